This design comes from an exercise in tuning for small area on the open sky130 flow, not from production work.
RTL that was checked went through simulation tests only; none was proved equivalent to the original.
Runs are listed by start time; runs that overlapped did not see each other's results, and the first one shown may already differ from the original design.
Some runs may be left out. An edit can pass the tests and still lose a function that they never use.
Function not checked in runs 3 and 6: the RTL went through the layout flow alone.
Power figures rest on the tool's default switching activity, not on a simulated workload. The flow treats the clock pin as an ideal source, which a real chip does not have.

==> design/flow/config.mk <==
export PLATFORM = sky130hd
export DESIGN_NAME = llc_front
export DESIGN_NICKNAME = llc_front
export VERILOG_FILES = /design/flow/design.v
export SDC_FILE = /design/flow/constraint.sdc
export NUM_CORES = 4
export LEC_CHECK = 0
export CAP_MARGIN = 20
export CORE_MARGIN = 2
export CORE_UTILIZATION = 40
export SLEW_MARGIN = 20
==> design/flow/constraint.sdc <==
create_clock -name core_clock -period 5.0 [get_ports {clk}]
set_input_delay 1.0000 -clock core_clock [delete_from_list [all_inputs] [get_ports {clk}]]
set_output_delay 1.0000 -clock core_clock [all_outputs]
set_load 0.01 [all_outputs]
==> design/flow/design.v <==
package llc_pkg;
    typedef struct packed {
        logic flush;                        
    } llc_rst_t;
    typedef struct packed {
        logic [32-1:0] addr;
        logic [32-1:0] data;
    } llc_rsp_t;
    typedef struct packed {
        logic [1:0]             op;
        logic [32-1:0] addr;
        logic [32-1:0] data;
    } llc_req_t;
    typedef struct packed {
        logic                   write;
        logic [32-1:0] addr;
        logic [32-1:0] data;
    } llc_dma_req_t;
    typedef struct packed {
        logic recall_pending;
        logic recall_valid;
        logic rst_stall;
        logic flush_stall;
        logic req_stall;
        logic dma_read_pending;
        logic dma_write_pending;
        logic save_req;                     
    } llc_status_t;
    typedef enum logic [3:0] {
        kind_rst,
        kind_rsp,
        kind_req,
        kind_stalled_req,
        kind_dma_req,
        kind_rst_resume,
        kind_flush_resume,
        kind_dma_read_resume,
        kind_dma_write_resume
    } llc_kind_t;
    typedef struct packed {
        logic rst_to_resume;
        logic flush_to_resume;
        logic rst_to_get;
        logic rsp_to_get;
        logic req_to_get;
        logic dma_req_to_get;
    } llc_sel_t;
    typedef struct packed {
        llc_kind_t              kind;
        logic                   look;       
        logic [1:0]             op;
        logic [32-1:0] addr;
        logic [32-1:0] data;
    } llc_dispatch_t;
endpackage
`timescale 1ns/1ps
module llc_in_fifo #(
    parameter int W = 1
) (
    input  logic           clk,
    input  logic           rst,
    input  logic           in_req,
    input  logic [W-1:0]   in_data,
    output logic           in_ack,
    input  logic           pop,
    output logic           valid,
    output logic [3:0]     rd_oh,
    output logic [4*W-1:0] ents
);
    logic [W-1:0] mem [4];
    logic [1:0]   wr_ptr;
    logic [1:0]   rd_ptr;
    logic [2:0]   count;
    logic         push;
    assign push  = in_req && !in_ack && !count[2];
    assign valid = (count != '0);
    always_comb begin
        for (int i = 0; i < 4; i++) begin
            rd_oh[i] = (rd_ptr == 2'(i));
            ents[i*W +: W] = mem[i];
        end
    end
    always_ff @(posedge clk or negedge rst) begin
        if (!rst) begin
            wr_ptr <= '0;
            rd_ptr <= '0;
            count  <= '0;
            in_ack <= 1'b0;
        end else begin
            if (push) begin
                wr_ptr <= wr_ptr + 1'b1;
                in_ack <= 1'b1;
            end else if (in_ack && !in_req) begin
                in_ack <= 1'b0;
            end
            if (pop) begin
                rd_ptr <= rd_ptr + 1'b1;
            end
            case ({push, pop})
                2'b10:   count <= count + 1'b1;
                2'b01:   count <= count - 1'b1;
                default: count <= count;
            endcase
        end
    end
    always_ff @(posedge clk) begin
        for (int i = 0; i < 4; i++) begin
            if (push && wr_ptr == 2'(i)) mem[i] <= in_data;
        end
    end
endmodule
`timescale 1ns/1ps
module llc_front (
    input  logic        clk,
    input  logic        rst,
    input  logic        rst_in_req,
    input  logic [0:0]  rst_in_data,
    output logic        rst_in_ack,
    input  logic        rsp_in_req,
    input  logic [63:0] rsp_in_data,
    output logic        rsp_in_ack,
    input  logic        req_in_req,
    input  logic [65:0] req_in_data,
    output logic        req_in_ack,
    input  logic        dma_in_req,
    input  logic [64:0] dma_in_data,
    output logic        dma_in_ack,
    input  logic [7:0]  status,
    output logic        out_req,
    input  logic        out_ack,
    output logic [70:0] out_rec
);
    localparam logic [3:0] K_RST = 4'd0, K_RSP = 4'd1, K_REQ = 4'd2, K_STL = 4'd3,
                           K_DMA = 4'd4, K_RRES = 4'd5, K_FRES = 4'd6, K_DRD = 4'd7,
                           K_DWR = 4'd8, K_NONE = 4'd15;
    logic rp, rv, rs, fs, qs, drp, dwp, save;
    assign {rp, rv, rs, fs, qs, drp, dwp, save} = status;
    logic [1:0] state;
    logic       st_idle, st_dec, st_bld;
    assign st_idle = (state == 2'd0);
    assign st_dec  = (state == 2'd1);
    assign st_bld  = (state == 2'd2);
    assign out_req = (state == 2'd3);
    logic [3:0]  kind;       
    logic [65:0] pay;        
    logic        look_r;
    logic [65:0] last_req;
    logic [65:0] stl;
    logic        stl_v;
    logic        rst_v, rsp_v, req_v, dma_v;
    logic [3:0]  rst_oh, rsp_oh, req_oh, dma_oh;
    logic [3:0]        rst_e;
    logic [4*64-1:0]   rsp_e;
    logic [4*66-1:0]   req_e;
    logic [4*65-1:0]   dma_e;
    logic [3:0] kind_n;
    logic       get_req, get_dma, use_stl;
    logic       pop_rst, pop_rsp;
    llc_in_fifo #(.W(1)) u_rst_fifo (
        .clk, .rst, .in_req(rst_in_req), .in_data(rst_in_data), .in_ack(rst_in_ack),
        .pop(pop_rst), .valid(rst_v), .rd_oh(rst_oh), .ents(rst_e)
    );
    llc_in_fifo #(.W(64)) u_rsp_fifo (
        .clk, .rst, .in_req(rsp_in_req), .in_data(rsp_in_data), .in_ack(rsp_in_ack),
        .pop(pop_rsp), .valid(rsp_v), .rd_oh(rsp_oh), .ents(rsp_e)
    );
    llc_in_fifo #(.W(66)) u_req_fifo (
        .clk, .rst, .in_req(req_in_req), .in_data(req_in_data), .in_ack(req_in_ack),
        .pop(get_req), .valid(req_v), .rd_oh(req_oh), .ents(req_e)
    );
    llc_in_fifo #(.W(65)) u_dma_fifo (
        .clk, .rst, .in_req(dma_in_req), .in_data(dma_in_data), .in_ack(dma_in_ack),
        .pop(get_dma), .valid(dma_v), .rd_oh(dma_oh), .ents(dma_e)
    );
    always_comb begin
        kind_n  = K_NONE;
        use_stl = 1'b0;
        if (rp) begin
            if (!rv)      kind_n = rsp_v ? K_RSP : K_NONE;
            else if (drp) kind_n = K_DRD;
        end else if (rs) begin
            kind_n = K_RRES;
        end else if (fs) begin
            kind_n = K_FRES;
        end else if (rst_v && !(drp || dwp)) begin
            kind_n = K_RST;
        end else if (rsp_v) begin
            kind_n = K_RSP;
        end else if (!qs && (req_v || stl_v)) begin
            kind_n  = stl_v ? K_STL : K_REQ;
            use_stl = stl_v;
        end else if (drp) begin
            kind_n = K_DRD;
        end else if (dwp) begin
            if (dma_v) kind_n = K_DWR;
        end else if (dma_v && !qs) begin
            kind_n = K_DMA;
        end
    end
    assign get_req = st_dec && (kind_n == K_REQ);
    assign get_dma = st_dec && (kind_n == K_DMA || kind_n == K_DWR);
    logic [65:0] pay_n;
    always_comb begin
        pay_n = '0;
        for (int i = 0; i < 4; i++) begin
            if (kind_n == K_RST && rst_oh[i]) pay_n[0] = pay_n[0] | rst_e[i];
            if (kind_n == K_RSP && rsp_oh[i]) pay_n = pay_n | {2'b00, rsp_e[i*64 +: 64]};
            if (kind_n == K_REQ && req_oh[i]) pay_n = pay_n | req_e[i*66 +: 66];
            if ((kind_n == K_DMA || kind_n == K_DWR) && dma_oh[i])
                pay_n = pay_n | {1'b0, dma_e[i*65 +: 65]};
        end
        if (use_stl) pay_n = pay_n | stl;
    end
    logic due, look;
    assign due  = (kind != K_NONE) && (kind != K_DRD || !rp);
    assign look = (kind == K_RSP) || (kind == K_REQ) || (kind == K_STL) || (kind == K_DMA)
               || (kind == K_FRES) || ((kind == K_DRD || kind == K_DWR) && !rp);
    assign pop_rst = st_bld && (kind == K_RST);
    assign pop_rsp = st_bld && (kind == K_RSP);
    assign out_rec = {kind, look_r, pay};
    always_ff @(posedge clk or negedge rst) begin
        if (!rst) begin
            state <= 2'd0;
            stl_v <= 1'b0;
        end else begin
            case (state)
                2'd0:    if (!out_ack) state <= 2'd1;
                2'd1:    state <= 2'd2;
                2'd2:    state <= due ? 2'd3 : 2'd1;
                default: if (out_ack) state <= 2'd0;
            endcase
            if (save)                  stl_v <= 1'b1;
            else if (st_dec && use_stl) stl_v <= 1'b0;
        end
    end
    always_ff @(posedge clk) begin
        if (st_dec) begin
            kind <= kind_n;
            pay  <= pay_n;
        end
        if (st_bld) begin
            look_r <= look;
            if (kind == K_REQ || kind == K_STL) last_req <= pay;
        end
        if (save) stl <= last_req;
    end
endmodule
==> design/flow/run.sh <==
#!/bin/bash
# synth_recipe.tcl (not shown) runs the flow's synth.tcl, then flattens the netlist and writes it again
# the make line also repeats each setting of config.mk as NAME=value (left out here)
make -C /OpenROAD-flow-scripts/flow DESIGN_CONFIG=/design/flow/config.mk WORK_HOME=/design/flow/orfs CLKGATE_MAP_FILE= SYNTH_SCRIPT=/design/flow/synth_recipe.tcl finish
==> results of run 1 <==
==> final cells by class <==
type	count	share of cell area
clock inverters	62	0.0141
well taps	1243	0.0345
inverters	42	0.00353
diodes	13	0.000722
multi-input cells	818	0.137
clock buffers	124	0.0597
repair buffers	322	0.0735
flip-flops and latches	1022	0.677
==> final timing paths <==
kind	startpoint	endpoint	slack [ns]
min	last_req[16]	stl[16]	0.42
min reg2reg	last_req[16]	stl[16]	0.42
max reg2reg	u_dma_fifo.count[2]	pay[51]	1.43
max	status[7]	u_dma_fifo.count[2]	1.28
min in group asynchronous	rst	u_req_fifo.count[2]	0.47
max in group asynchronous	rst	u_dma_fifo.wr_ptr[1]	3.90
==> power breakdown <==
part	leakage, nW	total, mW	internal (mW)	switching (mW)
Clock	1.60	7.62	4.44	3.18
Combinational	3.74	5.48	1.91	3.57
Sequential	9.43	11.1	10.7	0.465
==> state kept, by name, summed over array words and instances, names as in the netlist, 3 cells and up <==
register,count
u_rsp_fifo.count,3
u_dma_fifo.mem,260
u_dma_fifo.count,3
u_rst_fifo.mem,4
kind,4
u_rst_fifo.count,3
stl,66
u_req_fifo.count,3
pay,66
u_req_fifo.mem,264
last_req,66
u_rsp_fifo.mem,256
==> cells by family (layout without fill, tap and decap cells) <==
kind of cell,Yosys count,in the layout,synth area share
flip-flops,1022,1022,0.821
AO/OA/AOI/OAI,614,614,0.122
buffers and inverters,157,550,0.0170
AND/OR/NAND/NOR,138,138,0.0201
adder cells (fa/ha/maj),41,41,0.0145
XOR/XNOR,21,21,0.00495
multiplexers,4,4,0.00118
other,0,13,0
==> layer usage <==
metal,vias to the layer above,GRT usage
met5,-,0
met4,32,0.0672
met3,152,0.0545
met2,881,0.323
met1,10500,0.296
li1,8862,-
==> cell usage after synthesis (2+ instances only) <==
cell type and n:
buf_1 7, a21oi_1 99, a21boi_0 4, nand2b_1 2, a221oi_1 99, and2_1 17
nand3b_1 2, xor2_1 9, inv_1 41, fa_1 4, o21ai_0 44, mux2_2 3
nor2_1 10, buf_6 3, a22oi_1 188, a222oi_1 3, nor3b_1 5, o22ai_1 33
buf_2 13, nor2b_1 3, ha_1 36, a22o_1 99, nand2_1 49, nor3_1 8
or3_1 31, xnor2_1 12, dfrtp_1 35, edfxtp_1 987, a211o_1 35, clkbuf_1 91
==> critical path, stage by stage <==
cell and delay [ns]:
clkdlybuf4s50_1 0.54, nor2_1 0.23, nand2_2 0.11, or4_1 0.50
o221ai_2 0.12, inv_2 0.08, or3_4 0.44, nor2_4 0.18
ha_1 0.22, inv_1 0.08, fa_1 0.38, xor2_1 0.16
nor2_1 0.11, xor2_1 0.16
==> metrics by stage <==
stage	area, sq um	util	instances	hold WS [ns]	setup WS (ns)
2_1_floorplan	37200	-	1997	0.400	1.29
3_3_place_gp	41700	0.453	3447	0.401	0.720
3_5_place_dp	41700	0.453	3447	0.405	0.628
4_1_cts	45000	0.490	3633	0.421	1.31
5_1_grt	45000	0.490	3641	0.424	1.08
6_report	45000	0.490	3646	0.417	1.28
==> out/results.ini, run 1 <==
[floorplan]
die_h_um=309
coreArea_sq_um=91900
die_x_um=309
dieArea_sq_um=95400
floorplan.io_pins=287
initial_core_util=0.404
rows=111

[clock_tree]
cts_tree=done
path_clk_slew_ns=0.06
cts_root_buf=clkbuf_16
cts_made_buffers=100
hold_buffers=0
post_cts.repair.setup_buffers=0
clk_latency_ns=0.67
clock-sinks=1022
ctsHtreeMaxLevel=3
cts-resized-gates=0
clock_path_buffers=3

[pwr]
p_total_mw=24.2
peakVddDrop_mv=0.333
power.density_nw_per_um2=538
power.leakage_nw=14.8

[cells_and_area]
area_growth_pct=21.1
nets=2557
final_common_cell=edfxtp_1
drive_above_1_share=0.0929
fillerInstances=7592
final_cell_mix=edfxtp_1 (987), clkdlybuf4s50_1 (284), a22oi_1 (188), clkbuf_16 (104)
seq_area_sq_um=30500
multiInputGateArea_sq_um=6150

[setup_path]
r2r.worst_path.cells=9
required_ns=5.59
cp-start-kind=input port
critPathCaptureType=flip-flop
worstPathArrival_ns=4.30
worstSetupPathType=input port to flip-flop
path_max_fanout=9

[synth]
synth_top_cell_area_share=0.797
synth_area_sq_um=37200
avgSynthCellArea_sq_um=18.6
yosys-top-cells-area=edfxtp_1 (80%), a22oi_1 (3.8%), dfrtp_1 (2.4%)
ys.flop_type=edfxtp_1
synth.ff_latch_count=1022
seq_area_frac_synth=0.821
async_flop_share=0.0342
synthesis.nets=2248
yosysUniqueCellTypes=55
synth_top_area_cell=edfxtp_1
synthCells=1997
synth_edf_count=987
ys_warn_count=9

[route]
routed_wl_um=102000
met1_length_um=43200
met2WireLength_um=46900
topRoutingLayerUsed=met5
firstDrtPassIters=5
viasPerCell=5.60
antenna_left=0
wl_per_cell_um=27.8
wl_met3_um=8710
vias=20400
drt_iter0_drc=2339
drc=0

[placement]
hpwl_um=63900
io_buffers=286
gp_congestion=0.793

[min_path]
holdPathStages=0
min_path_type=flip-flop to flip-flop

[sta]
fin_crit_ns=3.72
clock_skew_ns=0.0208
rsz0062_at_grt=no
worst_slew_pin_slew_ns=1.10
fin_setup_tns_ns=0
hold_viol=0
slew-limit-headroom=0.269
fin_crit_sh=0.743
setup_viol_count_final=0
maxSlewViolCount=0
timing.fmax_mhz=269

[global_routing]
antenna_found_initial=31
first_global_vias=20200
grt_start_max_net_pins=67
grt_pass1_wl_um=145000
grt_usage=0.211
grt-ovfl-total=0

[outcome]
status=no timing/DRC/antenna violations

[job]
cap_violations=0

==> inputs of run 2 (changes only) <==
--- a/design/flow/config.mk
+++ b/design/flow/config.mk
@@ -8,4 +8,6 @@
 export CAP_MARGIN = 20
 export CORE_MARGIN = 2
-export CORE_UTILIZATION = 40
+export CORE_UTILIZATION = 65
+export CTS_BUF_LIST = sky130_fd_sc_hd__clkbuf_4 sky130_fd_sc_hd__clkbuf_8
+export CTS_CLUSTER_SIZE = 20
 export SLEW_MARGIN = 20
==> out/results.ini, run 2 <==
[outcome]
status=no timing/DRC/antenna violations

[clock_tree]
cts_made_buffers=154
cts-resized-gates=0
clock-sinks=1022
hold_buffers=0
clk_latency_ns=0.78
cts_tree=done
path_clk_slew_ns=0.06
post_cts.repair.setup_buffers=0
cts_root_buf=clkbuf_8
ctsHtreeMaxLevel=4
clock_path_buffers=3

[cells_and_area]
largest_register_ffs=264
final_cell_mix=edfxtp_1 (987), clkdlybuf4s50_1 (285), a22oi_1 (188), clkbuf_8 (167)
largestRegisters=u_req_fifo.mem: 264 flops, u_dma_fifo.mem: 260 flops, u_rsp_fifo.mem: 256 flops
area_growth_pct=18.9
final_common_cell=edfxtp_1
top_register=u_req_fifo.mem
nets=2635
final_area_sq_um=44200
drive_above_1_share=0.139

[synth]
synth_compound_area_frac=0.122
synthCells=1997
synth_fa_ha_area_frac=0.0145
yosysMostFrequentCell=edfxtp_1
synth_comb_area_leader=compound AO/OA/AOI/OAI gates
seq_area_frac_synth=0.821
synth_area_sq_um=37200
synth_top_cell_area_share=0.797
synth_xor_area_frac=0.00495
synth-simple-area-share=0.0201
yosys-top-cells-area=edfxtp_1 (80%), a22oi_1 (3.8%), dfrtp_1 (2.4%)
synth_edf_count=987
avgSynthCellArea_sq_um=18.6
muxShareOfSynthArea=0.00118
synthesis.nets=2248
synth.ff_latch_count=1022
synth_top_area_cell=edfxtp_1
yosysUniqueCellTypes=55
ys_warn_count=9
async_flop_share=0.0342
ys.flop_type=edfxtp_1
synth_common_cells=edfxtp_1 (987), a22oi_1 (188), a21oi_1 (99), a221oi_1 (99), a22o_1 (99)

[placement]
hpwl_um=60500
placed_area_sq_um=41200
io_buffers=286
gp_congestion=0.880

[sta]
slew-limit-headroom=0.247
rsz0062_at_grt=no
clock_skew_ns=0.0263
fin_crit_sh=0.796
timing.fmax_mhz=251
worst_slew_pin_slew_ns=1.13
setup_viol_count_final=0
fin_crit_ns=3.98
maxSlewViolCount=0
hold_viol=0
fin_setup_tns_ns=0

[route]
firstDrtPassIters=7
viasPerCell=6.56
routed_wl_um=94800
drt_iter0_drc=2966
drc=0
vias=21400
wl_per_cell_um=29.0
antenna_left=0

[pwr]
power.leakage_nw=14.9
pwr-share-seq=0.479
swShare=0.305
peakVddDrop_mv=0.482
clkPwrFrac=0.284
power.density_nw_per_um2=528
p_int_mw=16.2
switchingPower_mw=7.12
combinationalPowerShare=0.237

[setup_path]
rr_startpoint=u_dma_fifo.count[0]
r2r.worst_path.cells=9
critPathCaptureType=flip-flop
cp-endpoint=pay[57]
reg2reg_to=pay[57]
required_ns=5.50
path_max_fanout=38
worstSetupPathType=flip-flop to flip-flop
worstPathArrival_ns=4.48
r2r_slack_ns=1.02
cp-start-kind=flip-flop
critPathLaunch=u_dma_fifo.count[0]

[global_routing]
first_global_vias=20700
antenna_found_initial=15
grt_start_max_net_pins=67
grt_usage=0.323
grt-ovfl-total=0
grt_pass1_wl_um=137000

[floorplan]
floorplan.io_pins=287
coreArea_sq_um=56500
initial_core_util=0.658
dieArea_sq_um=59100
die_h_um=243
die_x_um=243
rows=87

[min_path]
min_path_type=flip-flop to flip-flop
holdPathStages=0

[job]
cap_violations=0

[run 2: worst min-delay path by stage]
| stage | startpoint | to | slack, ns |
|---|---|---|---|
| after detailed placement | last_req[4] | stl[4] | 0.40 |
| after global placement | last_req[30] | stl[30] | 0.40 |
| after global routing | last_req[9] | stl[9] | 0.42 |
| after CTS | last_req[9] | stl[9] | 0.41 |
| after floorplan | last_req[0] | stl[0] | 0.40 |
| final | last_req[9] | stl[9] | 0.41 |
[run 2: layout make-up]
cell class | instances | area, sq um
clock buffer | 227 | 2750
inverter | 42 | 159
sequential | 1022 | 30500
timing repair buffer | 346 | 3440
fill | 3143 | 12300
antenna | 7 | 17.5
tap | 756 | 946
clock inverter | 45 | 263
multi-input combinational | 818 | 6130
[run 2: metrics by stage]
stage	util	setup slack (ns)	cells	hold slack [ns]	total power [mW]
after floorplan	-	1.29	1997	0.400	14.1
after global placement	0.729	0.783	2983	0.401	16.7
after detailed placement	0.729	0.573	2983	0.405	16.8
after CTS	0.782	1.12	3255	0.413	23.3
after global routing	0.782	0.872	3262	0.420	24.2
final	0.783	1.02	3263	0.410	23.3
[run 2: cell families after synthesis]
kind of cell	Yosys count
adder cells (fa/ha/maj)	41
buffers and inverters	157
AND/OR/NAND/NOR	138
XOR/XNOR	21
multiplexers	4
AO/OA/AOI/OAI	614
flip-flops	1022
[run 2: routing by layer]
metal,vias up,global-route usage,share of wire
met5,-,0,0.00025
met4,4,0.0965,0.018
met3,111,0.0822,0.12
met2,1386,0.465,0.46
met1,10900,0.497,0.40
li1,9027,-,-
[run 2: power by group through the flow]
stage | logic [mW] | registers [mW] | clock network [mW]
finish | 5.53 | 11.2 | 6.63
global route | 5.88 | 11.3 | 7.07
CTS | 5.48 | 11.2 | 6.70
detailed placement | 5.46 | 11.3 | 0
global placement | 5.41 | 11.3 | 0
floorplan | 2.80 | 11.3 | 0
[run 2: critical path, cell delays in order, from the launching register on]
cell and delay [ns]:
dfrtp_1 0.40, nor3_1 0.67, nor3b_1 0.16, o41ai_1 0.62
xor2_1 0.20, or3_4 0.16, buf_4 0.44, buf_4 0.47
o21ai_0 0.18, or3_1 0.35
==> inputs of run 3 (changes only) <==
--- a/design/flow/design.v
+++ b/design/flow/design.v
@@ -73,6 +73,7 @@
     logic [2:0]   count;
     logic         push;
-    assign push  = in_req && !in_ack && !count[2];
-    assign valid = (count != '0);
+    assign wr_ptr = rd_ptr + count[1:0];
+    assign push   = in_req && !in_ack && !count[2];
+    assign valid  = (count != '0);
     always_comb begin
         for (int i = 0; i < 4; i++) begin
@@ -83,17 +84,11 @@
     always_ff @(posedge clk or negedge rst) begin
         if (!rst) begin
-            wr_ptr <= '0;
-            rd_ptr <= '0;
             count  <= '0;
             in_ack <= 1'b0;
         end else begin
             if (push) begin
-                wr_ptr <= wr_ptr + 1'b1;
                 in_ack <= 1'b1;
             end else if (in_ack && !in_req) begin
                 in_ack <= 1'b0;
-            end
-            if (pop) begin
-                rd_ptr <= rd_ptr + 1'b1;
             end
             case ({push, pop})
@@ -105,4 +100,5 @@
     end
     always_ff @(posedge clk) begin
+        if (pop) rd_ptr <= rd_ptr + 1'b1;
         for (int i = 0; i < 4; i++) begin
             if (push && wr_ptr == 2'(i)) mem[i] <= in_data;
==> design/flow/flow/run.sh (new file) <==
#!/bin/bash
set -o pipefail
bash standard.sh BUFFER_PORTS_ARGS="-buffer_cell sky130_fd_sc_hd__buf_1" finish > standard_run.log 2>&1
==> design/flow/standard.sh (new file) <==
#!/bin/bash
# synth_recipe.tcl (not shown) runs the flow's synth.tcl, then flattens the netlist and writes it again
# the make line also repeats each setting of config.mk as NAME=value (left out here)
make -C /OpenROAD-flow-scripts/flow DESIGN_CONFIG=/design/flow/config.mk WORK_HOME=/design/flow/orfs CLKGATE_MAP_FILE= SYNTH_SCRIPT=/design/flow/synth_recipe.tcl "${@:-finish}"
--- a/design/flow/config.mk
+++ b/design/flow/config.mk
@@ -8,6 +8,7 @@
 export CAP_MARGIN = 20
 export CORE_MARGIN = 2
-export CORE_UTILIZATION = 65
-export CTS_BUF_LIST = sky130_fd_sc_hd__clkbuf_4 sky130_fd_sc_hd__clkbuf_8
-export CTS_CLUSTER_SIZE = 20
+export CORE_UTILIZATION = 70
+export CTS_BUF_LIST = sky130_fd_sc_hd__clkbuf_16
+export CTS_CLUSTER_DIAMETER = 100
+export CTS_CLUSTER_SIZE = 25
 export SLEW_MARGIN = 20
removed: design/flow/run.sh
==> out/results.ini, run 3 <==
[outcome]
status=no timing/DRC/antenna violations

[synth]
synth_xor_area_frac=0.00567
synth.ff_latch_count=1014
synthCells=2003
synth_compound_area_frac=0.111
synth_edf_count=995
yosys-top-cells-area=edfxtp_1 (81%), a22oi_1 (3.3%), a222oi_1 (1.7%)
synth_area_sq_um=37000
seq_area_frac_synth=0.819
muxShareOfSynthArea=0.00111
synth_comb_area_leader=compound AO/OA/AOI/OAI gates
synthesis.nets=2242
synth_fa_ha_area_frac=0.0105
synth_top_area_cell=edfxtp_1
yosysMostFrequentCell=edfxtp_1
synth-simple-area-share=0.0349
yosysUniqueCellTypes=72
synth_top_cell_area_share=0.807
ys.flop_type=edfxtp_1
avgSynthCellArea_sq_um=18.5
ys_warn_count=9
async_flop_share=0.0187
synth_common_cells=edfxtp_1 (995), a22oi_1 (161), clkbuf_1 (84)

[sta]
hold_viol=0
maxSlewViolCount=0
fin_crit_ns=3.94
fin_crit_sh=0.788
slew-limit-headroom=0.216
fin_setup_tns_ns=0
rsz0062_at_grt=no
worst_slew_pin_slew_ns=1.18
setup_viol_count_final=0
worst_hold_slack_ns=0.291
setup_ws_ns=1.06
timing.fmax_mhz=254
clock_skew_ns=0.0288

[min_path]
min_path_type=input port to asynchronous set/reset pin

[clock_tree]
cts-resized-gates=0
clock_path_buffers=3
cts_root_buf=clkbuf_16
clk_latency_ns=0.65
ctsHtreeMaxLevel=2
clock-sinks=1014
cts_tree=done
cts_made_buffers=46
hold_buffers=0
path_clk_slew_ns=0.10
post_cts.repair.setup_buffers=0

[placement]
dpl_worst_slack_ns=0.665
placed_area_sq_um=39200
hpwl_um=59200
dp_cells=2913
gp_congestion=0.884
io_buffers=286

[global_routing]
grt_start_max_net_pins=67
grt_pass1_wl_um=141000
grt_usage=0.367
antenna_found_initial=27
first_global_vias=20800
grt-ovfl-total=0

[cells_and_area]
final_cell_mix=edfxtp_1 (995), buf_1 (284), a22oi_1 (161), a222oi_1 (64), nand2_1 (63)
post-route-util=0.772
stdcell_count=2987
largest_register_ffs=264
area_growth_pct=9.35
final_area_sq_um=40500
largestRegisters=u_req_fifo.mem: 264 flops, u_dma_fifo.mem: 260 flops, u_rsp_fifo.mem: 256 flops
drive_above_1_share=0.0631
top_register=u_req_fifo.mem
final_common_cell=edfxtp_1
nets=2512

[route]
routed_wl_um=100000
wl_per_cell_um=33.6
drt_iter0_drc=3663
drc=0
antenna_left=0
viasPerCell=7.29
firstDrtPassIters=8
vias=21800

[setup_path]
path_max_fanout=7
critPathLaunch=u_req_fifo.count[0]
rr_startpoint=u_req_fifo.count[0]
crit_slowest_cell=o211ai_1
crit_top_cell=nor2_1
cpPeakStageDelay_ns=0.55
crit_chain=nor4_2, o2111ai_1, o211ai_1, inv_1, nor2_1, nand2_1, nor2_1, ha_1, inv_1, fa_1, xor2_1, nor2_1, xor2_1
cp-start-kind=flip-flop
required_ns=5.57
worstSetupPathType=flip-flop to flip-flop
critPathCaptureType=flip-flop
worstPathArrival_ns=4.51

[floorplan]
dieArea_sq_um=54800
initial_core_util=0.706
rows=84
floorplan.io_pins=287
coreArea_sq_um=52400
die_x_um=234
die_h_um=234

[pwr]
peakVddDrop_mv=0.421
power.density_nw_per_um2=437
power.leakage_nw=12.8
p_total_mw=17.7

[job]
cap_violations=0

[run 3: cell count changes after synthesis, moves of 31 or more]
cell / delta
a21oi_1: -44
nor2_1: +44
a222oi_1: +61
a22o_1: -37
a221oi_1: -42
nand3_1: +31
[run 3: layout make-up]
cell class | instances | area [sq um]
well taps | 688 | 861
fillers | 2888 | 11900
flip-flops and latches | 1014 | 30400
diodes | 17 | 42.5
multi-input cells | 838 | 6250
inverters | 36 | 138
clock buffers | 47 | 1180
repair buffers | 337 | 1620
clock inverters | 10 | 71.3
[run 3: power breakdown]
| part | internal (mW) | switching [mW] | total [mW] | leakage (nW) |
|---|---|---|---|---|
| logic | 0.602 | 1.78 | 2.38 | 2.82 |
| registers | 10.7 | 0.455 | 11.1 | 9.32 |
| clock network | 1.71 | 2.45 | 4.16 | 0.638 |
[run 3: kinds of logic after synthesis]
| logic type | Yosys count |
|---|---|
| AOI/OAI and AO/OA | 525 |
| muxes | 4 |
| and+or+nand+nor | 256 |
| adders and majority gates | 29 |
| buffers and inverters | 151 |
| xor gates and xnor gates | 24 |
| DFF | 1014 |
[run 3: metal layers]
layer  global-route usage  part of all wire  vias up
li1                     -                 -     8845
met1                0.508              0.36    10900
met2                0.573              0.47     1714
met3                0.100              0.14      266
met4                0.129             0.035       26
met5                    0            0.0016        -
[run 3: worst max-delay path, delay by kind of cell (launching register included)]
kind                       cells  cell delay, ns
DFF                            1            0.47
and+or+nand+nor                5            1.37
buffers and inverters          2            0.30
xor gates and xnor gates       2            0.30
AOI/OAI and AO/OA              2            0.80
adders and majority gates      2            0.61
[run 3: worst paths after layout]
kind / to / depth (start not counted) / slack [ns]
max in group asynchronous: u_req_fifo.count[1] / 1 / 4.37
hold reg to reg: stl[36] / 0 / 0.42
hold / removal: u_rsp_fifo.count[1] / 1 / 0.29
setup / recovery: u_dma_fifo.count[2] / 13 / 1.06
min in group core_clock: stl[36] / 0 / 0.42
setup reg to reg: u_dma_fifo.count[2] / 13 / 1.06
==> inputs of run 4 (changes only) <==
--- a/design/flow/design.v
+++ b/design/flow/design.v
@@ -196,16 +196,40 @@
     assign get_req = st_dec && (kind_n == K_REQ);
     assign get_dma = st_dec && (kind_n == K_DMA || kind_n == K_DWR);
+    logic [3:0]  s_rsp, s_req, s_dma;
+    logic        s_rst, s_stl;
     logic [65:0] pay_n;
     always_comb begin
-        pay_n = '0;
         for (int i = 0; i < 4; i++) begin
-            if (kind_n == K_RST && rst_oh[i]) pay_n[0] = pay_n[0] | rst_e[i];
-            if (kind_n == K_RSP && rsp_oh[i]) pay_n = pay_n | {2'b00, rsp_e[i*64 +: 64]};
-            if (kind_n == K_REQ && req_oh[i]) pay_n = pay_n | req_e[i*66 +: 66];
-            if ((kind_n == K_DMA || kind_n == K_DWR) && dma_oh[i])
-                pay_n = pay_n | {1'b0, dma_e[i*65 +: 65]};
-        end
-        if (use_stl) pay_n = pay_n | stl;
-    end
+            s_rsp[i] = (kind_n == K_RSP) && rsp_oh[i];
+            s_req[i] = (kind_n == K_REQ) && req_oh[i];
+            s_dma[i] = (kind_n == K_DMA || kind_n == K_DWR) && dma_oh[i];
+        end
+        s_rst = (kind_n == K_RST);
+        s_stl = use_stl;
+    end
+    logic [3:0] rst_pick;
+    assign rst_pick = {4{s_rst}} & rst_oh;
+    for (genvar b = 0; b < 64; b++) begin : g_pay
+        logic [3:0] g;
+        llc_aoi3 u_rsp (.s(s_rsp[2:0]), .d({rsp_e[2*64+b], rsp_e[64+b], rsp_e[b]}), .y(g[0]));
+        llc_aoi3 u_req (.s(s_req[2:0]), .d({req_e[2*66+b], req_e[66+b], req_e[b]}), .y(g[1]));
+        llc_aoi3 u_dma (.s(s_dma[2:0]), .d({dma_e[2*65+b], dma_e[65+b], dma_e[b]}), .y(g[2]));
+        llc_aoi3 u_top (.s({s_rsp[3], s_req[3], s_dma[3]}),
+                        .d({rsp_e[3*64+b], req_e[3*66+b], dma_e[3*65+b]}), .y(g[3]));
+        if (b == 0) begin : g_rst
+            assign pay_n[b] = ~(&g) | (s_stl & stl[b]) | (|(rst_pick & rst_e));
+        end else begin : g_plain
+            assign pay_n[b] = ~(&g) | (s_stl & stl[b]);
+        end
+    end
+    logic [2:0] g64;
+    llc_aoi3 u_req64 (.s(s_req[2:0]), .d({req_e[2*66+64], req_e[66+64], req_e[64]}), .y(g64[0]));
+    llc_aoi3 u_dma64 (.s(s_dma[2:0]), .d({dma_e[2*65+64], dma_e[65+64], dma_e[64]}), .y(g64[1]));
+    llc_aoi3 u_top64 (.s({s_req[3], s_dma[3], s_stl}),
+                      .d({req_e[3*66+64], dma_e[3*65+64], stl[64]}), .y(g64[2]));
+    assign pay_n[64] = ~(&g64);
+    logic g65;
+    llc_aoi3 u_req65 (.s(s_req[2:0]), .d({req_e[2*66+65], req_e[66+65], req_e[65]}), .y(g65));
+    assign pay_n[65] = ~g65 | (s_req[3] & req_e[3*66+65]) | (s_stl & stl[65]);
     logic due, look;
     assign due  = (kind != K_NONE) && (kind != K_DRD || !rp);
@@ -242,2 +266,9 @@
     end
 endmodule
+module llc_aoi3 (
+    input  logic [2:0] s,
+    input  logic [2:0] d,
+    output logic       y
+);
+    assign y = ~((s[0] & d[0]) | (s[1] & d[1]) | (s[2] & d[2]));
+endmodule
==> design/flow/flow/run.sh (replaced) <==
#!/bin/bash
set -o pipefail
bash standard.sh BUFFER_PORTS_ARGS="-buffer_cell sky130_fd_sc_hd__buf_1" RECOVER_POWER=100 finish > standard_run.log 2>&1
--- a/design/flow/config.mk
+++ b/design/flow/config.mk
@@ -13,2 +13,4 @@
 export CTS_CLUSTER_SIZE = 25
 export SLEW_MARGIN = 20
+export SYNTH_HIERARCHICAL = 1
+export SYNTH_MINIMUM_KEEP_SIZE = 0
==> out/results.ini, run 4 <==
[synth]
synth_area_sq_um=35400
ys_warn_count=15
synth_common_cells=edfxtp_1 (995), a222oi_1 (260), a21o_1 (64), nand4_1 (64), inv_1 (37)
synth-simple-area-share=0.0253
yosys-top-cells-area=edfxtp_1 (84%), a222oi_1 (7.3%), a21o_1 (1.4%)
synthCells=1620
async_flop_share=0.0187
synth_top_cell_area_share=0.844
synth_top_area_cell=edfxtp_1
synth_fa_ha_area_frac=0.0110
seq_area_frac_synth=0.857
synth_comb_area_leader=compound AO/OA/AOI/OAI gates
muxShareOfSynthArea=0.00127
ys.flop_type=edfxtp_1
synth.ff_latch_count=1014
synth_xor_area_frac=0.00678
synth_compound_area_frac=0.0925
yosysMostFrequentCell=edfxtp_1
synthesis.nets=1859
avgSynthCellArea_sq_um=21.9
yosysUniqueCellTypes=49
synth_edf_count=995

[floorplan]
rows=82
die_x_um=229
dieArea_sq_um=52400
die_h_um=229
floorplan.io_pins=287
initial_core_util=0.707
coreArea_sq_um=50100

[route]
firstDrtPassIters=10
met1_length_um=31800
vias=19600
routed_wl_um=90300
antenna_left=0
wl_met3_um=12100
topRoutingLayerUsed=met5
met2WireLength_um=43400
wl_per_cell_um=33.6
drt_iter0_drc=3890
drc=0
viasPerCell=7.28

[cells_and_area]
post-route-util=0.780
area_growth_pct=10.2
largestRegisters=u_req_fifo.mem: 264 flops, u_dma_fifo.mem: 260 flops, u_rsp_fifo.mem: 256 flops
final_cell_mix=edfxtp_1 (995), buf_1 (271), a222oi_1 (260), nand4_1 (64), a21o_1 (64)
largest_register_ffs=264
drive_above_1_share=0.0563
fillerInstances=2774
final_common_cell=edfxtp_1
nets=2236
top_register=u_req_fifo.mem

[sta]
slew-limit-headroom=-1.35
fin_crit_ns=4.45
timing.fmax_mhz=225
hold_viol=0
maxSlewViolCount=784
rsz0062_at_grt=no
clock_skew_ns=0.0272
worst_slew_pin_slew_ns=3.52
fin_crit_sh=0.889
setup_ws_ns=0.554
setup_viol_count_final=0

[placement]
dpl_worst_slack_ns=0.420
hpwl_um=51800
io_buffers=286
gp_congestion=0.820

[pwr]
power.leakage_nw=12.6
switchingPower_mw=4.09
swShare=0.245
combinationalPowerShare=0.106
clkPwrFrac=0.246
p_total_mw=16.7
power.density_nw_per_um2=427
peakVddDrop_mv=0.358
pwr-share-seq=0.648
p_int_mw=12.6

[clock_tree]
clk_latency_ns=0.63
path_clk_slew_ns=0.10
cts_tree=done
ctsHtreeMaxLevel=2
cts_made_buffers=46
hold_buffers=0
cts_root_buf=clkbuf_16
clock-sinks=1014
post_cts.repair.setup_buffers=0
cts-resized-gates=0
clock_path_buffers=3

[global_routing]
grt_pass1_wl_um=129000
grt_usage=0.346
grt-ovfl-total=0
antenna_found_initial=25
first_global_vias=19500
grt_start_max_net_pins=67

[setup_path]
worstPathArrival_ns=4.69
cp-start-kind=flip-flop
critPathCaptureType=flip-flop
required_ns=5.24
worstSetupPathType=flip-flop to flip-flop
path_max_fanout=35

[outcome]
so_faults=max-capacitance violations, max-slew violations
status=finished with violations

[min_path]
min_path_type=flip-flop to flip-flop

[job]
cap_violations=20

[run 4: cell types whose count changed in the layout (fill, tap and decap cells not counted), moves of 28 or more]
cell / change
a21o_1: +63
a21oi_1: -48
a221oi_1: -57
a222oi_1: +196
a22o_1: -61
a22oi_1: -158
clkbuf_1: +28
nand2_1: -55
nand4_1: +37
nor2_1: -34
[run 4: area by class of cell]
| cell class | instances | area (sq um) | share of cell area |
|---|---|---|---|
| multi-input cells | 556 | 4910 | 0.126 |
| repair buffers | 342 | 1530 | 0.0391 |
| diodes | 14 | 35.0 | 0.000898 |
| inverters | 37 | 139 | 0.00356 |
| clock inverters | 10 | 55.1 | 0.00141 |
| clock buffers | 47 | 1180 | 0.0301 |
| well taps | 672 | 841 | 0.0215 |
| flip-flops and latches | 1014 | 30400 | 0.778 |
[run 4: final timing paths]
path	start	to	slack (ns)	cells after the start
max	u_req_fifo.rd_ptr[0]	u_req_fifo.mem[1][61]	0.55	5
min	last_req[59]	stl[59]	0.42	0
max reg2reg	u_req_fifo.rd_ptr[0]	u_req_fifo.mem[1][61]	0.55	5
min reg2reg	last_req[59]	stl[59]	0.42	0
max in group asynchronous	rst	u_req_fifo.count[0]	3.72	1
min in group asynchronous	rst	u_rst_fifo.count[2]	0.57	1
[run 4: critical path: stages (launching register included)]
cell and delay (ns):
edfxtp_1 0.49, ha_1 0.25, xnor2_1 0.24, xnor2_1 0.20, and3_1 1.80, clkbuf_2 1.03
[run 4: per-layer routing]
layer | GRT usage | vias to the layer above
met5 | 0 | -
met4 | 0.126 | 26
met3 | 0.0781 | 191
met2 | 0.545 | 1599
met1 | 0.489 | 9816
li1 | - | 7975
[run 4: Yosys stat by module (local to each module, per instance), excerpt]
module     cell area, sq um  copies in the design
llc_front              7640                     1
llc_aoi3               10.0                   260
[run 4: stage by stage]
stage                     instance area (sq um)  std cells  setup TNS (ns)  hold slack [ns]
after global placement                    37900       2617               0            0.401
after floorplan                           35500       1620         -172.27            0.400
after CTS                                 39200       2678               0            0.426
after global routing                      39000       2688               0            0.430
after detailed placement                  38000       2621               0            0.405
final                                     39000       2692               0            0.417
[run 4: power by group through the flow]
| stage | logic, mW | clock network (mW) | registers (mW) |
|---|---|---|---|
| floorplan | 0.867 | 0 | 10.9 |
| global placement | 1.76 | 0 | 10.9 |
| detailed placement | 1.83 | 0 | 10.9 |
| CTS | 1.84 | 4.12 | 10.7 |
| global route | 1.88 | 4.40 | 10.8 |
| finish | 1.77 | 4.10 | 10.8 |
[run 4: logic make-up (layout without fill, tap and decap cells)]
group,Yosys count,count (layout)
flip-flops,1014,1014
AO/OA/AOI/OAI,352,352
AND/OR/NAND/NOR,147,147
buffers and inverters,50,436
adder cells (fa/ha/maj),29,29
XOR/XNOR,24,24
multiplexers,4,4
other,0,14
==> inputs of run 5 (changes only) <==
==> design/flow/flow/run.sh (replaced) <==
#!/bin/bash
set -o pipefail
bash standard.sh BUFFER_PORTS_ARGS="-buffer_cell sky130_fd_sc_hd__buf_1" finish > standard_run.log 2>&1
==> out/results.ini, run 5 <==
[outcome]
status=no timing/DRC/antenna violations

[clock_tree]
path_clk_slew_ns=0.10
hold_buffers=0
post_cts.repair.setup_buffers=0
ctsHtreeMaxLevel=2
clk_latency_ns=0.62
cts_root_buf=clkbuf_16
cts_tree=done
cts-resized-gates=0
cts_made_buffers=46
clock-sinks=1014
clock_path_buffers=3

[route]
drt_iter0_drc=3930
antenna_left=0
firstDrtPassIters=8
routed_wl_um=90300
viasPerCell=7.32
drc=0
wl_per_cell_um=33.5
vias=19700

[synth]
synth_top_area_cell=edfxtp_1
yosys-top-cells-area=edfxtp_1 (84%), a222oi_1 (7.3%), a21o_1 (1.4%)
synth.ff_latch_count=1014
synthesis.nets=1859
yosysMostFrequentCell=edfxtp_1
synth_edf_count=995
async_flop_share=0.0187
yosysUniqueCellTypes=49
ys.flop_type=edfxtp_1
synth_top_cell_area_share=0.844
synth_area_sq_um=35400
synth_common_cells=edfxtp_1 (995), a222oi_1 (260), a21o_1 (64), nand4_1 (64), inv_1 (37)
synthCells=1620
ys_warn_count=15
avgSynthCellArea_sq_um=21.9
seq_area_frac_synth=0.857

[placement]
gp_congestion=0.820
hpwl_um=51800
io_buffers=286
placed_area_sq_um=38000

[setup_path]
path_max_fanout=49
cp-start-kind=flip-flop
worstSetupPathType=flip-flop to flip-flop
r2r_slack_ns=0.77
reg2reg_to=pay[34]
required_ns=5.48
cp-endpoint=pay[34]
r2r.worst_path.cells=10
critPathCaptureType=flip-flop
critPathLaunch=u_rsp_fifo.count[0]
rr_startpoint=u_rsp_fifo.count[0]
worstPathArrival_ns=4.71

[sta]
slew-limit-headroom=0.158
rsz0062_at_grt=no
worst_slew_pin_slew_ns=1.26
fin_setup_tns_ns=0
setup_viol_count_final=0
fin_crit_ns=4.23
timing.fmax_mhz=236
maxSlewViolCount=0
clock_skew_ns=0.0220
hold_viol=0
fin_crit_sh=0.846

[global_routing]
grt_start_max_net_pins=67
grt_pass1_wl_um=129000
antenna_found_initial=25
first_global_vias=19500
grt-ovfl-total=0
grt_usage=0.346

[floorplan]
coreArea_sq_um=50100
rows=82
die_h_um=229
die_x_um=229
dieArea_sq_um=52400
initial_core_util=0.707
floorplan.io_pins=287

[cells_and_area]
largestRegisters=u_req_fifo.mem: 264 flops, u_dma_fifo.mem: 260 flops, u_rsp_fifo.mem: 256 flops
final_area_sq_um=39300
fillerInstances=2730
area_growth_pct=10.9
largest_register_ffs=264
drive_above_1_share=0.0708
final_common_cell=edfxtp_1
final_cell_mix=edfxtp_1 (995), buf_1 (284), a222oi_1 (260), nand4_1 (64), a21o_1 (64)
nets=2236
top_register=u_req_fifo.mem

[min_path]
min_path_type=input port to asynchronous set/reset pin

[pwr]
power.density_nw_per_um2=425
power.leakage_nw=12.7
peakVddDrop_mv=0.360

[job]
cap_violations=0

==> run 5: cell types whose count changed in the layout (fill, tap and decap cells not counted), moves of 5 or more <==
cell	delta
clkbuf_1	-28
buf_4	+21
buf_1	+13
clkbuf_2	-11
and3_4	+7
and3_1	-5
==> run 5: Yosys stat by module, one instance, submodules excluded, excerpt <==
| module | copies in the design | area (sq um) | cells inside |
|---|---|---|---|
| llc_front | 1 | 7640 | 427 |
| llc_aoi3 | 260 | 10.0 | 1 |
==> run 5: metal layers <==
layer	global-route usage	up-vias	wire, um
met5	0	-	167
met4	0.126	26	2640
met3	0.0781	181	12000
met2	0.545	1566	43500
met1	0.489	9957	31900
li1	-	7979	-
==> run 5: worst max-delay path: stages, from the launching register on <==
cell and delay (ns):
dfrtp_1 0.43, inv_1 0.12, nand3_1 0.34, or4_1 0.65, or2_0 0.24, mux2_4 0.35, nor3b_4 1.03, buf_12 0.38
a222oi_1 0.18, nand4_1 0.13, a21o_1 0.14
==> run 5: how the worst min path moves through the flow <==
stage,from,end,cells past startpoint
floorplan,last_req[0],stl[0],0
global placement,last_req[13],stl[13],0
detailed placement,last_req[12],stl[12],0
CTS,last_req[48],stl[48],0
global route,rst,u_rst_fifo.count[2],1
finish,rst,u_rst_fifo.count[2],1
==> run 5: kinds of logic (layout without fill, tap and decap cells) <==
kind of cell,count (synthesis),in the layout,share of synthesized area
fa+ha+maj,29,29,0.0110
flops,1014,1014,0.857
xor+xnor,24,24,0.00678
mux,4,4,0.00127
buf+inv,50,436,0.00597
compound gates,352,352,0.0925
simple gates,147,147,0.0253
other cells,0,15,0
==> run 5: area by class of cell <==
class                   count  area [sq um]  share of cell area
diodes                     15          37.5            0.000956
clock buffers              47          1180              0.0299
clock inverters            10          55.1             0.00140
inverters                  37           139             0.00354
multi-input cells         556          5020               0.128
flip-flops and latches   1014         30400               0.773
well taps                 672           841              0.0214
repair buffers            342          1650              0.0420
==> run 5: power breakdown <==
part	total [mW]	internal, mW	leakage [nW]	switching, mW
Combinational	1.85	0.479	2.80	1.37
Sequential	10.7	10.4	9.29	0.347
Clock	4.09	1.70	0.633	2.39
==> run 5: through the flow <==
| stage | std cells | util | total power [mW] | setup WS (ns) | hold WS [ns] |
|---|---|---|---|---|---|
| finish | 2693 | 0.784 | 16.7 | 0.768 | 0.333 |
| global route | 2688 | 0.784 | 17.2 | 0.748 | 0.377 |
| CTS | 2678 | 0.784 | 16.7 | 0.920 | 0.426 |
| detailed placement | 2621 | 0.759 | 12.7 | 0.420 | 0.405 |
| global placement | 2617 | 0.757 | 12.6 | 0.239 | 0.401 |
| floorplan | 1620 | - | 11.8 | -1.31 | 0.400 |
==> inputs of run 6 (changes only) <==
--- a/design/flow/design.v
+++ b/design/flow/design.v
@@ -65,18 +65,21 @@
     input  logic           pop,
     output logic           valid,
-    output logic [3:0]     rd_oh,
+    output logic [1:0]     rd_ptr,
     output logic [4*W-1:0] ents
 );
     logic [W-1:0] mem [4];
-    logic [1:0]   wr_ptr;
-    logic [1:0]   rd_ptr;
-    logic [2:0]   count;
+    logic [1:0]   cnt;                  
+    logic         nfull;                
     logic         push;
-    assign wr_ptr = rd_ptr + count[1:0];
-    assign push   = in_req && !in_ack && !count[2];
-    assign valid  = (count != '0);
+    logic         chg;                  
+    logic         wr0, wr1, cy;
+    assign push  = in_req && !in_ack && nfull;
+    assign valid = !(nfull && !(cnt[0] || cnt[1]));
+    assign chg   = push ^ pop;
+    assign wr0 = rd_ptr[0] ^ cnt[0];
+    assign cy  = rd_ptr[0] & cnt[0];
+    assign wr1 = rd_ptr[1] ^ cnt[1] ^ cy;
     always_comb begin
         for (int i = 0; i < 4; i++) begin
-            rd_oh[i] = (rd_ptr == 2'(i));
             ents[i*W +: W] = mem[i];
         end
@@ -84,23 +87,18 @@
     always_ff @(posedge clk or negedge rst) begin
         if (!rst) begin
-            count  <= '0;
+            cnt    <= '0;
+            nfull  <= 1'b1;
             in_ack <= 1'b0;
         end else begin
-            if (push) begin
-                in_ack <= 1'b1;
-            end else if (in_ack && !in_req) begin
-                in_ack <= 1'b0;
-            end
-            case ({push, pop})
-                2'b10:   count <= count + 1'b1;
-                2'b01:   count <= count - 1'b1;
-                default: count <= count;
-            endcase
+            in_ack <= in_req && (in_ack || nfull);
+            cnt[0] <= cnt[0] ^ chg;
+            cnt[1] <= cnt[1] ^ (chg && !(push ^ cnt[0]));
+            nfull  <= pop || (nfull && !(push && cnt[1] && cnt[0]));
         end
     end
     always_ff @(posedge clk) begin
-        if (pop) rd_ptr <= rd_ptr + 1'b1;
+        if (pop) rd_ptr <= {rd_ptr[1] ^ rd_ptr[0], !rd_ptr[0]};
         for (int i = 0; i < 4; i++) begin
-            if (push && wr_ptr == 2'(i)) mem[i] <= in_data;
+            if (push && {wr1, wr0} == 2'(i)) mem[i] <= in_data;
         end
     end
@@ -145,5 +143,5 @@
     logic        stl_v;
     logic        rst_v, rsp_v, req_v, dma_v;
-    logic [3:0]  rst_oh, rsp_oh, req_oh, dma_oh;
+    logic [1:0]  rst_rd, rsp_rd, req_rd, dma_rd;
     logic [3:0]        rst_e;
     logic [4*64-1:0]   rsp_e;
@@ -155,17 +153,17 @@
     llc_in_fifo #(.W(1)) u_rst_fifo (
         .clk, .rst, .in_req(rst_in_req), .in_data(rst_in_data), .in_ack(rst_in_ack),
-        .pop(pop_rst), .valid(rst_v), .rd_oh(rst_oh), .ents(rst_e)
+        .pop(pop_rst), .valid(rst_v), .rd_ptr(rst_rd), .ents(rst_e)
     );
     llc_in_fifo #(.W(64)) u_rsp_fifo (
         .clk, .rst, .in_req(rsp_in_req), .in_data(rsp_in_data), .in_ack(rsp_in_ack),
-        .pop(pop_rsp), .valid(rsp_v), .rd_oh(rsp_oh), .ents(rsp_e)
+        .pop(pop_rsp), .valid(rsp_v), .rd_ptr(rsp_rd), .ents(rsp_e)
     );
     llc_in_fifo #(.W(66)) u_req_fifo (
         .clk, .rst, .in_req(req_in_req), .in_data(req_in_data), .in_ack(req_in_ack),
-        .pop(get_req), .valid(req_v), .rd_oh(req_oh), .ents(req_e)
+        .pop(get_req), .valid(req_v), .rd_ptr(req_rd), .ents(req_e)
     );
     llc_in_fifo #(.W(65)) u_dma_fifo (
         .clk, .rst, .in_req(dma_in_req), .in_data(dma_in_data), .in_ack(dma_in_ack),
-        .pop(get_dma), .valid(dma_v), .rd_oh(dma_oh), .ents(dma_e)
+        .pop(get_dma), .valid(dma_v), .rd_ptr(dma_rd), .ents(dma_e)
     );
     always_comb begin
@@ -197,17 +195,16 @@
     assign get_dma = st_dec && (kind_n == K_DMA || kind_n == K_DWR);
     logic [3:0]  s_rsp, s_req, s_dma;
-    logic        s_rst, s_stl;
+    logic        s_stl;
+    logic [3:0]  rst_pick;
     logic [65:0] pay_n;
     always_comb begin
         for (int i = 0; i < 4; i++) begin
-            s_rsp[i] = (kind_n == K_RSP) && rsp_oh[i];
-            s_req[i] = (kind_n == K_REQ) && req_oh[i];
-            s_dma[i] = (kind_n == K_DMA || kind_n == K_DWR) && dma_oh[i];
-        end
-        s_rst = (kind_n == K_RST);
+            s_rsp[i] = (kind_n == K_RSP) && (rsp_rd == 2'(i));
+            s_req[i] = (kind_n == K_REQ) && (req_rd == 2'(i));
+            s_dma[i] = (kind_n == K_DMA || kind_n == K_DWR) && (dma_rd == 2'(i));
+            rst_pick[i] = (kind_n == K_RST) && (rst_rd == 2'(i));
+        end
         s_stl = use_stl;
     end
-    logic [3:0] rst_pick;
-    assign rst_pick = {4{s_rst}} & rst_oh;
     for (genvar b = 0; b < 64; b++) begin : g_pay
         logic [3:0] g;
==> out/results.ini, run 6 <==
[sta]
slew-limit-headroom=0.227
maxSlewViolCount=0
setup_viol_count_final=0
fin_crit_sh=0.776
rsz0062_at_grt=no
clock_skew_ns=0.0221
worst_hold_slack_ns=0.341
worst_slew_pin_slew_ns=1.16
fin_setup_tns_ns=0
fin_crit_ns=3.88
timing.fmax_mhz=258
hold_viol=0

[synth]
synth.ff_latch_count=1014
synth_area_sq_um=35100
seq_area_frac_synth=0.864
synth_top_area_cell=edfxtp_1
async_flop_share=0.0187
yosysMostFrequentCell=edfxtp_1
yosys-top-cells-area=edfxtp_1 (85%), a222oi_1 (7.4%), a21o_1 (1.4%)
synth_top_cell_area_share=0.850
avgSynthCellArea_sq_um=22.1
synthCells=1593
synth_common_cells=edfxtp_1 (995), a222oi_1 (260), a21o_1 (64), nand4_1 (64), nor2_1 (17)
synthesis.nets=1808
yosysUniqueCellTypes=52
ys_warn_count=15
synth_edf_count=995
ys.flop_type=edfxtp_1

[global_routing]
antenna_found_initial=29
first_global_vias=19500
grt_pass1_wl_um=128000
grt_usage=0.343
grt-ovfl-total=0
grt_start_max_net_pins=67

[route]
met2WireLength_um=43500
drt_iter0_drc=3730
wl_per_cell_um=33.1
drc=0
vias=19400
viasPerCell=7.25
routed_wl_um=88500
firstDrtPassIters=7
antenna_left=0
wl_met3_um=11500
met1_length_um=30900
topRoutingLayerUsed=met5

[job]
cap_violations=0

[clock_tree]
clk_latency_ns=0.61
ctsHtreeMaxLevel=2
clock-sinks=1014
cts_made_buffers=46
clock_path_buffers=3
cts_tree=done
post_cts.repair.setup_buffers=0
path_clk_slew_ns=0.09
cts_root_buf=clkbuf_16
cts-resized-gates=0
hold_buffers=0

[setup_path]
path_buf_inv=1
critPathCaptureType=flip-flop
r2r.worst_path.cells=10
path_max_fanout=25
required_ns=5.49
worstPathArrival_ns=4.37
crit_family=simple AND/OR/NAND/NOR gates
crit_slowest_cell=nor3b_4
rr_startpoint=u_req_fifo.nfull
cp-start-kind=flip-flop
reg2reg_to=pay[59]
crit_chain=or3b_2, nor3_1, a21oi_1, o221ai_1, nand4bb_1, nor3b_4, buf_4, a222oi_1, nand4_1, a21o_1
worstSetupPathType=flip-flop to flip-flop
cpPeakStageDelay_ns=0.66
r2r_slack_ns=1.12

[cells_and_area]
largestRegisters=u_req_fifo.mem: 264 flops, u_dma_fifo.mem: 260 flops, u_rsp_fifo.mem: 256 flops
final_common_cell=edfxtp_1
largest_register_ffs=264
post-route-util=0.786
final_cell_mix=edfxtp_1 (995), buf_1 (284), a222oi_1 (260), nand4_1 (64), a21o_1 (64)
area_growth_pct=11.5
nets=2184
top_register=u_req_fifo.mem
drive_above_1_share=0.0763
fillerInstances=2748

[pwr]
peakVddDrop_mv=0.422
p_total_mw=16.6
power.leakage_nw=12.5
power.density_nw_per_um2=423

[placement]
io_buffers=286
gp_congestion=0.834
hpwl_um=47600

[min_path]
min_path_type=input port to asynchronous set/reset pin

[outcome]
status=no timing/DRC/antenna violations

[floorplan]
initial_core_util=0.705
dieArea_sq_um=52000
rows=82
coreArea_sq_um=49900
floorplan.io_pins=287
die_h_um=228
die_x_um=228

-- run 6: cell types whose count changed in the layout (fill, tap and decap cells not counted), sizes merged, moves of 6 or more --
| cell | previous run | this run |
|---|---|---|
| nand2 | 8 | 15 |
| diode | 15 | 24 |
| nand2b | 4 | 10 |
| inv | 46 | 20 |
| and3 | 17 | 5 |
| ha | 24 | 4 |
| xnor2 | 20 | 13 |
| nor3b | 5 | 11 |
| nor2b | 3 | 11 |
-- run 6: layout make-up --
class / count / area [sq um] / area share
antenna: 24 / 60.1 / 0.00153
clock inverter: 10 / 55.1 / 0.00141
inverter: 12 / 46.3 / 0.00118
clock buffer: 47 / 1180 / 0.0300
sequential: 1014 / 30400 / 0.775
timing repair buffer: 342 / 1710 / 0.0438
multi-input combinational: 553 / 4920 / 0.126
tap: 672 / 841 / 0.0215
-- run 6: how the worst max path moves through the flow --
stage                                start  slack, ns  cells past startpoint      end
after CTS                 u_req_fifo.nfull       1.16                     10  pay[59]
after global routing      u_req_fifo.nfull       0.91                     10  pay[29]
after floorplan                  status[2]       0.10                      9   pay[0]
after global placement           status[3]       1.06                     10  pay[57]
after detailed placement         status[3]       0.97                     10  pay[56]
final                     u_req_fifo.nfull       1.12                     10  pay[59]
-- run 6: cell families after synthesis --
kind of cell / count (synthesis) / share of synthesized area
flops: 1014 / 0.864
compound gates: 356 / 0.0944
simple gates: 167 / 0.0297
buf+inv: 26 / 0.00338
xor+xnor: 21 / 0.00523
mux: 5 / 0.00178
fa+ha+maj: 4 / 0.00142
-- run 6: modules after synthesis, one instance, submodules excluded, a selection --
module / area (sq um) / flip-flops and latches / copies in the design / cells inside
llc_aoi3: 10.0 / 0 / 260 / 1
llc_front: 7650 / 206 / 1 / 429
-- run 6: power breakdown --
part / switching [mW] / internal, mW
clock: 2.37 / 1.70
sequential: 0.347 / 10.4
combinational: 1.30 / 0.495
total: 4.02 / 12.6
-- run 6: per-stage QoR --
stage | std cells | cell area [sq um] | setup WS (ns)
global placement | 2591 | 37900 | 1.06
global route | 2665 | 39200 | 0.915
finish | 2674 | 39200 | 1.12
floorplan | 1593 | 35300 | 0.102
detailed placement | 2592 | 37900 | 0.969
CTS | 2649 | 39100 | 1.16
-- run 6: layer usage --
| layer | vias to the layer above | track usage |
|---|---|---|
| met5 | - | 0 |
| met4 | 20 | 0.132 |
| met3 | 162 | 0.0726 |
| met2 | 1519 | 0.560 |
| met1 | 9738 | 0.464 |
| li1 | 7939 | - |
==> inputs of run 7 (changes only) <==
--- a/design/flow/design.v
+++ b/design/flow/design.v
@@ -68,5 +68,7 @@
     output logic [4*W-1:0] ents
 );
-    logic [W-1:0] mem [4];
+    logic [3:0][W-1:0] mem;
+    logic [3:0][W-1:0] mem_d;
+    logic [3:0]   we, we_n;             
     logic [1:0]   cnt;                  
     logic         nfull;                
@@ -97,10 +99,28 @@
         end
     end
+    always_comb begin
+        for (int i = 0; i < 4; i++) begin
+            we[i]   = push && ({wr1, wr0} == 2'(i));
+            we_n[i] = !we[i];
+        end
+    end
+    for (genvar i = 0; i < 4; i++) begin : g_slot
+        for (genvar b = 0; b < W; b++) begin : g_bit
+            llc_hold u_hold (.e(we[i]), .en(we_n[i]), .d(in_data[b]), .q(mem[i][b]), .y(mem_d[i][b]));
+        end
+    end
     always_ff @(posedge clk) begin
-        if (pop) rd_ptr <= {rd_ptr[1] ^ rd_ptr[0], !rd_ptr[0]};
-        for (int i = 0; i < 4; i++) begin
-            if (push && {wr1, wr0} == 2'(i)) mem[i] <= in_data;
-        end
-    end
+        rd_ptr <= {rd_ptr[1] ^ (pop && rd_ptr[0]), rd_ptr[0] ^ pop};
+        mem    <= mem_d;
+    end
+endmodule
+module llc_hold (
+    input  logic e,
+    input  logic en,
+    input  logic d,
+    input  logic q,
+    output logic y
+);
+    assign y = (e & d) | (en & q);
 endmodule
 `timescale 1ns/1ps
@@ -198,12 +218,14 @@
     logic [3:0]  rst_pick;
     logic [65:0] pay_n;
+    logic        hold_pay;
+    assign hold_pay = !st_dec;
     always_comb begin
         for (int i = 0; i < 4; i++) begin
-            s_rsp[i] = (kind_n == K_RSP) && (rsp_rd == 2'(i));
-            s_req[i] = (kind_n == K_REQ) && (req_rd == 2'(i));
-            s_dma[i] = (kind_n == K_DMA || kind_n == K_DWR) && (dma_rd == 2'(i));
-            rst_pick[i] = (kind_n == K_RST) && (rst_rd == 2'(i));
-        end
-        s_stl = use_stl;
+            s_rsp[i] = st_dec && (kind_n == K_RSP) && (rsp_rd == 2'(i));
+            s_req[i] = st_dec && (kind_n == K_REQ) && (req_rd == 2'(i));
+            s_dma[i] = st_dec && (kind_n == K_DMA || kind_n == K_DWR) && (dma_rd == 2'(i));
+            rst_pick[i] = st_dec && (kind_n == K_RST) && (rst_rd == 2'(i));
+        end
+        s_stl = st_dec && use_stl;
     end
     for (genvar b = 0; b < 64; b++) begin : g_pay
@@ -215,7 +237,9 @@
                         .d({rsp_e[3*64+b], req_e[3*66+b], dma_e[3*65+b]}), .y(g[3]));
         if (b == 0) begin : g_rst
-            assign pay_n[b] = ~(&g) | (s_stl & stl[b]) | (|(rst_pick & rst_e));
+            logic y;
+            llc_fin u_fin (.g, .s(s_stl), .d(stl[b]), .h(hold_pay), .q(pay[b]), .y);
+            assign pay_n[b] = y | (|(rst_pick & rst_e));
         end else begin : g_plain
-            assign pay_n[b] = ~(&g) | (s_stl & stl[b]);
+            llc_fin u_fin (.g, .s(s_stl), .d(stl[b]), .h(hold_pay), .q(pay[b]), .y(pay_n[b]));
         end
     end
@@ -225,8 +249,8 @@
     llc_aoi3 u_top64 (.s({s_req[3], s_dma[3], s_stl}),
                       .d({req_e[3*66+64], dma_e[3*65+64], stl[64]}), .y(g64[2]));
-    assign pay_n[64] = ~(&g64);
+    assign pay_n[64] = ~(&g64) | (hold_pay & pay[64]);
     logic g65;
     llc_aoi3 u_req65 (.s(s_req[2:0]), .d({req_e[2*66+65], req_e[66+65], req_e[65]}), .y(g65));
-    assign pay_n[65] = ~g65 | (s_req[3] & req_e[3*66+65]) | (s_stl & stl[65]);
+    assign pay_n[65] = ~g65 | (s_req[3] & req_e[3*66+65]) | (s_stl & stl[65]) | (hold_pay & pay[65]);
     logic due, look;
     assign due  = (kind != K_NONE) && (kind != K_DRD || !rp);
@@ -251,14 +275,26 @@
         end
     end
+    logic       ld_last, ld_last_n, save_n, st_bld_n;
+    logic [3:0] kind_d;
+    logic       look_d;
+    logic [65:0] last_d, stl_d;
+    assign st_bld_n  = !st_bld;
+    assign ld_last   = st_bld && (kind == K_REQ || kind == K_STL);
+    assign ld_last_n = !ld_last;
+    assign save_n    = !save;
+    for (genvar k = 0; k < 4; k++) begin : g_kind
+        llc_hold u_hold (.e(st_dec), .en(hold_pay), .d(kind_n[k]), .q(kind[k]), .y(kind_d[k]));
+    end
+    llc_hold u_look (.e(st_bld), .en(st_bld_n), .d(look), .q(look_r), .y(look_d));
+    for (genvar b = 0; b < 66; b++) begin : g_keep
+        llc_hold u_last (.e(ld_last), .en(ld_last_n), .d(pay[b]), .q(last_req[b]), .y(last_d[b]));
+        llc_hold u_stl (.e(save), .en(save_n), .d(last_req[b]), .q(stl[b]), .y(stl_d[b]));
+    end
     always_ff @(posedge clk) begin
-        if (st_dec) begin
-            kind <= kind_n;
-            pay  <= pay_n;
-        end
-        if (st_bld) begin
-            look_r <= look;
-            if (kind == K_REQ || kind == K_STL) last_req <= pay;
-        end
-        if (save) stl <= last_req;
+        kind     <= kind_d;
+        pay      <= pay_n;
+        look_r   <= look_d;
+        last_req <= last_d;
+        stl      <= stl_d;
     end
 endmodule
@@ -270,2 +306,12 @@
     assign y = ~((s[0] & d[0]) | (s[1] & d[1]) | (s[2] & d[2]));
 endmodule
+module llc_fin (
+    input  logic [3:0] g,
+    input  logic       s,
+    input  logic       d,
+    input  logic       h,
+    input  logic       q,
+    output logic       y
+);
+    assign y = ~(&g) | (s & d) | (h & q);
+endmodule
==> out/results.ini, run 7 <==
[outcome]
status=no timing/DRC/antenna violations

[cells_and_area]
final_common_cell=dfxtp_1
area_growth_pct=12.1
drive_above_1_share=0.0595
nets=3153
fillerInstances=3050
post-route-util=0.792
top_register=u_req_fifo.mem
largestRegisters=u_req_fifo.mem: 264 flops, u_dma_fifo.mem: 260 flops, u_rsp_fifo.mem: 256 flops
final_area_sq_um=37600
final_cell_mix=dfxtp_1 (995), a22o_1 (921), buf_1 (284), a222oi_1 (260), nand4_1 (67)
largest_register_ffs=264

[floorplan]
initial_core_util=0.706
floorplan.io_pins=287
rows=80
dieArea_sq_um=49800
coreArea_sq_um=47500
die_h_um=223
die_x_um=223

[synth]
avgSynthCellArea_sq_um=13.2
ys.flop_type=dfxtp_1
synthCells=2543
yosysMostFrequentCell=dfxtp_1
synth_common_cells=dfxtp_1 (995), a22o_1 (921), a222oi_1 (260)
synth-simple-area-share=0.0320
yosys-top-cells-area=dfxtp_1 (59%), a22o_1 (24%), a222oi_1 (7.7%)
muxShareOfSynthArea=0.00186
synth.ff_latch_count=1014
seq_area_frac_synth=0.607
synth_top_cell_area_share=0.593
synth_xor_area_frac=0.00894
synthesis.nets=2762
synth_area_sq_um=33600
async_flop_share=0.0187
synth_top_area_cell=dfxtp_1
ys_warn_count=11
synth_compound_area_frac=0.344
synth_fa_ha_area_frac=0.00328
yosysUniqueCellTypes=50
synth_comb_area_leader=compound AO/OA/AOI/OAI gates
synth_edf_count=0

[clock_tree]
post_cts.repair.setup_buffers=0
cts_root_buf=clkbuf_16
cts_made_buffers=46
hold_buffers=0
clock-sinks=1014
clock_path_buffers=3
ctsHtreeMaxLevel=2
clk_latency_ns=0.64
cts_tree=done
cts-resized-gates=0
path_clk_slew_ns=0.10

[pwr]
p_total_mw=24.4
switchingPower_mw=8.09
pwr-share-seq=0.558
p_int_mw=16.3
power.density_nw_per_um2=649
swShare=0.331
peakVddDrop_mv=0.493
clkPwrFrac=0.175
power.leakage_nw=15.3
combinationalPowerShare=0.267

[global_routing]
grt_start_max_net_pins=67
antenna_found_initial=28
grt-ovfl-total=0
grt_pass1_wl_um=180000
grt_usage=0.471
first_global_vias=29900

[route]
antenna_left=0
drc=0
firstDrtPassIters=8
viasPerCell=8.36
drt_iter0_drc=6066
routed_wl_um=122000
vias=30000
wl_per_cell_um=34.2

[job]
cap_violations=0

[sta]
fin_setup_tns_ns=0
setup_ws_ns=1.08
hold_viol=0
rsz0062_at_grt=no
setup_viol_count_final=0
fin_crit_ns=3.92
slew-limit-headroom=0.150
worst_slew_pin_slew_ns=1.27
timing.fmax_mhz=255
maxSlewViolCount=0
clock_skew_ns=0.0156
fin_crit_sh=0.785

[placement]
io_buffers=286
placed_area_sq_um=36300
gp_congestion=0.893
hpwl_um=64600
dpl_worst_slack_ns=0.751

[setup_path]
required_ns=5.58
path_max_fanout=27
critPathCaptureType=flip-flop
worstPathArrival_ns=4.50
cp-start-kind=flip-flop
worstSetupPathType=flip-flop to flip-flop

[min_path]
min_path_type=input port to asynchronous set/reset pin

## run 7: cell types whose count changed after synthesis, sizes merged, moves of 6 or more
cell	change
nand3	+11
nor3b	-8
nand2	+7
dfxtp	+995
edfxtp	-995
nand2b	-8
nor2	+6
a221o	+65
buf	-9
a22o	+921
a21o	-58
nor3	+6
## run 7: path summary, 6_finish.rpt
path | from | end | slack, ns | depth (start not counted)
worst max-delay path | u_dma_fifo.cnt[1] | pay[20] | 1.08 | 12
worst min-delay path | rst | state[1] | 0.31 | 1
worst max register to register | u_dma_fifo.cnt[1] | pay[20] | 1.08 | 12
worst min register to register | u_rsp_fifo.mem[41] | u_rsp_fifo.mem[41] | 0.48 | 1
max in group asynchronous | rst | u_req_fifo.nfull | 4.33 | 1
min in group core_clock | u_rsp_fifo.mem[41] | u_rsp_fifo.mem[41] | 0.48 | 1
## run 7: layer usage
layer,GRT usage,vias up,part of all wire,wire [um]
li1,-,11900,-,-
met1,0.612,14500,0.36,43700
met2,0.706,2908,0.43,52600
met3,0.129,659,0.15,18300
met4,0.288,10,0.062,7650
met5,0,-,0.00051,63
## run 7: per-stage QoR
| step | cells | hold WS (ns) |
|---|---|---|
| 4_1_cts | 3553 | 0.479 |
| 2_1_floorplan | 2543 | 0.434 |
| 3_5_place_dp | 3500 | 0.452 |
| 6_report | 3583 | 0.309 |
| 5_1_grt | 3571 | 0.354 |
| 3_3_place_gp | 3498 | 0.448 |
## run 7: cell type report
type	count	area (sq um)	share of cell area
tap	615	769	0.0204
antenna	29	72.6	0.00193
sequential	1014	20400	0.542
clock inverter	4	27.5	0.000731
timing repair buffer	349	1710	0.0455
clock buffer	49	1230	0.0326
inverter	16	60.1	0.00160
multi-input combinational	1507	13400	0.355
## run 7: Yosys stat by module (local to each module, per instance), a selection
module	cells	times used	area, sq um	flip-flops and latches
llc_fin	2	64	16.3	0
llc_aoi3	1	260	10.0	0
llc_front	310	1	4750	206
llc_hold	1	921	8.76	0
## run 7: worst max-delay path, cell delays in order, from the launching register on
cell and delay, ns:
dfrtp_1 0.46, nor2_1 0.07, nand2_1 0.12, nor2b_1 0.23, o21ai_0 0.19, a31oi_1 0.21
buf_4 0.24, nand4_1 0.42, nor2_4 0.88, buf_4 0.56, a222oi_1 0.21, nand4_1 0.13
a221o_1 0.12
## run 7: kinds of logic (layout without fill, tap and decap cells)
group,after synthesis,in the layout
AO/OA/AOI/OAI,1280,1280
XOR/XNOR,24,24
adder cells (fa/ha/maj),9,9
buffers and inverters,22,418
flip-flops,1014,1014
multiplexers,5,5
other,0,29
AND/OR/NAND/NOR,189,189
## run 7: power groups by stage
| stage | clock (mW) | combinational [mW] | sequential, mW |
|---|---|---|---|
| 6_report | 4.27 | 6.52 | 13.6 |
| 5_1_grt | 4.47 | 6.76 | 13.9 |
| 4_1_cts | 4.22 | 6.24 | 13.5 |
| 3_5_place_dp | 0 | 6.19 | 13.6 |
| 3_3_place_gp | 0 | 5.87 | 13.4 |
| 2_1_floorplan | 0 | 4.19 | 13.1 |
==> inputs of run 8 (changes only) <==
--- a/design/flow/config.mk
+++ b/design/flow/config.mk
@@ -11,5 +11,5 @@
 export CTS_BUF_LIST = sky130_fd_sc_hd__clkbuf_16
 export CTS_CLUSTER_DIAMETER = 100
-export CTS_CLUSTER_SIZE = 25
+export CTS_CLUSTER_SIZE = 30
 export SLEW_MARGIN = 20
 export SYNTH_HIERARCHICAL = 1
==> out/results.ini, run 8 <==
[placement]
gp_congestion=0.893
io_buffers=286
hpwl_um=64600

[global_routing]
grt_pass1_wl_um=179000
antenna_found_initial=32
first_global_vias=29600
grt-ovfl-total=0
grt_usage=0.469
grt_start_max_net_pins=67

[cells_and_area]
area_growth_pct=11.5
largest_register_ffs=264
top_register=u_req_fifo.mem
final_cell_mix=dfxtp_1 (995), a22o_1 (921), buf_1 (284), a222oi_1 (260), nand4_1 (67)
largestRegisters=u_req_fifo.mem: 264 flops, u_dma_fifo.mem: 260 flops, u_rsp_fifo.mem: 256 flops
drive_above_1_share=0.0570
final_common_cell=dfxtp_1
nets=3146

[setup_path]
worstPathArrival_ns=4.46
reg2reg_to=pay[40]
required_ns=5.52
worstSetupPathType=flip-flop to flip-flop
critPathLaunch=u_rsp_fifo.cnt[1]
r2r.worst_path.cells=11
rr_startpoint=u_rsp_fifo.cnt[1]
path_max_fanout=27
r2r_slack_ns=1.06
critPathCaptureType=flip-flop
cp-start-kind=flip-flop
cp-endpoint=pay[40]

[sta]
setup_viol_count_final=0
timing.fmax_mhz=254
rsz0062_at_grt=no
worst_hold_slack_ns=0.323
worst_slew_pin_slew_ns=1.28
fin_setup_tns_ns=0
clock_skew_ns=0.0162
slew-limit-headroom=0.144
fin_crit_ns=3.94
fin_crit_sh=0.788
maxSlewViolCount=0
hold_viol=0

[clock_tree]
clk_latency_ns=0.62
clock_path_buffers=3
cts-resized-gates=0
cts_root_buf=clkbuf_16
path_clk_slew_ns=0.11
cts_made_buffers=39
cts_tree=done
post_cts.repair.setup_buffers=0
clock-sinks=1014
hold_buffers=0
ctsHtreeMaxLevel=2

[pwr]
power.leakage_nw=15.2
peakVddDrop_mv=0.644
power.density_nw_per_um2=643

[job]
cap_violations=0

[route]
drc=0
firstDrtPassIters=12
viasPerCell=8.33
drt_iter0_drc=5907
vias=29700
wl_per_cell_um=34.1
antenna_left=0
routed_wl_um=122000

[synth]
ys_warn_count=11
synth.ff_latch_count=1014
seq_area_frac_synth=0.607
synth_common_cells=dfxtp_1 (995), a22o_1 (921), a222oi_1 (260)
synth_top_cell_area_share=0.593
yosys-top-cells-area=dfxtp_1 (59%), a22o_1 (24%), a222oi_1 (7.7%)
avgSynthCellArea_sq_um=13.2
async_flop_share=0.0187
yosysMostFrequentCell=dfxtp_1
synthesis.nets=2762
ys.flop_type=dfxtp_1
synth_edf_count=0
synth_area_sq_um=33600
yosysUniqueCellTypes=50
synthCells=2543
synth_top_area_cell=dfxtp_1

[floorplan]
die_x_um=223
dieArea_sq_um=49800
coreArea_sq_um=47500
rows=80
floorplan.io_pins=287
die_h_um=223
initial_core_util=0.706

[outcome]
status=no timing/DRC/antenna violations

[min_path]
min_path_type=input port to asynchronous set/reset pin

run 8: Yosys stat by module, one instance, submodules excluded, excerpt:
module     cell area (sq um)  copies in the design  flip-flops and latches  cells
llc_aoi3                10.0                   260                       0      1
llc_fin                 16.3                    64                       0      2
llc_hold                8.76                   921                       0      1
llc_front               4750                     1                     206    310
run 8: area by class of cell:
type | instances | area, sq um
Fill cell | 3089 | 10100
Inverter | 16 | 60.1
Tap cell | 615 | 769
Timing Repair Buffer | 349 | 1710
Clock buffer | 41 | 1030
Clock inverter | 4 | 41.3
Sequential cell | 1014 | 20400
Multi-Input combinational cell | 1507 | 13400
Antenna cell | 23 | 57.6
run 8: cell families (layout without fill, tap and decap cells):
group | Yosys count | count (layout) | synth area share
AOI/OAI and AO/OA | 1280 | 1280 | 0.344
DFF | 1014 | 1014 | 0.607
and+or+nand+nor | 189 | 189 | 0.0320
xor gates and xnor gates | 24 | 24 | 0.00894
buffers and inverters | 22 | 410 | 0.00279
adders and majority gates | 9 | 9 | 0.00328
muxes | 5 | 5 | 0.00186
other | 0 | 23 | 0
run 8: how the worst min path moves through the flow:
stage                             start             endpoint  slack (ns)  depth (start not counted)
finish                              rst             state[1]        0.32                          1
global placement      u_rst_fifo.mem[0]    u_rst_fifo.mem[0]        0.45                          1
CTS                  u_dma_fifo.mem[12]   u_dma_fifo.mem[12]        0.48                          1
global route                        rst    u_dma_fifo.cnt[0]        0.36                          1
floorplan             u_rst_fifo.mem[2]    u_rst_fifo.mem[2]        0.43                          1
detailed placement  u_rsp_fifo.mem[175]  u_rsp_fifo.mem[175]        0.45                          1
run 8: metal layers:
metal | track usage | up-vias | part of all wire
met3 | 0.127 | 599 | 0.15
met5 | 0 | - | 0.0011
met4 | 0.290 | 22 | 0.062
met2 | 0.704 | 2830 | 0.43
li1 | - | 11800 | -
met1 | 0.604 | 14400 | 0.35
run 8: worst max-delay path, stage by stage (launching register included):
cell and delay (ns):
dfrtp_1 0.46, nor2_1 0.14, nand2_1 0.16, or3_1 0.40, or2_1 0.28, or4_4 0.44, nand4_1 0.40, nor2_4 0.28
buf_4 0.36, a222oi_1 0.46, nand4_1 0.14, a221o_1 0.29
run 8: power breakdown:
group | switching [mW] | total, mW | leakage, nW | internal, mW
Combinational | 3.39 | 6.51 | 6.21 | 3.12
Sequential | 2.18 | 13.6 | 8.46 | 11.4
Clock | 2.42 | 3.96 | 0.532 | 1.54
Total | 7.99 | 24.1 | 15.2 | 16.1
run 8: through the flow:
| stage | utilization | worst slack (ns) | instances | cell area [sq um] | total power, mW |
|---|---|---|---|---|---|
| 4_1_cts | 0.786 | 1.19 | 3545 | 37400 | 23.6 |
| 3_5_place_dp | 0.763 | 0.751 | 3500 | 36300 | 19.8 |
| 3_3_place_gp | 0.762 | 0.823 | 3498 | 36200 | 19.3 |
| 5_1_grt | 0.787 | 0.989 | 3565 | 37400 | 24.8 |
| 2_1_floorplan | - | -0.0259 | 2543 | 33700 | 17.3 |
| 6_report | 0.787 | 1.06 | 3569 | 37400 | 24.1 |
==> inputs of run 9 (changes only) <==
--- a/design/flow/design.v
+++ b/design/flow/design.v
@@ -65,26 +65,22 @@
     input  logic           pop,
     output logic           valid,
-    output logic [1:0]     rd_ptr,
+    output logic [3:0]     head,
     output logic [4*W-1:0] ents
 );
     logic [3:0][W-1:0] mem;
     logic [3:0][W-1:0] mem_d;
-    logic [3:0]   we, we_n;             
     logic [1:0]   cnt;                  
     logic         nfull;                
-    logic         push;
+    logic         push, push_n;
     logic         chg;                  
-    logic         wr0, wr1, cy;
-    assign push  = in_req && !in_ack && nfull;
-    assign valid = !(nfull && !(cnt[0] || cnt[1]));
-    assign chg   = push ^ pop;
-    assign wr0 = rd_ptr[0] ^ cnt[0];
-    assign cy  = rd_ptr[0] & cnt[0];
-    assign wr1 = rd_ptr[1] ^ cnt[1] ^ cy;
-    always_comb begin
-        for (int i = 0; i < 4; i++) begin
-            ents[i*W +: W] = mem[i];
-        end
-    end
+    assign push   = in_req && !in_ack && nfull;
+    assign push_n = !push;
+    assign valid  = !(nfull && !(cnt[0] || cnt[1]));
+    assign chg    = push ^ pop;
+    assign head[0] = nfull && !cnt[1] &&  cnt[0];
+    assign head[1] = nfull &&  cnt[1] && !cnt[0];
+    assign head[2] = nfull &&  cnt[1] &&  cnt[0];
+    assign head[3] = !nfull;
+    assign ents    = mem;
     always_ff @(posedge clk or negedge rst) begin
         if (!rst) begin
@@ -99,18 +95,17 @@
         end
     end
-    always_comb begin
-        for (int i = 0; i < 4; i++) begin
-            we[i]   = push && ({wr1, wr0} == 2'(i));
-            we_n[i] = !we[i];
-        end
-    end
     for (genvar i = 0; i < 4; i++) begin : g_slot
         for (genvar b = 0; b < W; b++) begin : g_bit
-            llc_hold u_hold (.e(we[i]), .en(we_n[i]), .d(in_data[b]), .q(mem[i][b]), .y(mem_d[i][b]));
+            if (i == 0) begin : g_in
+                llc_hold u_hold (.e(push), .en(push_n), .d(in_data[b]), .q(mem[i][b]),
+                                 .y(mem_d[i][b]));
+            end else begin : g_sh
+                llc_hold u_hold (.e(push), .en(push_n), .d(mem[i-1][b]), .q(mem[i][b]),
+                                 .y(mem_d[i][b]));
+            end
         end
     end
     always_ff @(posedge clk) begin
-        rd_ptr <= {rd_ptr[1] ^ (pop && rd_ptr[0]), rd_ptr[0] ^ pop};
-        mem    <= mem_d;
+        mem <= mem_d;
     end
 endmodule
@@ -163,5 +158,5 @@
     logic        stl_v;
     logic        rst_v, rsp_v, req_v, dma_v;
-    logic [1:0]  rst_rd, rsp_rd, req_rd, dma_rd;
+    logic [3:0]  rst_hd, rsp_hd, req_hd, dma_hd;
     logic [3:0]        rst_e;
     logic [4*64-1:0]   rsp_e;
@@ -173,17 +168,17 @@
     llc_in_fifo #(.W(1)) u_rst_fifo (
         .clk, .rst, .in_req(rst_in_req), .in_data(rst_in_data), .in_ack(rst_in_ack),
-        .pop(pop_rst), .valid(rst_v), .rd_ptr(rst_rd), .ents(rst_e)
+        .pop(pop_rst), .valid(rst_v), .head(rst_hd), .ents(rst_e)
     );
     llc_in_fifo #(.W(64)) u_rsp_fifo (
         .clk, .rst, .in_req(rsp_in_req), .in_data(rsp_in_data), .in_ack(rsp_in_ack),
-        .pop(pop_rsp), .valid(rsp_v), .rd_ptr(rsp_rd), .ents(rsp_e)
+        .pop(pop_rsp), .valid(rsp_v), .head(rsp_hd), .ents(rsp_e)
     );
     llc_in_fifo #(.W(66)) u_req_fifo (
         .clk, .rst, .in_req(req_in_req), .in_data(req_in_data), .in_ack(req_in_ack),
-        .pop(get_req), .valid(req_v), .rd_ptr(req_rd), .ents(req_e)
+        .pop(get_req), .valid(req_v), .head(req_hd), .ents(req_e)
     );
     llc_in_fifo #(.W(65)) u_dma_fifo (
         .clk, .rst, .in_req(dma_in_req), .in_data(dma_in_data), .in_ack(dma_in_ack),
-        .pop(get_dma), .valid(dma_v), .rd_ptr(dma_rd), .ents(dma_e)
+        .pop(get_dma), .valid(dma_v), .head(dma_hd), .ents(dma_e)
     );
     always_comb begin
@@ -222,8 +217,8 @@
     always_comb begin
         for (int i = 0; i < 4; i++) begin
-            s_rsp[i] = st_dec && (kind_n == K_RSP) && (rsp_rd == 2'(i));
-            s_req[i] = st_dec && (kind_n == K_REQ) && (req_rd == 2'(i));
-            s_dma[i] = st_dec && (kind_n == K_DMA || kind_n == K_DWR) && (dma_rd == 2'(i));
-            rst_pick[i] = st_dec && (kind_n == K_RST) && (rst_rd == 2'(i));
+            s_rsp[i] = st_dec && (kind_n == K_RSP) && rsp_hd[i];
+            s_req[i] = st_dec && (kind_n == K_REQ) && req_hd[i];
+            s_dma[i] = st_dec && (kind_n == K_DMA || kind_n == K_DWR) && dma_hd[i];
+            rst_pick[i] = st_dec && (kind_n == K_RST) && rst_hd[i];
         end
         s_stl = st_dec && use_stl;
==> out/results.ini, run 9 <==
[outcome]
status=no timing/DRC/antenna violations

[route]
viasPerCell=7.83
drt_iter0_drc=5103
wl_per_cell_um=28.6
routed_wl_um=99000
firstDrtPassIters=8
drc=0
vias=27100
antenna_left=0

[cells_and_area]
antenna_cells=0
nets=3066
final_area_sq_um=36500
final_common_cell=dfxtp_1
largest_register_ffs=264
top_register=u_req_fifo.mem
fillerInstances=2972
largestRegisters=u_req_fifo.mem: 264 flops, u_dma_fifo.mem: 260 flops, u_rsp_fifo.mem: 256 flops
multiInputGateArea_sq_um=12800
seq_area_sq_um=20200
drive_above_1_share=0.0483
area_growth_pct=10.5
final_cell_mix=dfxtp_1 (987), a22o_1 (921), buf_1 (284), a222oi_1 (260), nand4_1 (65)

[synth]
synth_common_cells=dfxtp_1 (987), a22o_1 (921), a222oi_1 (260)
synth_top_cell_area_share=0.598
seq_area_frac_synth=0.612
synth-simple-area-share=0.0308
yosysUniqueCellTypes=52
synth_top_area_cell=dfxtp_1
synthCells=2481
synth_compound_area_frac=0.350
synthesis.nets=2692
ys.flop_type=dfxtp_1
yosys-top-cells-area=dfxtp_1 (60%), a22o_1 (24%), a222oi_1 (7.9%)
yosysMostFrequentCell=dfxtp_1
muxShareOfSynthArea=0.00121
avgSynthCellArea_sq_um=13.3
synth_fa_ha_area_frac=0.000303
synth_comb_area_leader=compound AO/OA/AOI/OAI gates
synth.ff_latch_count=1006
ys_warn_count=11
synth_xor_area_frac=0.00212
synth_area_sq_um=33100
synth_edf_count=0
async_flop_share=0.0189

[sta]
fin_setup_tns_ns=0
slew-limit-headroom=0.195
worst_slew_pin_slew_ns=1.21
setup_viol_count_final=0
rsz0062_at_grt=no
hold_viol=0
clock_skew_ns=0.0230
fin_crit_ns=4.17
fin_crit_sh=0.833
timing.fmax_mhz=240
maxSlewViolCount=0
setup_ws_ns=0.833

[setup_path]
rr_startpoint=u_rsp_fifo.nfull
path_max_fanout=28
worstPathArrival_ns=4.68
required_ns=5.51
cp-start-kind=flip-flop
worstSetupPathType=flip-flop to flip-flop
critPathCaptureType=flip-flop
critPathLaunch=u_rsp_fifo.nfull

[job]
cap_violations=0

[clock_tree]
cts-resized-gates=0
post_cts.repair.setup_buffers=0
clock-sinks=1006
clock_path_buffers=3
path_clk_slew_ns=0.12
cts_tree=done
cts_made_buffers=39
cts_root_buf=clkbuf_16
clk_latency_ns=0.62
ctsHtreeMaxLevel=2
hold_buffers=0

[pwr]
power.leakage_nw=14.6
peakVddDrop_mv=0.524
power.density_nw_per_um2=639

[floorplan]
initial_core_util=0.710
die_h_um=221
die_x_um=221
dieArea_sq_um=49000
rows=79
coreArea_sq_um=46600
floorplan.io_pins=287

[global_routing]
grt_usage=0.385
first_global_vias=26200
grt-ovfl-total=0
grt_start_max_net_pins=215
grt_pass1_wl_um=151000
antenna_found_initial=3

[placement]
io_buffers=286
hpwl_um=55500
dpl_worst_slack_ns=0.880
gp_congestion=0.897
placed_area_sq_um=35500

[min_path]
min_path_type=input port to asynchronous set/reset pin

==> run 9: changes by cell type after synthesis, sizes merged, moves of 8 or more <==
cell,delta
dfxtp,-8
nor3,-15
nand3,-12
xor2,-8
xnor2,-8
ha,-8
==> run 9: cell type report <==
type	count	share of cell area
well taps	607	0.0208
clock inverters	4	0.000891
inverters	23	0.00301
clock buffers	39	0.0267
flip-flops and latches	1006	0.554
repair buffers	335	0.0448
multi-input cells	1450	0.350
==> run 9: per-layer routing <==
metal	wire length (um)	global-route usage	up-vias
met5	43	0	-
met4	4320	0.168	6
met3	11600	0.0782	325
met2	44700	0.591	1875
met1	38400	0.529	13300
li1	-	-	11600
==> run 9: where the power goes <==
part	internal, mW	total (mW)	switching [mW]
Clock	1.43	3.80	2.36
Combinational	2.85	5.54	2.70
Sequential	11.3	14.0	2.70
==> run 9: worst paths after layout <==
kind                                      to  slack (ns)  depth (start not counted)
max in group asynchronous   u_dma_fifo.nfull        4.30                          1
max                                  pay[42]        0.83                         12
min in group core_clock              pay[65]        0.48                          2
min reg2reg                          pay[65]        0.48                          2
max reg2reg                          pay[42]        0.83                         12
min                        u_dma_fifo.cnt[1]        0.34                          1
==> run 9: stage by stage <==
step	std cells	hold slack, ns	utilization	power (mW)
floorplan	2481	0.436	-	17.2
global placement	3421	0.452	0.763	19.0
detailed placement	3421	0.453	0.763	19.4
CTS	3464	0.482	0.784	23.1
global route	3464	0.359	0.785	24.3
finish	3464	0.336	0.785	23.3
==> run 9: per-module statistics from Yosys, one instance, submodules excluded, excerpt <==
module | cells | area [sq um]
llc_hold | 1 | 8.76
llc_front | 304 | 4740
llc_fin | 2 | 16.3
llc_aoi3 | 1 | 10.0
==> run 9: cells by family (layout without fill, tap and decap cells) <==
kind of cell	Yosys count	count (layout)
XOR/XNOR	8	8
flip-flops	1006	1006
buffers and inverters	25	401
AND/OR/NAND/NOR	160	160
multiplexers	4	4
AO/OA/AOI/OAI	1277	1277
adder cells (fa/ha/maj)	1	1
==> run 9: worst max-delay path, cell delays in order, from the launching register on <==
cell and delay [ns]:
dfstp_2 0.62, inv_1 0.09, or3_1 0.45, or3_2 0.54, nor3_1 0.50, nor2_1 0.11, o2111ai_2 0.28, nor2_4 0.27
buf_12 0.26, buf_4 0.18, a222oi_1 0.32, nand4_1 0.15, a221o_1 0.28
==> inputs of run 10 (changes only) <==
--- a/design/flow/config.mk
+++ b/design/flow/config.mk
@@ -8,5 +8,5 @@
 export CAP_MARGIN = 20
 export CORE_MARGIN = 2
-export CORE_UTILIZATION = 70
+export CORE_UTILIZATION = 60
 export CTS_BUF_LIST = sky130_fd_sc_hd__clkbuf_16
 export CTS_CLUSTER_DIAMETER = 100
==> out/results.ini, run 10 <==
[sta]
rsz0062_at_grt=no
slew-limit-headroom=0.291
worst_hold_slack_ns=0.355
setup_viol_count_final=0
maxSlewViolCount=0
clock_skew_ns=0.0375
fin_crit_sh=0.846
hold_viol=0
fin_crit_ns=4.23
setup_ws_ns=0.771
timing.fmax_mhz=236
worst_slew_pin_slew_ns=1.06
fin_setup_tns_ns=0

[global_routing]
grt_start_max_net_pins=154
grt_pass1_wl_um=153000
grt_usage=0.341
antenna_found_initial=3
grt-ovfl-total=0
first_global_vias=25500

[synth]
synth_top_cell_area_share=0.598
synth_top_area_cell=dfxtp_1
synthesis.nets=2692
synth_area_sq_um=33100
synth_edf_count=0
seq_area_frac_synth=0.612
async_flop_share=0.0189
ys_warn_count=11
synthCells=2481
yosysUniqueCellTypes=52
ys.flop_type=dfxtp_1
yosysMostFrequentCell=dfxtp_1
yosys-top-cells-area=dfxtp_1 (60%), a22o_1 (24%), a222oi_1 (7.9%)
avgSynthCellArea_sq_um=13.3
synth.ff_latch_count=1006
synth_common_cells=dfxtp_1 (987), a22o_1 (921), a222oi_1 (260)

[pwr]
power.leakage_nw=14.7
power.density_nw_per_um2=634
peakVddDrop_mv=0.451
p_total_mw=23.3

[outcome]
status=no timing/DRC/antenna violations

[setup_path]
crit_slowest_cell=dfstp_2
path_max_fanout=29
r2r.worst_path.cells=11
critPathCaptureType=flip-flop
required_ns=5.49
path_buf_inv=2
rr_startpoint=u_rsp_fifo.nfull
worstPathArrival_ns=4.72
crit_chain=inv_1, or3_1, or3_2, nor3_1, nor4_2, nor2b_2, and2_2, buf_12, a222oi_1, nand4_1, a221o_1
cpPeakStageDelay_ns=0.62
worstSetupPathType=flip-flop to flip-flop
cp-start-kind=flip-flop
crit_family=simple AND/OR/NAND/NOR gates
r2r_slack_ns=0.77
reg2reg_to=pay[26]

[route]
routed_wl_um=102000
vias=26600
wl_per_cell_um=28.5
viasPerCell=7.46
antenna_left=0
drt_iter0_drc=3863
drc=0
firstDrtPassIters=10

[job]
cap_violations=0

[placement]
dpl_worst_slack_ns=0.770
hpwl_um=58000
io_buffers=286
gp_congestion=0.881
placed_area_sq_um=35700

[cells_and_area]
fillerInstances=4215
nets=3076
drive_above_1_share=0.0516
largest_register_ffs=264
area_growth_pct=11.1
seq_area_sq_um=20200
final_area_sq_um=36700
multiInputGateArea_sq_um=12800
largestRegisters=u_req_fifo.mem: 264 flops, u_dma_fifo.mem: 260 flops, u_rsp_fifo.mem: 256 flops
final_common_cell=dfxtp_1
final_cell_mix=dfxtp_1 (987), a22o_1 (921), buf_1 (284), a222oi_1 (260), nand4_1 (65)
top_register=u_req_fifo.mem

[clock_tree]
cts-resized-gates=0
path_clk_slew_ns=0.11
clk_latency_ns=0.61
hold_buffers=0
cts_tree=done
cts_root_buf=clkbuf_16
clock-sinks=1006
clock_path_buffers=3
post_cts.repair.setup_buffers=0
ctsHtreeMaxLevel=2
cts_made_buffers=39

[floorplan]
die_x_um=239
dieArea_sq_um=57000
coreArea_sq_um=54800
die_h_um=239
initial_core_util=0.604
rows=86
floorplan.io_pins=287

[min_path]
min_path_type=input port to asynchronous set/reset pin

==> run 10: cell counts after synthesis <==
Identical to the previous run, type by type.
==> run 10: through the flow <==
step	cells	util
after floorplan	2481	-
after global placement	3527	0.652
after detailed placement	3527	0.652
after CTS	3570	0.670
after global routing	3572	0.671
final	3572	0.671
==> run 10: modules after synthesis (local to each module, per instance), excerpt <==
| module | cells | cell area (sq um) | copies in the design |
|---|---|---|---|
| llc_front | 304 | 4740 | 1 |
| llc_aoi3 | 1 | 10.0 | 260 |
| llc_hold | 1 | 8.76 | 921 |
| llc_fin | 2 | 16.3 | 64 |
==> run 10: how the worst max path moves through the flow <==
stage                                 from                 to  slack (ns)  depth (start not counted)
after floorplan                 req_in_req  u_req_fifo.mem[0]       -2.49                          3
after global routing      u_rsp_fifo.nfull            pay[55]        0.62                         11
final                     u_rsp_fifo.nfull            pay[26]        0.77                         11
after detailed placement         status[7]            pay[50]        0.77                         10
after global placement           status[7]            pay[50]        0.91                         10
after CTS                 u_rsp_fifo.nfull            pay[50]        0.85                         11
==> run 10: per-layer routing <==
layer	share of wire	global-route usage	vias up
met3	0.098	0.0532	199
met2	0.46	0.543	1504
met5	0.00018	0	-
met4	0.032	0.123	4
met1	0.41	0.474	13400
li1	-	-	11600
==> run 10: cell type report <==
class                      count  share of cell area
multi-input combinational   1450               0.348
antenna                        1           0.0000681
clock inverter                 4            0.000886
sequential                  1006               0.551
tap                          704              0.0240
clock buffer                  39              0.0266
inverter                      23             0.00303
timing repair buffer         345              0.0469
==> run 10: report_power, final <==
group / switching [mW] / total (mW) / leakage (nW) / internal [mW]
sequential: 2.63 / 13.9 / 8.36 / 11.3
clock: 2.39 / 3.82 / 0.503 / 1.43
combinational: 2.68 / 5.54 / 5.80 / 2.86
total: 7.70 / 23.3 / 14.7 / 15.6
==> run 10: kinds of logic (layout without fill, tap and decap cells) <==
family                   count (synthesis)  after routing  synth area share
AO/OA/AOI/OAI                         1277           1277             0.350
XOR/XNOR                                 8              8           0.00212
adder cells (fa/ha/maj)                  1              1          0.000303
buffers and inverters                   25            411           0.00318
flip-flops                            1006           1006             0.612
multiplexers                             4              4           0.00121
other                                    0              1                 0
AND/OR/NAND/NOR                        160            160            0.0308
==> inputs of run 11 (changes only) <==
--- a/design/flow/design.v
+++ b/design/flow/design.v
@@ -142,5 +142,5 @@
     localparam logic [3:0] K_RST = 4'd0, K_RSP = 4'd1, K_REQ = 4'd2, K_STL = 4'd3,
                            K_DMA = 4'd4, K_RRES = 4'd5, K_FRES = 4'd6, K_DRD = 4'd7,
-                           K_DWR = 4'd8, K_NONE = 4'd15;
+                           K_DWR = 4'd8, K_NONE = 4'd12;
     logic rp, rv, rs, fs, qs, drp, dwp, save;
     assign {rp, rv, rs, fs, qs, drp, dwp, save} = status;
@@ -182,31 +182,34 @@
         .pop(get_dma), .valid(dma_v), .head(dma_hd), .ents(dma_e)
     );
+    logic c_rsp, c_req, c_stl, c_dma, c_dwr, c_drd, c_rst, c_rres, c_fres;
+    logic nrm, nrm_rsp, nrm_req, nrm_drd;
+    assign nrm     = !rp && !rs && !fs && !(rst_v && !(drp || dwp));   
+    assign nrm_rsp = nrm && !rsp_v;                                    
+    assign nrm_req = nrm_rsp && !(!qs && (req_v || stl_v));            
+    assign nrm_drd = nrm_req && !drp;                                  
+    assign c_rres = !rp && rs;
+    assign c_fres = !rp && !rs && fs;
+    assign c_rst  = !rp && !rs && !fs && rst_v && !(drp || dwp);
+    assign c_rsp  = rsp_v && (rp ? !rv : nrm);
+    assign c_stl  = nrm_rsp && !qs && stl_v;
+    assign c_req  = nrm_rsp && !qs && !stl_v && req_v;
+    assign c_drd  = drp && (rp ? rv : nrm_req);
+    assign c_dwr  = nrm_drd && dwp && dma_v;
+    assign c_dma  = nrm_drd && !dwp && dma_v && !qs;
+    assign use_stl = c_stl;
     always_comb begin
-        kind_n  = K_NONE;
-        use_stl = 1'b0;
-        if (rp) begin
-            if (!rv)      kind_n = rsp_v ? K_RSP : K_NONE;
-            else if (drp) kind_n = K_DRD;
-        end else if (rs) begin
-            kind_n = K_RRES;
-        end else if (fs) begin
-            kind_n = K_FRES;
-        end else if (rst_v && !(drp || dwp)) begin
-            kind_n = K_RST;
-        end else if (rsp_v) begin
-            kind_n = K_RSP;
-        end else if (!qs && (req_v || stl_v)) begin
-            kind_n  = stl_v ? K_STL : K_REQ;
-            use_stl = stl_v;
-        end else if (drp) begin
-            kind_n = K_DRD;
-        end else if (dwp) begin
-            if (dma_v) kind_n = K_DWR;
-        end else if (dma_v && !qs) begin
-            kind_n = K_DMA;
-        end
+        kind_n = K_NONE;
+        if (c_rst)  kind_n = K_RST;
+        if (c_rsp)  kind_n = K_RSP;
+        if (c_req)  kind_n = K_REQ;
+        if (c_stl)  kind_n = K_STL;
+        if (c_dma)  kind_n = K_DMA;
+        if (c_rres) kind_n = K_RRES;
+        if (c_fres) kind_n = K_FRES;
+        if (c_drd)  kind_n = K_DRD;
+        if (c_dwr)  kind_n = K_DWR;
     end
-    assign get_req = st_dec && (kind_n == K_REQ);
-    assign get_dma = st_dec && (kind_n == K_DMA || kind_n == K_DWR);
+    assign get_req = st_dec && c_req;
+    assign get_dma = st_dec && (c_dma || c_dwr);
     logic [3:0]  s_rsp, s_req, s_dma;
     logic        s_stl;
@@ -217,8 +220,8 @@
     always_comb begin
         for (int i = 0; i < 4; i++) begin
-            s_rsp[i] = st_dec && (kind_n == K_RSP) && rsp_hd[i];
-            s_req[i] = st_dec && (kind_n == K_REQ) && req_hd[i];
-            s_dma[i] = st_dec && (kind_n == K_DMA || kind_n == K_DWR) && dma_hd[i];
-            rst_pick[i] = st_dec && (kind_n == K_RST) && rst_hd[i];
+            s_rsp[i] = st_dec && c_rsp && rsp_hd[i];
+            s_req[i] = st_dec && c_req && req_hd[i];
+            s_dma[i] = st_dec && (c_dma || c_dwr) && dma_hd[i];
+            rst_pick[i] = st_dec && c_rst && rst_hd[i];
         end
         s_stl = st_dec && use_stl;
--- a/design/flow/config.mk
+++ b/design/flow/config.mk
@@ -8,5 +8,5 @@
 export CAP_MARGIN = 20
 export CORE_MARGIN = 2
-export CORE_UTILIZATION = 60
+export CORE_UTILIZATION = 70
 export CTS_BUF_LIST = sky130_fd_sc_hd__clkbuf_16
 export CTS_CLUSTER_DIAMETER = 100
==> out/results.ini, run 11 <==
[clock_tree]
cts-resized-gates=0
clock_path_buffers=3
post_cts.repair.setup_buffers=0
clk_latency_ns=0.61
cts_root_buf=clkbuf_16
hold_buffers=0
cts_tree=done
path_clk_slew_ns=0.11
cts_made_buffers=39
ctsHtreeMaxLevel=2
clock-sinks=1006

[synth]
async_flop_share=0.0189
synthCells=2468
synth.ff_latch_count=1006
yosys-top-cells-area=dfxtp_1 (60%), a22o_1 (24%), a222oi_1 (7.9%)
synth_common_cells=dfxtp_1 (987), a22o_1 (922), a222oi_1 (260)
synth_top_area_cell=dfxtp_1
ys.flop_type=dfxtp_1
yosysUniqueCellTypes=53
avgSynthCellArea_sq_um=13.4
yosysMostFrequentCell=dfxtp_1
synth_edf_count=0
synthesis.nets=2679
ys_warn_count=11
synth_top_cell_area_share=0.599
seq_area_frac_synth=0.613
synth_area_sq_um=33000

[placement]
placed_area_sq_um=35300
gp_congestion=0.862
io_buffers=286
hpwl_um=55800

[cells_and_area]
final_cell_mix=dfxtp_1 (987), a22o_1 (922), buf_1 (284), a222oi_1 (260), nand4_1 (65)
final_area_sq_um=36400
top_register=u_req_fifo.mem
final_common_cell=dfxtp_1
drive_above_1_share=0.0458
fillerInstances=3036
nets=3046
area_growth_pct=10.3
largest_register_ffs=264
largestRegisters=u_req_fifo.mem: 264 flops, u_dma_fifo.mem: 260 flops, u_rsp_fifo.mem: 256 flops

[floorplan]
die_x_um=221
rows=79
dieArea_sq_um=48900
initial_core_util=0.709
floorplan.io_pins=287
die_h_um=221
coreArea_sq_um=46600

[route]
antenna_left=0
firstDrtPassIters=11
vias=27000
drt_iter0_drc=4477
drc=0
routed_wl_um=98300
wl_per_cell_um=28.5
viasPerCell=7.82

[setup_path]
rr_startpoint=u_req_fifo.nfull
r2r_slack_ns=1.08
worstPathArrival_ns=4.47
path_max_fanout=49
critPathCaptureType=flip-flop
r2r.worst_path.cells=10
worstSetupPathType=flip-flop to flip-flop
cp-start-kind=flip-flop
required_ns=5.55
reg2reg_to=pay[14]

[sta]
slew-limit-headroom=0.197
worst_hold_slack_ns=0.337
timing.fmax_mhz=255
fin_crit_ns=3.92
hold_viol=0
fin_crit_sh=0.784
rsz0062_at_grt=no
worst_slew_pin_slew_ns=1.20
clock_skew_ns=0.0147
setup_viol_count_final=0
fin_setup_tns_ns=0
maxSlewViolCount=0

[global_routing]
first_global_vias=25900
grt-ovfl-total=0
grt_pass1_wl_um=150000
antenna_found_initial=3
grt_usage=0.382
grt_start_max_net_pins=220

[min_path]
min_path_type=input port to asynchronous set/reset pin

[pwr]
power.density_nw_per_um2=559
power.leakage_nw=14.2
peakVddDrop_mv=0.595

[outcome]
status=no timing/DRC/antenna violations

[job]
cap_violations=0

## run 11: changes by cell type after synthesis, moves of 3 or more
| cell | delta |
|---|---|
| nor4b_1 | +3 |
| inv_1 | -6 |
| a21oi_1 | -4 |
| or3_1 | +3 |
| nand2_1 | -5 |
| and2_1 | +4 |
| nor2_1 | -14 |
## run 11: layout make-up
| cell class | count | area (sq um) | share of cell area |
|---|---|---|---|
| repair buffers | 330 | 1520 | 0.0418 |
| flip-flops and latches | 1006 | 20200 | 0.556 |
| inverters | 17 | 91.3 | 0.00251 |
| well taps | 607 | 759 | 0.0209 |
| diodes | 2 | 5.00 | 0.000138 |
| multi-input cells | 1441 | 12700 | 0.350 |
| clock buffers | 41 | 1030 | 0.0282 |
| clock inverters | 4 | 25.0 | 0.000688 |
## run 11: Yosys stat by module (local to each module, per instance), excerpt
module / times used / cells inside / area (sq um)
llc_front: 1 / 291 / 4680
llc_hold: 921 / 1 / 8.76
llc_fin: 64 / 2 / 16.3
llc_aoi3: 260 / 1 / 10.0
## run 11: kinds of logic (layout without fill, tap and decap cells)
logic type,Yosys count,count (layout),synth area share
compound gates,1274,1274,0.349
xor+xnor,8,8,0.00212
fa+ha+maj,1,1,0.000303
buf+inv,21,392,0.00254
flops,1006,1006,0.613
mux,4,4,0.00121
other cells,0,2,0
simple gates,154,154,0.0314
## run 11: worst max-delay path by stage
stage | from | endpoint | slack, ns | depth (start not counted)
2_1_floorplan | req_in_req | u_req_fifo.mem[0] | -2.49 | 3
3_3_place_gp | status[7] | pay[11] | 1.07 | 9
3_5_place_dp | status[7] | pay[12] | 0.91 | 9
4_1_cts | u_req_fifo.nfull | pay[0] | 1.21 | 11
5_1_grt | u_req_fifo.nfull | pay[0] | 0.86 | 11
6_report | u_req_fifo.nfull | pay[14] | 1.08 | 10
## run 11: through the flow
| step | total power [mW] | cells | util | setup WS (ns) |
|---|---|---|---|---|
| 6_report | 20.3 | 3448 | 0.782 | 1.08 |
| 5_1_grt | 21.1 | 3448 | 0.782 | 0.863 |
| 4_1_cts | 20.2 | 3446 | 0.781 | 1.21 |
| 3_5_place_dp | 16.4 | 3401 | 0.759 | 0.909 |
| 3_3_place_gp | 16.1 | 3401 | 0.759 | 1.07 |
| 2_1_floorplan | 14.8 | 2468 | - | -2.49 |
## run 11: worst max-delay path, stage by stage, from the launching register on
cell      delay, ns
dfstp_2        0.63
inv_1          0.10
or3_1          0.39
o21bai_1       0.36
nor4b_1        0.49
o211a_1        0.36
and2_4         0.83
buf_12         0.27
a222oi_1       0.12
nand4_1        0.15
a221o_1        0.11
## run 11: report_power, final
| group | leakage, nW | internal (mW) | switching, mW |
|---|---|---|---|
| clock network | 0.525 | 1.49 | 2.34 |
| logic | 5.37 | 2.03 | 1.72 |
| registers | 8.29 | 10.5 | 2.23 |
## run 11: per-layer routing
metal,vias up,part of all wire,global-route usage
met5,-,0.00010,0
met4,2,0.040,0.162
met3,273,0.11,0.0750
met2,1864,0.46,0.596
met1,13300,0.39,0.523
li1,11500,-,-
==> inputs of run 12 (changes only) <==
==> design/flow/flow/run.sh (replaced) <==
#!/bin/bash
set -o pipefail
CTS="-sink_clustering_enable -repair_clock_nets -sink_clustering_size 30"
CTS="$CTS -sink_clustering_max_diameter 100 -dont_use_dummy_load"
CTS="$CTS -buf_list {sky130_fd_sc_hd__clkbuf_4 sky130_fd_sc_hd__clkbuf_8}"
CTS="$CTS -sink_clustering_buffer sky130_fd_sc_hd__clkbuf_16 -root_buf sky130_fd_sc_hd__clkbuf_8"
bash standard.sh BUFFER_PORTS_ARGS="-buffer_cell sky130_fd_sc_hd__buf_1" CTS_ARGS="$CTS" finish \
    > standard_run.log 2>&1
==> out/results.ini, run 12 <==
[route]
wl_per_cell_um=28.6
drt_iter0_drc=4537
viasPerCell=7.83
antenna_left=0
firstDrtPassIters=9
routed_wl_um=98400
vias=27000
drc=0

[global_routing]
antenna_found_initial=4
grt_usage=0.382
first_global_vias=25900
grt-ovfl-total=0
grt_start_max_net_pins=220
grt_pass1_wl_um=150000

[floorplan]
dieArea_sq_um=48900
die_h_um=221
coreArea_sq_um=46600
initial_core_util=0.709
floorplan.io_pins=287
rows=79
die_x_um=221

[pwr]
peakVddDrop_mv=0.592
p_total_mw=20.1
power.density_nw_per_um2=554
power.leakage_nw=14.1

[synth]
synth_top_area_cell=dfxtp_1
seq_area_frac_synth=0.613
synth_area_sq_um=33000
synth_top_cell_area_share=0.599
yosys-top-cells-area=dfxtp_1 (60%), a22o_1 (24%), a222oi_1 (7.9%)
synth_common_cells=dfxtp_1 (987), a22o_1 (922), a222oi_1 (260)
synthesis.nets=2679
synth_edf_count=0
avgSynthCellArea_sq_um=13.4
yosysMostFrequentCell=dfxtp_1
async_flop_share=0.0189
ys.flop_type=dfxtp_1
synth.ff_latch_count=1006
synthCells=2468
ys_warn_count=11
yosysUniqueCellTypes=53

[cells_and_area]
largest_register_ffs=264
drive_above_1_share=0.0448
seq_area_sq_um=20200
final_cell_mix=dfxtp_1 (987), a22o_1 (922), buf_1 (284), a222oi_1 (260), nand4_1 (65)
largestRegisters=u_req_fifo.mem: 264 flops, u_dma_fifo.mem: 260 flops, u_rsp_fifo.mem: 256 flops
post-route-util=0.780
nets=3047
fillerInstances=3040
top_register=u_req_fifo.mem
final_common_cell=dfxtp_1
area_growth_pct=9.97
multiInputGateArea_sq_um=12700

[clock_tree]
clock-sinks=1006
ctsHtreeMaxLevel=2
hold_buffers=0
cts_root_buf=clkbuf_8
path_clk_slew_ns=0.11
cts_tree=done
post_cts.repair.setup_buffers=0
cts_made_buffers=39
clk_latency_ns=0.73
clock_path_buffers=3
cts-resized-gates=0

[sta]
slew-limit-headroom=0.155
fin_crit_ns=3.96
setup_viol_count_final=0
rsz0062_at_grt=no
clock_skew_ns=0.0548
fin_setup_tns_ns=0
timing.fmax_mhz=252
hold_viol=0
worst_slew_pin_slew_ns=1.27
worst_hold_slack_ns=0.250
maxSlewViolCount=0
fin_crit_sh=0.793

[placement]
io_buffers=286
gp_congestion=0.862
hpwl_um=55800

[setup_path]
critPathLaunch=u_req_fifo.nfull
path_max_fanout=50
cp-endpoint=pay[0]
r2r_slack_ns=1.04
required_ns=5.58
cp-start-kind=flip-flop
worstPathArrival_ns=4.55
reg2reg_to=pay[0]
r2r.worst_path.cells=11
critPathCaptureType=flip-flop
worstSetupPathType=flip-flop to flip-flop
rr_startpoint=u_req_fifo.nfull

[min_path]
min_path_type=input port to asynchronous set/reset pin

[job]
cap_violations=0

[outcome]
status=no timing/DRC/antenna violations

## run 12: critical path, stage by stage, from the launching register on
cell	delay (ns)
dfstp_2	0.62
inv_1	0.10
or3_1	0.39
o21bai_1	0.36
nor4b_1	0.50
o211a_1	0.36
and2_4	0.84
a222oi_1	0.29
nand4_1	0.17
a221o_1	0.12
inv_1	0.04
o41ai_1	0.05
## run 12: layout make-up
class                           instances  area share
Antenna cell                            3    0.000207
Clock buffer                           39      0.0253
Inverter                               17     0.00252
Multi-Input combinational cell       1441       0.351
Sequential cell                      1006       0.558
Tap cell                              607      0.0209
Timing Repair Buffer                  331      0.0427
## run 12: kinds of logic after synthesis
group,after synthesis,synth area share
flops,1006,0.613
compound gates,1274,0.349
simple gates,154,0.0314
mux,4,0.00121
fa+ha+maj,1,0.000303
xor+xnor,8,0.00212
buf+inv,21,0.00254
## run 12: power breakdown
part / total [mW] / internal, mW / switching (mW)
registers: 12.7 / 10.5 / 2.23
clock network: 3.62 / 1.31 / 2.31
logic: 3.76 / 2.03 / 1.72
## run 12: through the flow
stage / std cells / instance area, sq um / setup slack (ns)
final: 3444 / 36300 / 1.04
after global placement: 3401 / 35300 / 1.07
after detailed placement: 3401 / 35300 / 0.909
after floorplan: 2468 / 33000 / -2.49
after CTS: 3440 / 36200 / 1.21
after global routing: 3444 / 36300 / 0.853
## run 12: worst min path at each step
stage               slack, ns                   to  cells past startpoint
floorplan                0.44              stl[64]                      1
global placement         0.45  u_dma_fifo.mem[257]                      1
detailed placement       0.45  u_rsp_fifo.mem[197]                      1
CTS                      0.46   u_dma_fifo.mem[18]                      2
global route             0.28    u_dma_fifo.cnt[1]                      1
finish                   0.25    u_dma_fifo.cnt[1]                      1
## run 12: per-module statistics from Yosys (local to each module, per instance), a selection
module     cells inside  cell area (sq um)
llc_front           291               4680
llc_aoi3              1               10.0
llc_fin               2               16.3
llc_hold              1               8.76
## run 12: routing by layer
metal	vias to the layer above	global-route usage	part of all wire
met5	-	0	0.00010
met1	13300	0.520	0.39
met3	272	0.0848	0.12
met4	2	0.159	0.040
li1	11500	-	-
met2	1866	0.594	0.45
==> inputs of run 13 (changes only) <==
--- a/design/flow/config.mk
+++ b/design/flow/config.mk
@@ -8,5 +8,5 @@
 export CAP_MARGIN = 20
 export CORE_MARGIN = 2
-export CORE_UTILIZATION = 70
+export CORE_UTILIZATION = 78
 export CTS_BUF_LIST = sky130_fd_sc_hd__clkbuf_16
 export CTS_CLUSTER_DIAMETER = 100
==> out/results.ini, run 13 <==
[outcome]
status=no timing/DRC/antenna violations

[job]
cap_violations=0

[cells_and_area]
antenna_cells=0
final_common_cell=dfxtp_1
final_cell_mix=dfxtp_1 (987), a22o_1 (922), buf_1 (284), a222oi_1 (260), nand4_1 (65)
nets=3046
area_growth_pct=9.59
top_register=u_req_fifo.mem
largestRegisters=u_req_fifo.mem: 264 flops, u_dma_fifo.mem: 260 flops, u_rsp_fifo.mem: 256 flops
post-route-util=0.864
drive_above_1_share=0.0445
largest_register_ffs=264

[sta]
setup_ws_ns=1.19
rsz0062_at_grt=no
timing.fmax_mhz=263
fin_setup_tns_ns=0
slew-limit-headroom=0.204
setup_viol_count_final=0
clock_skew_ns=0.0370
worst_slew_pin_slew_ns=1.19
hold_viol=0
fin_crit_sh=0.762
fin_crit_ns=3.81
maxSlewViolCount=0

[global_routing]
antenna_found_initial=0
first_global_vias=26800
grt-ovfl-total=0
grt_pass1_wl_um=152000
grt_start_max_net_pins=179
grt_usage=0.435

[floorplan]
floorplan.io_pins=287
initial_core_util=0.789
die_x_um=210
die_h_um=210
coreArea_sq_um=41900
rows=75
dieArea_sq_um=44000

[route]
routed_wl_um=100000
firstDrtPassIters=10
drt_iter0_drc=5469
antenna_left=0
wl_per_cell_um=29.6
viasPerCell=8.24
drc=0
vias=27800

[synth]
yosys-top-cells-area=dfxtp_1 (60%), a22o_1 (24%), a222oi_1 (7.9%)
synth_common_cells=dfxtp_1 (987), a22o_1 (922), a222oi_1 (260)
yosysMostFrequentCell=dfxtp_1
ys.flop_type=dfxtp_1
synthesis.nets=2679
yosysUniqueCellTypes=53
synth.ff_latch_count=1006
synth_edf_count=0
synth_area_sq_um=33000
synthCells=2468
async_flop_share=0.0189
avgSynthCellArea_sq_um=13.4
synth_top_cell_area_share=0.599
synth_top_area_cell=dfxtp_1
seq_area_frac_synth=0.613
ys_warn_count=11

[clock_tree]
cts_made_buffers=39
ctsHtreeMaxLevel=2
hold_buffers=0
path_clk_slew_ns=0.11
clk_latency_ns=0.70
clock-sinks=1006
post_cts.repair.setup_buffers=0
cts_root_buf=clkbuf_8
cts_tree=done
clock_path_buffers=3
cts-resized-gates=0

[pwr]
power.density_nw_per_um2=559
p_total_mw=20.2
peakVddDrop_mv=0.380
power.leakage_nw=14.1

[setup_path]
worstPathArrival_ns=4.46
cpPeakStageDelay_ns=0.72
critPathCaptureType=flip-flop
crit_chain=inv_1, or3_1, o21bai_1, nor4b_1, o211a_1, and2_4, buf_4, a222oi_1, nand4_1, a221o_1
worstSetupPathType=flip-flop to flip-flop
path_max_fanout=43
crit_family=simple AND/OR/NAND/NOR gates
required_ns=5.65
path_buf_inv=2
cp-start-kind=flip-flop
crit_slowest_cell=and2_4

[placement]
hpwl_um=56300
gp_congestion=0.874
dpl_worst_slack_ns=0.938
io_buffers=286

[min_path]
min_path_type=input port to asynchronous set/reset pin

## run 13: cell families (layout without fill, tap and decap cells)
group | after synthesis | after routing | share of synthesized area
AOI/OAI and AO/OA | 1274 | 1274 | 0.349
DFF | 1006 | 1006 | 0.613
and+or+nand+nor | 154 | 154 | 0.0314
buffers and inverters | 21 | 386 | 0.00254
xor gates and xnor gates | 8 | 8 | 0.00212
muxes | 4 | 4 | 0.00121
adders and majority gates | 1 | 1 | 0.000303
## run 13: where the power goes
part / leakage, nW / internal [mW] / switching [mW]
Sequential: 8.29 / 10.5 / 2.28
Combinational: 5.36 / 2.03 / 1.79
Clock: 0.455 / 1.31 / 2.31
Total: 14.1 / 13.9 / 6.38
## run 13: worst paths after layout
kind                                     start  slack, ns  depth (start not counted)             endpoint
min                                        rst       0.25                          1    u_req_fifo.cnt[1]
max reg2reg                   u_req_fifo.nfull       1.19                         10              pay[57]
min reg2reg                u_dma_fifo.mem[141]       0.48                          1  u_dma_fifo.mem[206]
max                           u_req_fifo.nfull       1.19                         10              pay[57]
max in group asynchronous                  rst       4.38                          1     u_rsp_fifo.nfull
min in group core_clock    u_dma_fifo.mem[141]       0.48                          1  u_dma_fifo.mem[206]
## run 13: metrics by stage
step / instance area [sq um] / cells / hold WS, ns
finish: 36200 / 3372 / 0.248
floorplan: 33000 / 2468 / 0.438
global route: 36200 / 3372 / 0.262
detailed placement: 35200 / 3332 / 0.453
global placement: 35200 / 3332 / 0.451
CTS: 36100 / 3371 / 0.459
## run 13: area by class of cell
type,count,area [sq um]
sequential,1006,20200
tap,539,674
multi-input combinational,1441,12700
clock buffer,39,920
timing repair buffer,330,1520
fill,2141,5690
inverter,17,88.8
## run 13: per-module statistics from Yosys (local to each module, per instance), a selection
module     cells  flops+latches
llc_front    291            206
llc_fin        2              0
llc_aoi3       1              0
llc_hold       1              0
## run 13: per-layer routing
metal	part of all wire	routed length, um	GRT usage	vias up
met2	0.45	44800	0.669	2444
met3	0.13	13400	0.0926	449
met1	0.36	36000	0.576	13400
met4	0.058	5760	0.241	0
li1	-	-	-	11500
met5	0	0	0	-
==> inputs of run 14 (changes only) <==
--- a/design/flow/config.mk
+++ b/design/flow/config.mk
@@ -8,5 +8,5 @@
 export CAP_MARGIN = 20
 export CORE_MARGIN = 2
-export CORE_UTILIZATION = 78
+export CORE_UTILIZATION = 62
 export CTS_BUF_LIST = sky130_fd_sc_hd__clkbuf_16
 export CTS_CLUSTER_DIAMETER = 100
==> out/results.ini, run 14 <==
[outcome]
status=no timing/DRC/antenna violations

[sta]
timing.fmax_mhz=261
rsz0062_at_grt=no
setup_viol_count_final=0
clock_skew_ns=0.0566
slew-limit-headroom=0.195
fin_setup_tns_ns=0
worst_slew_pin_slew_ns=1.21
maxSlewViolCount=0
fin_crit_sh=0.765
hold_viol=0
fin_crit_ns=3.83

[synth]
yosysMostFrequentCell=dfxtp_1
synth_edf_count=0
ys_warn_count=11
synthCells=2468
seq_area_frac_synth=0.613
async_flop_share=0.0189
synth_top_area_cell=dfxtp_1
synth_top_cell_area_share=0.599
synthesis.nets=2679
yosys-top-cells-area=dfxtp_1 (60%), a22o_1 (24%), a222oi_1 (7.9%)
ys.flop_type=dfxtp_1
synth.ff_latch_count=1006
synth_area_sq_um=33000
yosysUniqueCellTypes=53
avgSynthCellArea_sq_um=13.4
synth_common_cells=dfxtp_1 (987), a22o_1 (922), a222oi_1 (260)

[setup_path]
worstSetupPathType=flip-flop to flip-flop
crit_slowest_cell=dfstp_2
rr_startpoint=u_req_fifo.nfull
reg2reg_to=pay[9]
r2r_slack_ns=1.17
required_ns=5.63
critPathCaptureType=flip-flop
cpPeakStageDelay_ns=0.63
cp-endpoint=pay[9]
worstPathArrival_ns=4.45
crit_chain=inv_1, or3_1, o21bai_1, nor4b_1, o211a_1, and2_4, buf_4, a222oi_1, nand4_1, a221o_1
path_max_fanout=32
cp-start-kind=flip-flop
r2r.worst_path.cells=10
critPathLaunch=u_req_fifo.nfull

[route]
viasPerCell=7.54
antenna_left=0
routed_wl_um=100000
firstDrtPassIters=7
drc=0
wl_per_cell_um=28.4
vias=26600
drt_iter0_drc=4239

[floorplan]
rows=84
initial_core_util=0.628
coreArea_sq_um=52600
dieArea_sq_um=55100
die_h_um=235
floorplan.io_pins=287
die_x_um=235

[placement]
placed_area_sq_um=35500
hpwl_um=57000
io_buffers=286
gp_congestion=0.834

[clock_tree]
ctsHtreeMaxLevel=2
cts_made_buffers=39
post_cts.repair.setup_buffers=0
clk_latency_ns=0.73
clock-sinks=1006
cts_tree=done
path_clk_slew_ns=0.11
hold_buffers=0
clock_path_buffers=3
cts-resized-gates=0
cts_root_buf=clkbuf_8

[cells_and_area]
final_area_sq_um=36400
final_cell_mix=dfxtp_1 (987), a22o_1 (922), buf_1 (284), a222oi_1 (260), nand4_1 (65)
final_common_cell=dfxtp_1
area_growth_pct=10.3
largest_register_ffs=264
largestRegisters=u_req_fifo.mem: 264 flops, u_dma_fifo.mem: 260 flops, u_rsp_fifo.mem: 256 flops
top_register=u_req_fifo.mem
fillerInstances=3890
drive_above_1_share=0.0458
nets=3050
post-route-util=0.693

[pwr]
power.density_nw_per_um2=552
power.leakage_nw=14.1
peakVddDrop_mv=0.357
p_total_mw=20.1

[global_routing]
grt-ovfl-total=0
antenna_found_initial=2
grt_usage=0.345
first_global_vias=25300
grt_start_max_net_pins=205
grt_pass1_wl_um=152000

[job]
cap_violations=0

[min_path]
min_path_type=input port to asynchronous set/reset pin

-- run 14: cell counts after synthesis --
Identical to the previous run, type by type.
-- run 14: report_power, final --
group          internal (mW)  total, mW  switching, mW  leakage [nW]
Clock                   1.31       3.67           2.36         0.455
Combinational           2.04       3.76           1.72          5.40
Sequential              10.5       12.7           2.15          8.29
-- run 14: worst min-delay path by stage --
stage | startpoint | endpoint | slack (ns) | cells after the start
2_1_floorplan | stl[64] | stl[64] | 0.44 | 1
3_3_place_gp | u_dma_fifo.mem[201] | u_dma_fifo.mem[201] | 0.45 | 1
3_5_place_dp | u_dma_fifo.mem[217] | u_dma_fifo.mem[217] | 0.45 | 1
4_1_cts | last_req[33] | stl[33] | 0.44 | 1
5_1_grt | rst | u_rst_fifo.cnt[1] | 0.28 | 1
6_report | rst | u_rst_fifo.cnt[1] | 0.27 | 1
-- run 14: area by class of cell --
cell class,instances,area (sq um),share of cell area
timing repair buffer,334,1560,0.0427
inverter,17,88.8,0.00244
tap,688,861,0.0237
multi-input combinational,1441,12700,0.350
sequential,1006,20200,0.556
antenna,2,5.00,0.000138
clock buffer,39,920,0.0253
-- run 14: logic make-up after synthesis --
| kind of cell | count (synthesis) | share of synthesized area |
|---|---|---|
| simple gates | 154 | 0.0314 |
| mux | 4 | 0.00121 |
| compound gates | 1274 | 0.349 |
| buf+inv | 21 | 0.00254 |
| fa+ha+maj | 1 | 0.000303 |
| flops | 1006 | 0.613 |
| xor+xnor | 8 | 0.00212 |
-- run 14: per-layer routing --
layer / track usage / wire length [um]
met1: 0.492 / 41500
met2: 0.537 / 45600
met3: 0.0484 / 9980
met4: 0.126 / 3200
met5: 0 / 0
-- run 14: through the flow --
| stage | instances | hold slack, ns | setup WS [ns] |
|---|---|---|---|
| after floorplan | 2468 | 0.438 | -2.49 |
| after global placement | 3486 | 0.451 | 1.03 |
| after detailed placement | 3486 | 0.452 | 0.931 |
| after CTS | 3525 | 0.443 | 1.25 |
| after global routing | 3527 | 0.281 | 1.02 |
| final | 3527 | 0.267 | 1.17 |
-- run 14: worst max-delay path, delay by kind of cell, from the launching register on --
kind,cells,cell delay (ns)
simple gates,4,1.54
buf+inv,2,0.58
flops,1,0.63
compound gates,4,0.98
-- run 14: per-module statistics from Yosys (local to each module, per instance), excerpt --
module	flops+latches	times used	cells inside
llc_fin	0	64	2
llc_front	206	1	291
llc_hold	0	921	1
llc_aoi3	0	260	1

==> static timing again, ports no longer ideal <==
How much do the figures lean on ideal ports? The routed layouts below were timed once more, with nothing changed but the port constraints.
Step 1 assumes that a clkbuf_16 drives the clock port and a buf_2 every other input.
Step 2 moves the port delays by t, midway between the first and last clock arrival at a register: inputs arrive t later, outputs are due t later. That takes back most of the time a late clock gives input paths.
a / b / c = no drivers / after step 1 / after step 2; a / b = the first two.
run	t, ns	slack for setup (ns)	worst setup path after step 2	latest minus earliest clock arrival (ns)	pins driven straight from the clock port
run 1	0.722	1.285 / 1.317 / 0.595	input to register	0.025 / 0.024	1
run 2	0.836	1.021 / 1.021 / 0.489	input to register	0.035 / 0.034	1
run 3	0.698	1.060 / 1.060 / 0.594	input to register	0.034 / 0.034	1
run 4	0.675	0.554 / 0.554 / 0.096	input to register	0.030 / 0.030	1
run 5	0.675	0.768 / 0.768 / 0.259	input to register	0.023 / 0.022	1
run 6	0.669	1.120 / 1.120 / 0.841	input to register	0.029 / 0.030	1
run 7	0.695	1.075 / 1.075 / 0.561	input to register	0.017 / 0.017	1
run 8	0.683	1.060 / 1.060 / 0.609	input to register	0.025 / 0.026	1
run 9	0.671	0.833 / 0.833 / 0.731	input to register	0.025 / 0.025	1
run 10	0.655	0.771 / 0.771 / 0.713	input to register	0.038 / 0.038	1
run 11	0.667	1.081 / 1.081 / 0.783	input to register	0.019 / 0.020	1
run 12	0.764	1.037 / 1.037 / 0.774	input to register	0.056 / 0.055	1
run 13	0.746	1.192 / 1.192 / 0.825	input to register	0.056 / 0.055	1
run 14	0.762	1.174 / 1.174 / 0.899	input to register	0.061 / 0.061	1
For run 1, which loses most, drivers alone change the setup slack by +0.032 ns; drivers and shift together by -0.690 ns.
